What follows belongs to an exercise in optimizing a design on an open flow for small area; a production flow would make more cautious choices. At most, simulation tests tie the RTL to the original design; equivalence was not proved. Order is by start time. A run may have started before the one above it ended, and the first run may already hold edits. Some runs may be left out. An edit can pass the tests and still lose a function that they never use. No functional check of the RTL was part of run 2. Power and IR drop assume default switching activity. The flow treats the clock pin as an ideal source, which a real chip does not have.

==> flow/design.v <==
package uart_pkg;
  localparam int UART_DATA_BITS  = 8;
  localparam int UART_FRAME_BITS = 10;   
  localparam int UART_IDX_W      = $clog2(UART_DATA_BITS);
  typedef logic [UART_DATA_BITS-1:0] uart_byte_t;
  typedef logic [UART_IDX_W-1:0]     uart_idx_t;
  typedef enum logic [1:0] {
    IDLE  = 2'd0,
    START = 2'd1,
    DATA  = 2'd2,
    STOP  = 2'd3
  } uart_tx_state_e;
endpackage
module uart_tx_port
#(
  parameter int depth = 16
) (
  input  logic       clk,
  input  logic       reset,
  input  uart_pkg::uart_byte_t data,
  input  logic       we,
  input  logic       bit_cke,
  output logic       tx,
  output logic       full,
  output logic       busy,
  output logic       overflow
);
  localparam int AW = $clog2(depth);
  localparam logic [AW:0] FULL_CNT = {1'b1, {AW{1'b0}}};
  uart_pkg::uart_byte_t    mem [depth];
  logic [AW-1:0] wr_ptr;
  logic [AW-1:0] rd_ptr;
  logic [AW:0]   count;
  logic          empty;
  logic          push;
  logic          pop;
  uart_pkg::uart_tx_state_e state, state_nxt;
  uart_pkg::uart_byte_t     shift, shift_nxt;
  uart_pkg::uart_idx_t      idx, idx_nxt;
  logic           tx_r, tx_nxt;
  assign empty = (count == '0);
  assign full  = (count == FULL_CNT);
  assign push  = we && (!full || pop);
  assign busy  = (state != uart_pkg::IDLE) || !empty;
  assign tx    = tx_r;
  always_ff @(posedge clk) begin
    if (push) begin
      mem[wr_ptr] <= data;
    end
  end
  always_ff @(posedge clk or posedge reset) begin
    if (reset) begin
      wr_ptr   <= '0;
      rd_ptr   <= '0;
      count    <= '0;
      overflow <= 1'b0;
    end else begin
      if (push) begin
        wr_ptr <= wr_ptr + AW'(1);
      end
      if (pop) begin
        rd_ptr <= rd_ptr + AW'(1);
      end
      case ({push, pop})
        2'b10:   count <= count + (AW+1)'(1);
        2'b01:   count <= count - (AW+1)'(1);
        default: count <= count;
      endcase
      if (we && !push) begin
        overflow <= 1'b1;
      end
    end
  end
  always_ff @(posedge clk or posedge reset) begin
    if (reset) begin
      state <= uart_pkg::IDLE;
      shift <= '0;
      idx   <= '0;
      tx_r  <= 1'b1;
    end else begin
      state <= state_nxt;
      shift <= shift_nxt;
      idx   <= idx_nxt;
      tx_r  <= tx_nxt;
    end
  end
  always_comb begin
    state_nxt = state;
    shift_nxt = shift;
    idx_nxt   = idx;
    tx_nxt    = tx_r;
    pop       = 1'b0;
    if (bit_cke) begin
      case (state)
        uart_pkg::IDLE: begin
          if (!empty) begin
            pop       = 1'b1;
            shift_nxt = mem[rd_ptr];
            tx_nxt    = 1'b0;
            state_nxt = uart_pkg::START;
          end else begin
            tx_nxt = 1'b1;
          end
        end
        uart_pkg::START: begin
          tx_nxt    = shift[0];
          idx_nxt   = '0;
          state_nxt = uart_pkg::DATA;
        end
        uart_pkg::DATA: begin
          if (idx != uart_pkg::uart_idx_t'(uart_pkg::UART_DATA_BITS - 1)) begin
            shift_nxt = shift >> 1;
            tx_nxt    = shift[1];
            idx_nxt   = idx + uart_pkg::uart_idx_t'(1);
          end else begin
            tx_nxt    = 1'b1;
            state_nxt = uart_pkg::STOP;
          end
        end
        uart_pkg::STOP: begin
          if (!empty) begin
            pop       = 1'b1;
            shift_nxt = mem[rd_ptr];
            tx_nxt    = 1'b0;
            state_nxt = uart_pkg::START;
          end else begin
            tx_nxt    = 1'b1;
            state_nxt = uart_pkg::IDLE;
          end
        end
        default: begin
          tx_nxt    = 1'b1;
          state_nxt = uart_pkg::IDLE;
        end
      endcase
    end
  end
endmodule
module uart_tx_bank
#(
  parameter int n     = 8,
  parameter int depth = 16
) (
  input  logic         clk,
  input  logic         reset,
  input  uart_pkg::uart_byte_t   data,
  input  logic [n-1:0] cke,
  input  logic         bit_cke,
  output logic [n-1:0] tx,
  output logic [n-1:0] full,
  output logic [n-1:0] busy,
  output logic [n-1:0] overflow
);
  for (genvar i = 0; i < n; i++) begin : g_port
    uart_tx_port #(
      .depth(depth)
    ) u_port (
      .clk     (clk),
      .reset   (reset),
      .data    (data),
      .we      (cke[i]),
      .bit_cke (bit_cke),
      .tx      (tx[i]),
      .full    (full[i]),
      .busy    (busy[i]),
      .overflow(overflow[i])
    );
  end
endmodule
==> flow/run.sh <==
#!/bin/bash
# synth_recipe.tcl (not shown) runs the flow's synth.tcl, then flattens the netlist and writes it again
# the make line also repeats each setting of config.mk as NAME=value (left out here)
make -C /OpenROAD-flow-scripts/flow DESIGN_CONFIG=/design/flow/config.mk WORK_HOME=/design/flow/orfs CLKGATE_MAP_FILE= SYNTH_SCRIPT=/design/flow/synth_recipe.tcl finish
==> flow/config.mk <==
export PLATFORM = sky130hd
export DESIGN_NAME = uart_tx_bank
export DESIGN_NICKNAME = uart_tx_bank
export VERILOG_FILES = /design/flow/design.v
export SDC_FILE = /design/flow/constraint.sdc
export NUM_CORES = 4
export LEC_CHECK = 0
export CAP_MARGIN = 20
export CORE_MARGIN = 2
export CORE_UTILIZATION = 40
export SLEW_MARGIN = 20
==> flow/constraint.sdc <==
create_clock -name core_clock -period 10.0 [get_ports {clk}]
set_input_delay 2.0000 -clock core_clock [delete_from_list [all_inputs] [get_ports {clk}]]
set_output_delay 2.0000 -clock core_clock [all_outputs]
set_load 0.01 [all_outputs]
==> impl_results.md, run 1 <==
* Number of clock buffers inserted by TritonCTS at 133
* Detailed Route Iter0 Violations at around 1900
* Total standard cell area after synthesis at 52500 um^2
* Min-Delay Path Class: reg -> reg
* Post-DR wirelength/cell at 20.9 um
* Core area at 130000 um^2
* Setup Crit Path Kind: reg -> out
* Fraction of layout cells with a size suffix above 1 at 0.141
* Gate count of the mapped netlist at between 3000 and 4000
* Routed wire length at about 110000 um
* Clock Pin Slew Worst Setup and Hold Paths at 0.06 ns
* Final hold vios at 0
* VDD IR max at approximately 0.00017 V
* FFs w/ async S/R, synth at 0.179
* Drt drc at 0
* Largest clock skew in the final design at between 0.02 and 0.03 ns
* WP data required at about 8.0 ns
* Yosys warning total at 1
* Worst-case clock buffer depth at 3
* Total negative slack at 0 ns
* Final nets at 3419
* Result of the run: complete, no violations
* Synth Area per Inst at 16.3 um^2
* Finished Cell Area at just under 60000 um^2
* Post-cts hold buffer count at 0
* Die area at 134000 um^2
* Count of clock tree sinks at 1248
* Number of nets in the synthesized netlist at 3375
* Initial standard-cell utilization of the core at 0.404
* Number of H-tree branching levels at 4
* Total overflow reported by the global router at 0
* Endpoints failing setup at 0
* Leakage component of the power at 20.7 nW
* Post-route minimum period at 4.69 ns
* Global-route wire length before repair at 166000 um
* Final RePlAce weighted congestion at 0.792
* RSZ-0062 raised after global routing: no
* Cell type with the largest total area after synthesis: edfxtp_1
* Number of buffers inserted by post-CTS setup repair at 0
* Non-filler cells in the finished layout at 5111
* Crit. End Element: output port
* Routed via count at 26742
* Ports at 51
* CTS Root Cell: clkbuf_16
* Yosys top cell area share at 0.585
* Number of placement rows at between 100 and 150
* Number of flops mapped to enable cells by yosys at 1024
* Total iterations of the first detailed-routing run at 7
* Post-detail-place hpwl at roughly 64000 um
* Power, Total at roughly 17 mW
* Max-slew violation count at 0
* Primary FF master, synth: edfxtp_1
* Post-Place Cell Area at 54400 um^2
* Max-capacitance violation count at 0
* CTS tree: done
* Post-Place Cells at around 5000
* Sequential-to-total area share from yosys stat at 0.692
* Maximum fanout encountered on the critical timing path at 4
* Synth top area cells: edfxtp_1 59%, dfrtp_1 10%, mux4_2 5.3%
* PD cells at 294 nW/um^2
* Critical path startpoint category: flop
* Die X at 366 um
* Slew at the pin closest to its max-slew limit at 1.09 ns
* Initial antenna violation count at 2
* Fmax at 213 MHz
* Max transition margin at 0.269
* Die height at 366 um
* Clock insertion delay at the later pin of the skew report at 0.74 ns
* WP data arrival at 2.69 ns
* Via count of the first global-routing pass at 27407
* Number of port buffers at 50
* Number of distinct library cells after synthesis at 64
* GRT Overall Usage at 0.160
* Layout Area Growth over Synthesis at 12.1%
* Final cycle utilization of the critical path at 0.469
* # resized after CTS at 0
* Post-route core utilization at 0.453
* Largest net degree at the start of global routing at 111
* Register bit total from synthesis at 1248
* Vias per inst at around 5.2
* Number of nets with antenna violations after detailed routing at 0
worst paths after layout:
path / startpoint / end / depth (start not counted) / slack [ns]
max: g_port[0].u_port.count[0] / full[0] / 3 / 5.31
min: g_port[1].u_port.overflow / g_port[1].u_port.overflow / 1 / 0.47
max reg2reg: g_port[4].u_port.state[1] / g_port[4].u_port.count[4] / 12 / 6.23
min reg2reg: g_port[1].u_port.overflow / g_port[1].u_port.overflow / 1 / 0.47
max in group asynchronous: reset / g_port[7].u_port.rd_ptr[1] / 3 / 6.69
min in group asynchronous: reset / g_port[4].u_port.idx[0] / 2 / 1.83
power by group:
part           internal (mW)  switching [mW]  total [mW]
combinational           2.31            2.86        5.18
sequential              6.52           0.713        7.23
clock                   2.95            1.97        4.92
metrics by stage:
step | setup slack (ns) | hold slack, ns
floorplan | 1.88 | 0.443
global placement | 4.81 | 0.464
detailed placement | 4.84 | 0.461
CTS | 5.22 | 0.475
global route | 5.15 | 0.495
finish | 5.31 | 0.473
placed cells by master (no fill, tap or decap), types with 12 or more instances in the layout:
| cell | netlist | final |
|---|---|---|
| a22oi_1 | 90 | 90 |
| o22ai_1 | 37 | 37 |
| a221oi_1 | 14 | 14 |
| or3_1 | 37 | 37 |
| xnor2_1 | 57 | 57 |
| nand3_1 | 41 | 41 |
| a22o_1 | 21 | 21 |
| o21ai_0 | 52 | 52 |
| a21o_1 | 12 | 12 |
| nand4_1 | 14 | 14 |
| nor3_1 | 25 | 20 |
| and2_1 | 72 | 72 |
| clkdlybuf4s50_1 | 0 | 41 |
| dfrtp_1 | 216 | 211 |
| a31oi_1 | 53 | 53 |
| nand3b_1 | 12 | 12 |
| nor2_1 | 139 | 139 |
| mux4_1 | 18 | 18 |
| buf_4 | 54 | 48 |
| mux4_2 | 123 | 123 |
| bufinv_16 | 0 | 13 |
| a21oi_1 | 61 | 61 |
| and3_1 | 22 | 22 |
| o31ai_1 | 12 | 12 |
| inv_1 | 79 | 78 |
| clkbuf_1 | 47 | 21 |
| mux2_2 | 65 | 65 |
| clkinv_2 | 0 | 23 |
| mux2i_1 | 214 | 214 |
| clkbuf_16 | 0 | 140 |
| nand2b_1 | 45 | 45 |
| xor2_1 | 25 | 25 |
| a2111oi_0 | 16 | 16 |
| edfxtp_1 | 1024 | 1024 |
| ha_1 | 129 | 129 |
| nor2b_1 | 46 | 46 |
| clkinv_1 | 0 | 25 |
| nand2_1 | 171 | 171 |
registers in the layout (all words and copies together) (netlist names):
name / count
g_port.u_port.idx: 24
g_port.u_port.rd_ptr: 32
g_port.u_port.state: 16
g_port.u_port.overflow: 8
g_port.u_port.wr_ptr: 32
g_port.u_port.tx_r: 8
g_port.u_port.shift: 64
g_port.u_port.mem: 1024
g_port.u_port.count: 40
Yosys cell counts (16+ instances only):
library cell and instances:
buf_4 54, nand2_1 171, and3_1 22, xor2_1 25
and2_1 72, a2111oi_0 16, o22ai_1 37, a22oi_1 90
nand2b_1 45, nand3_1 41, a22o_1 21, mux2_2 65
o21ai_0 52, buf_2 53, mux4_2 123, a31oi_1 53
inv_1 79, xnor2_1 57, a21oi_1 61, nor2b_1 46
nor3_1 25, edfxtp_1 1024, dfrtp_1 216, clkbuf_1 47
nor2_1 139, mux4_1 18, or3_1 37, ha_1 129
mux2i_1 214
per-layer routing:
layer	vias up	GRT usage	routed length, um
li1	12469	-	-
met1	13614	0.223	48400
met2	487	0.258	51700
met3	170	0.0273	4240
met4	2	0.0518	2580
met5	-	0	11
final cells by class:
cell class,instances,area [um^2]
Fill cell,11236,71100
Sequential cell,1248,36400
Multi-Input combinational cell,1710,14800
Clock buffer,171,3720
Tap cell,1742,2180
Timing Repair Buffer,90,776
Clock inverter,69,669
Inverter,80,308
Antenna cell,1,2.50
kinds of logic after synthesis:
kind of cell	after synthesis	synth area share
AOI/OAI and AO/OA	406	0.0519
xor gates and xnor gates	82	0.0137
adders and majority gates	137	0.0338
buffers and inverters	261	0.0261
DFF	1248	0.692
muxes	420	0.116
and+or+nand+nor	665	0.0658
critical path, cell delays in order (launching register included):
cell and delay (ns):
dfrtp_1 0.41, or4_1 0.58, nor2_1 0.33, clkdlybuf4s50_1 0.63
==> run 2, diff against run 1 <==
==> flow/design.v (replaced) <==
package uart_pkg;
  localparam int UART_DATA_BITS  = 8;
  localparam int UART_FRAME_BITS = 10;   
endpackage
module uart_tx_port
#(
  parameter int depth = 16
) (
  input  logic       clk,
  input  logic       reset,
  input  logic [7:0] data,
  input  logic       we,
  input  logic       bit_cke,
  output logic       tx,
  output logic       full,
  output logic       busy,
  output logic       overflow
);
  localparam int AW = $clog2(depth);
  logic [7:0] mem [depth];
  logic [AW-1:0] wr_ptr;
  logic [AW-1:0] rd_ptr;
  logic          full_r;    
  logic          empty;
  logic          push;
  logic          pop;
  logic [3:0]           ph;
  logic [7:0] cur;
  logic                 at_end;    
  assign at_end = ~ph[3] & ~ph[2];
  assign empty  = (wr_ptr == rd_ptr) & ~full_r;
  assign full   = full_r;
  assign pop    = bit_cke & at_end & ~empty;
  assign push   = we & (~full | pop);
  assign busy   = ~(at_end & ph[0]) | ~empty;
  assign tx     = ph[3] ? cur[ph[2:0]] : ~ph[2];
  always_ff @(posedge clk) begin
    if (push) begin
      mem[wr_ptr] <= data;
    end
  end
  always_ff @(posedge clk) begin
    if (pop) begin
      cur <= mem[rd_ptr];
    end
  end
  always_ff @(posedge clk or posedge reset) begin
    if (reset) begin
      wr_ptr   <= '0;
      rd_ptr   <= '0;
      full_r   <= 1'b0;
      overflow <= 1'b0;
      ph       <= 4'b0001;
    end else begin
      if (push) begin
        wr_ptr <= wr_ptr + AW'(1);
      end
      if (pop) begin
        rd_ptr <= rd_ptr + AW'(1);
      end
      case ({push, pop})
        2'b10:   full_r <= (wr_ptr + AW'(1) == rd_ptr);
        2'b01:   full_r <= 1'b0;
        default: full_r <= full_r;
      endcase
      if (we && !push) begin
        overflow <= 1'b1;
      end
      if (bit_cke) begin
        if (at_end) begin
          ph <= empty ? 4'b0001 : 4'b0111;
        end else begin
          ph <= ph + 4'd1;
        end
      end
    end
  end
endmodule
module uart_tx_bank
#(
  parameter int n     = 8,
  parameter int depth = 16
) (
  input  logic         clk,
  input  logic         reset,
  input  logic [7:0]   data,
  input  logic [n-1:0] cke,
  input  logic         bit_cke,
  output logic [n-1:0] tx,
  output logic [n-1:0] full,
  output logic [n-1:0] busy,
  output logic [n-1:0] overflow
);
  for (genvar i = 0; i < n; i++) begin : g_port
    uart_tx_port #(
      .depth(depth)
    ) u_port (
      .clk     (clk),
      .reset   (reset),
      .data    (data),
      .we      (cke[i]),
      .bit_cke (bit_cke),
      .tx      (tx[i]),
      .full    (full[i]),
      .busy    (busy[i]),
      .overflow(overflow[i])
    );
  end
endmodule
--- a/flow/config.mk
+++ b/flow/config.mk
@@ -9,3 +9,3 @@
 export CORE_MARGIN = 2
-export CORE_UTILIZATION = 40
+export CORE_UTILIZATION = 65
 export SLEW_MARGIN = 20
==> run 2 against run 1 <==
- first-iteration DRC count increased by 15%
- maximum frequency decreased by 6.8%
- die area decreased by 42%
- register-to-register slack improved by 0.82 ns
- total power decreased by 9.0%
- combinational power decreased by 14%
- final cell count decreased by 29%
- wire length decreased by 12%
- utilization increased by 27 points
- synthesized area decreased by 6.8%
==> impl_results.md, run 2 <==
* Post-Place Cells at 3419
* Register containing the most flip-flops in the final layout: g_port.u_port.mem
* Global-route wire length before repair at 146000 um
* Final nets at 2643
* Fmax at 199 MHz
* Total negative slack at 0 ns
* GRT Overall Usage at 0.251
* Yosys warning total at 1
* Clock insertion delay at the later pin of the skew report at 0.68 ns
* Non-filler cells in the finished layout at approximately 3600
* CTS tree: done
* FF-to-FF path depth at 8
* Final cycle utilization of the critical path at 0.504
* Filler cell count at roughly 4400
* Yosys top cell area share at 0.667
* RSZ-0062 raised after global routing: no
* Post-route minimum period at a little over 5 ns
* Register bit total from synthesis at 1200
* Result of the run: complete, no violations
* Detailed Route Iter0 Violations at 2144
* Number of nets in the synthesized netlist at 2622
* VDD IR max at around 0.00023 V
* Top post-synthesis cells by count: 1088 x edfxtp_1, 268 x mux4_2, 104 x dfrtp_1
* Sequential-to-total area share from yosys stat at 0.725
* Max FFs per register at 1024
* Leakage component of the power at ~18 nW
* Ports at 51
* Worst-case clock buffer depth at 3
* CP delay by family, top: buffers and inverters
* Max transition margin at 0.308
* CP peak stage delay at 0.54 ns
* Largest regs: g_port.u_port.mem x1024, g_port.u_port.cur x64
* Most common library cell in the layout ignoring fill and taps: edfxtp_1
* Initial standard-cell utilization of the core at 0.658
* Fraction of layout cells with a size suffix above 1 at 0.213
* Count of clock tree sinks at 1200
* Critical Path, Cell by Cell: buf_4, xnor2_1, nand4_1, nor4_1, nand2_1, clkdlybuf4s50_1
* Number of nets with antenna violations after detailed routing at 0
* Number of distinct library cells after synthesis at between 50 and 60
* Primary FF master, synth: edfxtp_1
* Core area at 74400 um^2
* Routed wire length at 94600 um
* Drt drc at 0
* Register-to-register path setup slack at 7.05 ns
* Critical path startpoint category: flop
* WP data required at 8.00 ns
* Count of cell instances traversed by the critical path at 6
* Layout Area Growth over Synthesis at 10.1%
* Top-count cell post-synth: edfxtp_1
* Max-slew violation count at 0
* Die X at approximately 280 um
* Maximum fanout encountered on the critical timing path at 36
* Crit. End Element: output port
* FFs w/ async S/R, synth at 0.0933
* WP data arrival at 3.04 ns
* Clock Pin Slew Worst Setup and Hold Paths at 0.06 ns
* Vias per inst at 6.37
* Routed via count at 23147
* Number of clock buffers inserted by TritonCTS at 115
* Die height at 278 um
* Number of flops mapped to enable cells by yosys at between 1000 and 1500
* Min-Delay Path Class: reg -> reg
* Final hold vios at 0
* Number of placement rows at 100
* Number of H-tree branching levels at 3
* Number of port buffers at 50
* Worst setup path start: g_port[5].u_port.rd_ptr[0]
* Max-capacitance violation count at 0
* # resized after CTS at 0
* Synth top area cells: edfxtp_1 67%, mux4_2 12%, dfrtp_1 5.3%
* CTS Root Cell: clkbuf_16
* Critical-path top delay cell: buf_4
* Setup Crit Path Kind: reg -> out
* Largest clock skew in the final design at ~0.016 ns
* Number of buffers inserted by post-CTS setup repair at 0
* Final RePlAce weighted congestion at 0.816
* Via count of the first global-routing pass at ~24000
* Count of antenna diodes in the layout at 0
* Endpoints failing setup at 0
* Buffer and inverter count on the worst path at 2
* Total iterations of the first detailed-routing run at 6
* Largest net degree at the start of global routing at 89
* Total overflow reported by the global router at 0
* RR Endpoint: g_port[1].u_port.full_r
* Slew at the pin closest to its max-slew limit at 1.03 ns
* PD cells at 293 nW/um^2
* Synth Area per Inst at about 19 um^2
* Post-detail-place hpwl at 56300 um
* Cell type with the largest total area after synthesis: edfxtp_1
* Crit Reg-Reg Startpoint: g_port[1].u_port.rd_ptr[0]
* Initial antenna violation count at 0
* Endpoint of the most critical setup path: busy[5]
* Die area at 77500 um^2
* Post-DR wirelength/cell at around 26 um
* Post-cts hold buffer count at 0
* Most frequent cells in the layout: 1088 x edfxtp_1, 268 x mux4_2, 116 x clkbuf_16
* Gate count of the mapped netlist at around 2500
* Total standard cell area after synthesis at 49000 um^2
==> run 2: where the power goes <==
| part | switching [mW] | total [mW] | internal, mW |
|---|---|---|---|
| sequential | 0.561 | 6.86 | 6.30 |
| clock | 1.81 | 4.45 | 2.64 |
| combinational | 2.39 | 4.47 | 2.07 |
==> run 2: layout make-up <==
class / instances / area (um^2) / share of cell area
tap: 969 / 1210 / 0.0225
sequential: 1200 / 35500 / 0.659
timing repair buffer: 85 / 736 / 0.0137
multi-input combinational: 1124 / 12400 / 0.230
clock buffer: 150 / 3090 / 0.0573
clock inverter: 66 / 815 / 0.0151
inverter: 42 / 168 / 0.00311
==> run 2: kinds of logic (layout without fill, tap and decap cells) <==
family                     after synthesis  count (layout)  synth area share
buffers and inverters                  223             343            0.0242
adders and majority gates               56              56            0.0143
muxes                                  345             345             0.141
xor gates and xnor gates               112             112            0.0200
DFF                                   1200            1200             0.725
and+or+nand+nor                        395             395            0.0444
AOI/OAI and AO/OA                      216             216            0.0314
==> run 2: how the worst min path moves through the flow <==
stage	startpoint	to	slack, ns	cells after the start
2_1_floorplan	g_port[0].u_port.overflow	g_port[0].u_port.overflow	0.44	1
3_3_place_gp	g_port[7].u_port.overflow	g_port[7].u_port.overflow	0.46	1
3_5_place_dp	g_port[2].u_port.overflow	g_port[2].u_port.overflow	0.46	1
4_1_cts	g_port[2].u_port.overflow	g_port[2].u_port.overflow	0.48	1
5_1_grt	g_port[7].u_port.overflow	g_port[7].u_port.overflow	0.49	1
6_report	g_port[2].u_port.overflow	g_port[2].u_port.overflow	0.47	1
==> run 2: metrics by stage <==
stage / area [um^2] / util / setup WS [ns] / total power, mW / hold slack, ns
after floorplan: 49000 / - / 5.05 / 10.3 / 0.443
after global placement: 49900 / 0.670 / 4.70 / 11.3 / 0.455
after detailed placement: 49900 / 0.670 / 4.44 / 11.4 / 0.462
after CTS: 53800 / 0.723 / 4.87 / 15.9 / 0.476
after global routing: 53900 / 0.724 / 4.66 / 16.5 / 0.491
final: 53900 / 0.724 / 4.96 / 15.8 / 0.472
==> run 2: layer usage <==
layer,global-route usage,part of all wire
met1,0.376,0.43
met2,0.400,0.49
met3,0.0327,0.056
met4,0.0710,0.022
met5,0,0
==> run 2: worst reg2reg max path: cells and delay by family, from the launching register on <==
kind                       cells  cell delay (ns)
AOI/OAI and AO/OA              2             0.56
DFF                            1             0.34
and+or+nand+nor                2             0.54
adders and majority gates      1             0.39
xor gates and xnor gates       1             0.23
buffers and inverters          2             0.84
==> run 3, diff against run 2 <==
--- a/flow/design.v
+++ b/flow/design.v
@@ -19,15 +19,13 @@
   localparam int AW = $clog2(depth);
-  logic [7:0] mem [depth];
-  logic [AW-1:0] wr_ptr;
-  logic [AW-1:0] rd_ptr;
-  logic          full_r;    
-  logic          empty;
-  logic          push;
-  logic          pop;
-  logic [3:0]           ph;
-  logic [7:0] cur;
-  logic                 at_end;    
+  logic [7:0]  slot [depth+1];
+  logic [AW:0] count;
+  logic        empty;
+  logic        push;
+  logic        pop;
+  logic [3:0]  ph;
+  logic        at_end;    
+  logic [7:0]  cur;
   assign at_end = ~ph[3] & ~ph[2];
-  assign empty  = (wr_ptr == rd_ptr) & ~full_r;
-  assign full   = full_r;
+  assign empty  = (count == '0);
+  assign full   = count[AW];
   assign pop    = bit_cke & at_end & ~empty;
@@ -35,6 +33,28 @@
   assign busy   = ~(at_end & ph[0]) | ~empty;
+  assign cur    = slot[count];
   assign tx     = ph[3] ? cur[ph[2:0]] : ~ph[2];
-  always_ff @(posedge clk) begin
-    if (push) begin
-      mem[wr_ptr] <= data;
+  logic          up;
+  logic          dn;
+  logic [AW:0]   cnt_flip;
+  assign up = push & ~pop;
+  assign dn = pop & ~push;
+  always_comb begin
+    logic ones, zeros;
+    ones  = 1'b1;
+    zeros = 1'b1;
+    for (int k = 0; k <= AW; k++) begin
+      cnt_flip[k] = (up & ones) | (dn & zeros);
+      ones  = ones & count[k];
+      zeros = zeros & ~count[k];
+    end
+  end
+  logic [3:0] ph_nxt;
+  always_comb begin
+    if (at_end) begin
+      ph_nxt = empty ? 4'b0001 : 4'b0111;
+    end else begin
+      ph_nxt[0] = ~ph[0];
+      ph_nxt[1] = ph[1] ^ ph[0];
+      ph_nxt[2] = ph[2] ^ (ph[1] & ph[0]);
+      ph_nxt[3] = ph[3] ^ (ph[2] & ph[1] & ph[0]);
     end
@@ -42,4 +62,7 @@
   always_ff @(posedge clk) begin
-    if (pop) begin
-      cur <= mem[rd_ptr];
+    if (push) begin
+      slot[0] <= data;
+      for (int k = 1; k <= depth; k++) begin
+        slot[k] <= slot[k-1];
+      end
     end
@@ -48,5 +71,3 @@
     if (reset) begin
-      wr_ptr   <= '0;
-      rd_ptr   <= '0;
-      full_r   <= 1'b0;
+      count    <= '0;
       overflow <= 1'b0;
@@ -54,13 +75,3 @@
     end else begin
-      if (push) begin
-        wr_ptr <= wr_ptr + AW'(1);
-      end
-      if (pop) begin
-        rd_ptr <= rd_ptr + AW'(1);
-      end
-      case ({push, pop})
-        2'b10:   full_r <= (wr_ptr + AW'(1) == rd_ptr);
-        2'b01:   full_r <= 1'b0;
-        default: full_r <= full_r;
-      endcase
+      count <= count ^ cnt_flip;
       if (we && !push) begin
@@ -69,7 +80,3 @@
       if (bit_cke) begin
-        if (at_end) begin
-          ph <= empty ? 4'b0001 : 4'b0111;
-        end else begin
-          ph <= ph + 4'd1;
-        end
+        ph <= ph_nxt;
       end
==> flow/flow/run.sh (new file) <==
#!/bin/bash
# Own layout flow: the standard flow (standard.sh), with two changes.
#  1. Synthesis is the standard synthesis script unchanged, except that
#     ABC maps the logic with an area-oriented script (area.abc) instead of
#     ORFS's delay-oriented one. Registers are mapped by dfflibmap before ABC
#     runs, so their names and cells are those of the standard synthesis.
#  2. Clock tree synthesis uses larger sink clusters and
#     no dummy loads.
# make's full output goes to flow.log in the work folder; ORFS writes each
# step's own log under orfs/logs/.
set -euo pipefail
W=$PWD
F=$W/flow

cat > $W/area_synth.tcl <<EOT
# Swap ABC's script for the area-oriented one wherever synthesis sets it.
set ::my_area_abc {$F/area.abc}
proc ::my_area_abc_fix {args} {
  set i [lsearch -exact \$::abc_args -script]
  if { \$i >= 0 && [lindex \$::abc_args [expr {\$i + 1}]] ne \$::my_area_abc } {
    set ::abc_args [lreplace \$::abc_args [expr {\$i + 1}] [expr {\$i + 1}] \$::my_area_abc]
  }
}
trace add variable ::abc_args write ::my_area_abc_fix
source {$W/synth_recipe.tcl}
EOT

CTS="-sink_clustering_enable -repair_clock_nets -dont_use_dummy_load"
CTS="$CTS -buf_list {sky130_fd_sc_hd__clkbuf_16}"
CTS="$CTS -sink_clustering_size 25 -sink_clustering_max_diameter 80"
bash standard.sh SYNTH_SCRIPT=$W/area_synth.tcl "CTS_ARGS=$CTS" finish > $W/flow.log 2>&1
==> flow/flow/area.abc (new file) <==
&get -n
&st
&syn2
&dch -f
&nf -a -R 1000
&st
&syn2
&dch -f
&nf -a -R 1000
&st
&dch -f
&nf -a -R 1000
&put
==> flow/standard.sh (new file) <==
#!/bin/bash
# synth_recipe.tcl (not shown) runs the flow's synth.tcl, then flattens the netlist and writes it again
# the make line also repeats each setting of config.mk as NAME=value (left out here)
make -C /OpenROAD-flow-scripts/flow DESIGN_CONFIG=/design/flow/config.mk WORK_HOME=/design/flow/orfs CLKGATE_MAP_FILE= SYNTH_SCRIPT=/design/flow/synth_recipe.tcl "${@:-finish}"
removed: flow/run.sh
==> run 3 against run 2 <==
- clock skew increased by 0.023 ns
- synthesized area decreased by 11%
- synthesized cell count decreased by 2.6%
- wire length increased by 4.0%
- combinational power decreased by 26%
- first-iteration DRC count increased by 110%
- setup slack got worse by 1.6 ns
- die area decreased by 11%
- critical path type unchanged
- critical endpoint is now tx[0]
==> impl_results.md, run 3 <==
* Number of distinct library cells after synthesis at 50
* Number of flops mapped to enable cells by yosys at 1088
* Slew at the pin closest to its max-slew limit at 1.18 ns
* Fraction of layout cells with a size suffix above 1 at 0.0470
* Global-route wire length before repair at 149000 um
* Hold path depth at 0
* Max-slew violation count at 0
* Most frequent cells in the layout: 1088 x edfxtp_1, 175 x nand2_1, 164 x a222oi_1
* Yosys top cell area share at 0.752
* Critical path startpoint category: flop
* Top-count cell post-synth: edfxtp_1
* Drt drc at 0
* PD cells at slightly below 300 nW/um^2
* Final RePlAce weighted congestion at 0.865
* Crit. End Element: output port
* Initial antenna violation count at 3
* RSZ-0062 raised after global routing: no
* Total negative slack at 0 ns
* Number of nets with antenna violations after detailed routing at 0
* Layout Area Growth over Synthesis at 7.00%
* Detailed Route Iter0 Violations at 4591
* Synth top area cells: edfxtp_1 75%, dfrtp_1 4.1%, a222oi_1 3.8%
* Core area at roughly 66000 um^2
* Post-route minimum period at 6.66 ns
* CTS Root Cell: clkbuf_16
* VDD IR max at 0.000286 V
* WP data required at 8.00 ns
* Max transition margin at 0.214
* Total iterations of the first detailed-routing run at 10
* Setup Crit Path Kind: reg -> out
* CTS tree: done
* Ports at a little over 50
* Number of buffers inserted by post-CTS setup repair at 0
* RR Endpoint: g_port[6].u_port.slot[12][4]
* Final hold vios at 0
* Endpoints failing setup at 0
* GRT Overall Usage at 0.283
* Register containing the most flip-flops in the final layout: g_port.u_port.slot
* Worst-case setup margin in the final layout at 3.34 ns
* Final cycle utilization of the critical path at 0.666
* Startpoint of the tightest hold check path: g_port[3].u_port.slot[7][5]
* Final nets at 2641
* Die area at around 70000 um^2
* Synth Area per Inst at 17.5 um^2
* Via count of the first global-routing pass at 24413
* Count of antenna diodes in the layout at 0
* Crit Reg-Reg Startpoint: g_port[6].u_port.count[1]
* Maximum fanout encountered on the critical timing path at 11
* Number of port buffers at 50
* Top post-synthesis cells by count: 1088 x edfxtp_1, 175 x nand2_1, 164 x a222oi_1
* Register-to-register path setup slack at between 6 and 7 ns
* Primary FF master, synth: edfxtp_1
* Largest clock skew in the final design at between 0.03 and 0.04 ns
* Multi-input combinational cell area at 8420 um^2
* Die height at 263 um
* FFs w/ async S/R, synth at 0.0685
* WP data arrival at ~4.7 ns
* Post-DR wirelength/cell at between 20 and 30 um
* Sequential-to-total area share from yosys stat at 0.798
* Filler cell count at 4158
* Max FFs per register at 1088
* Number of placement rows at 94
* Die X at 263 um
* # resized after CTS at 0
* Yosys warning total at 2
* Vias per inst at 7.21
* Area taken by flip-flops and latches at between 30000 and 40000 um^2
* Number of clock buffers inserted by TritonCTS at 53
* Largest regs: g_port.u_port.slot x1088, g_port.u_port.count x40, g_port.u_port.ph x32
* Clock insertion delay at the later pin of the skew report at 0.63 ns
* Result of the run: complete, no violations
* Count of clock tree sinks at 1168
* Worst Setup Slack post-DPL at 4.14 ns
* Worst Hold Path EP: g_port[3].u_port.slot[8][5]
* Initial standard-cell utilization of the core at 0.659
* Fmax at 150 MHz
* Number of H-tree branching levels at 2
* Routed wire length at roughly 98000 um
* Worst-case clock buffer depth at 3
* Post-detail-place hpwl at 59500 um
* Register bit total from synthesis at ~1200
* Largest net degree at the start of global routing at 86
* Number of nets in the synthesized netlist at 2523
* Min-Delay Path Class: reg -> reg
* Total overflow reported by the global router at 0
* Leakage component of the power at 15.1 nW
* Post-cts hold buffer count at 0
* Routed via count at between 20000 and 25000
* Gate count of the mapped netlist at 2480
* Most common library cell in the layout ignoring fill and taps: edfxtp_1
* Max-capacitance violation count at 0
* Post-route core utilization at 0.705
* Cell type with the largest total area after synthesis: edfxtp_1
* Clock Pin Slew Worst Setup and Hold Paths at 0.10 ns
* FF-to-FF path depth at 7
* Total standard cell area after synthesis at 43500 um^2
run 3: cell types whose count changed after synthesis, sizes merged, moves of 59 or more:
cell / before / now
a221oi: 2 / 82
nor2b: 69 / 0
nor2: 91 / 158
a22oi: 1 / 114
nand2: 57 / 175
mux4: 273 / 2
clkbuf: 73 / 0
a222oi: 0 / 164
buf: 108 / 32
a211oi: 60 / 1
run 3: power by group:
group,leakage [nW],total (mW),switching [mW],internal [mW]
clock network,0.653,2.33,1.38,0.948
registers,11.3,8.04,0.987,7.06
logic,3.14,3.29,2.11,1.18
total,15.1,13.7,4.48,9.18
run 3: cell families after synthesis:
group                    count (synthesis)  share of synthesized area
AO/OA/AOI/OAI                          580                      0.110
XOR/XNOR                                64                     0.0129
adder cells (fa/ha/maj)                 24                    0.00691
buffers and inverters                   65                    0.00838
multiplexers                             9                    0.00265
AND/OR/NAND/NOR                        570                     0.0614
flip-flops                            1168                      0.798
run 3: worst max-delay path by stage:
stage                               from                         to  slack [ns]  depth (start not counted)
3_5_place_dp   g_port[0].u_port.count[1]                      tx[0]        4.14                         10
5_1_grt        g_port[0].u_port.count[1]                      tx[0]        3.11                         10
6_report       g_port[0].u_port.count[1]                      tx[0]        3.34                         10
2_1_floorplan                    bit_cke  g_port[5].u_port.count[4]        3.37                          9
4_1_cts        g_port[0].u_port.count[1]                      tx[0]        3.34                         10
3_3_place_gp   g_port[0].u_port.count[1]                      tx[0]        4.23                         10
run 3: metal layers:
metal	track usage	up-vias	routed length, um
met3	0.0501	230	10400
li1	-	10623	-
met5	0	-	12
met4	0.106	2	3410
met1	0.427	12496	39800
met2	0.422	1600	44800
run 3: stage by stage:
stage	hold slack, ns	instance area (um^2)	power (mW)	cells
2_1_floorplan	0.421	43500	10.1	2480
4_1_cts	0.417	46500	13.7	3460
5_1_grt	0.424	46500	14.3	3460
3_3_place_gp	0.428	45200	11.2	3407
6_report	0.410	46500	13.7	3460
3_5_place_dp	0.433	45200	11.3	3407
run 3: cell type report:
type | count | share of cell area
Sequential cell | 1168 | 0.746
Tap cell | 864 | 0.0233
Inverter | 33 | 0.00315
Clock buffer | 53 | 0.0285
Multi-Input combinational cell | 1247 | 0.181
Timing Repair Buffer | 95 | 0.0179
run 3: critical path, stage by stage, from the launching register on:
cell and delay (ns):
dfrtp_1 0.51, nor4_1 0.87, and2_0 0.69, a222oi_1 0.27
nand2_1 0.13, nor2_1 0.06, nand3_1 0.10, o21ai_0 0.09
mux4_2 0.49, o21ai_0 0.22, clkdlybuf4s50_1 0.59
==> run 4, diff against run 3 <==
==> flow/run.sh (new file) <==
#!/bin/bash
# synth_recipe.tcl (not shown) runs the flow's synth.tcl, then flattens the netlist and writes it again
# the make line also repeats each setting of config.mk as NAME=value (left out here)
make -C /OpenROAD-flow-scripts/flow DESIGN_CONFIG=/design/flow/config.mk WORK_HOME=/design/flow/orfs CLKGATE_MAP_FILE= SYNTH_SCRIPT=/design/flow/synth_recipe.tcl finish
--- a/flow/config.mk
+++ b/flow/config.mk
@@ -10,2 +10,5 @@
 export CORE_UTILIZATION = 65
+export CTS_BUF_LIST = sky130_fd_sc_hd__clkbuf_16
+export CTS_CLUSTER_DIAMETER = 80
+export CTS_CLUSTER_SIZE = 25
 export SLEW_MARGIN = 20
removed: flow/flow/run.sh
removed: flow/flow/area.abc
removed: flow/standard.sh
==> run 4 against run 3 <==
- still clean
- sequential power fell by 0.9%
- synthesized area is 10% higher
- synthesized cell count is 27% higher
==> impl_results.md, run 4 <==
* Final cycle utilization of the critical path at 0.643
* Number of placement rows at 99
* Count of antenna diodes in the layout at 0
* PD cells at 304 nW/um^2
* Sequential-to-total area share from yosys stat at 0.726
* Number of flops mapped to enable cells by yosys at 1088
* Die X at ~280 um
* Number of buffers inserted by post-CTS setup repair at 0
* Total negative slack at 0 ns
* Die height at 275 um
* Critical-path top delay cell: dfrtp_1
* Count of clock tree sinks at 1168
* Worst-case clock buffer depth at 3
* CTS Root Cell: clkbuf_16
* Post-cts hold buffer count at 0
* Worst setup path start: g_port[7].u_port.count[2]
* Cell type with the largest total area after synthesis: edfxtp_1
* Number of distinct library cells after synthesis at 88
* Total overflow reported by the global router at 0
* Yosys top cell area share at 0.684
* Crit Reg-Reg Startpoint: g_port[3].u_port.count[4]
* Final hold vios at 0
* Most common library cell in the layout ignoring fill and taps: edfxtp_1
* Global-route wire length before repair at 164000 um
* Routed via count at 28538
* Most numerous cell on the critical path: nor3_1
* VDD IR max at 0.000424 V
* Number of H-tree branching levels at 2
* Crit. End Element: output port
* Logic pwr share at 0.321
* GRT Overall Usage at 0.282
* Max-capacitance violation count at 0
* Endpoints failing setup at 0
* Number of port buffers at 50
* Result of the run: complete, no violations
* Yosys warning total at 2
* Startpoint of the tightest hold check path: g_port[1].u_port.slot[14][3]
* Final nets at 3128
* Largest regs: g_port.u_port.slot x1088, g_port.u_port.count x40, g_port.u_port.ph x32
* Fmax at 156 MHz
* Core area at between 70000 and 80000 um^2
* Detailed Route Iter0 Violations at 4363
* Net Sw Frac at 0.361
* Primary FF master, synth: edfxtp_1
* Drt drc at 0
* Initial antenna violation count at 3
* Power, Total at approximately 15 mW
* Fraction of layout cells with a size suffix above 1 at 0.0797
* WP data required at 8.00 ns
* Clock Pin Slew Worst Setup and Hold Paths at 0.10 ns
* Min-Delay Path Class: reg -> reg
* Max FFs per register at roughly 1100
* FFs w/ async S/R, synth at 0.0685
* Register containing the most flip-flops in the final layout: g_port.u_port.slot
* Maximum fanout encountered on the critical timing path at 23
* Register share of total power at 0.520
* Post-DR wirelength/cell at about 26 um
* Most frequent cells in the layout: 1088 x edfxtp_1, 152 x nor2_1, 147 x nand2_1
* Ports at 51
* Total standard cell area after synthesis at 47800 um^2
* Max transition margin at 0.216
* Post-route minimum period at 6.43 ns
* Via count of the first global-routing pass at 27066
* RSZ-0062 raised after global routing: no
* Max-slew violation count at 0
* Setup Crit Path Kind: reg -> out
* Largest clock skew in the final design at about 0.021 ns
* Top-count cell post-synth: edfxtp_1
* Gate count of the mapped netlist at 3146
* WP data arrival at around 4.4 ns
* Clock insertion delay at the later pin of the skew report at roughly 0.65 ns
* # resized after CTS at 0
* Slew at the pin closest to its max-slew limit at about 1.2 ns
* Synth Area per Inst at 15.2 um^2
* Non-filler cells in the finished layout at 4085
* Number of nets in the synthesized netlist at 3189
* Clock group share of total power at 0.159
* Layout Area Growth over Synthesis at 5.54%
* Critical path startpoint category: flop
* Synth top area cells: edfxtp_1 68%, dfrtp_1 3.8%, a22oi_1 2.0%
* Vias per inst at ~7
* Leakage component of the power at 16.6 nW
* Critical Path, Cell by Cell: nand3b_1, nor3_1, a22o_1, a221oi_1, a311oi_1, nor3_1, a211oi_1, clkdlybuf4s50_1
* Die area at around 76000 um^2
* Number of clock buffers inserted by TritonCTS at 53
* Register bit total from synthesis at around 1200
* CTS tree: done
* CP peak stage delay at a little under 0.9 ns
* Post-detail-place hpwl at between 60000 and 70000 um
* Top post-synthesis cells by count: 1088 x edfxtp_1, 152 x nor2_1, 147 x nand2_1
* Initial standard-cell utilization of the core at 0.656
* Largest net degree at the start of global routing at 89
* Net load switching power at approximately 5.5 mW
* Internal cell power at 9.78 mW
* Number of nets with antenna violations after detailed routing at 0
* Routed wire length at 108000 um
* Total iterations of the first detailed-routing run at 6
* Post-Place Cells at roughly 4000
* Final RePlAce weighted congestion at about 0.95
run 4: changes by cell type after synthesis, sizes merged, moves of 48 or more:
cell | previous run | this run
a21oi | 28 | 82
a221oi | 82 | 34
a222oi | 164 | 16
a32oi | 0 | 57
buf | 32 | 122
clkbuf | 0 | 101
inv | 0 | 49
mux2 | 0 | 55
mux2i | 7 | 78
run 4: logic make-up after synthesis:
group / after synthesis / share of synthesized area
AO/OA/AOI/OAI: 712 / 0.110
XOR/XNOR: 56 / 0.0103
adder cells (fa/ha/maj): 24 / 0.00628
buffers and inverters: 272 / 0.0259
flip-flops: 1168 / 0.726
multiplexers: 143 / 0.0340
AND/OR/NAND/NOR: 771 / 0.0883
run 4: metal layers:
layer / track usage / vias to the layer above / part of all wire
met5: 0 / - / 0
met4: 0.0799 / 0 / 0.027
met3: 0.0408 / 231 / 0.090
met2: 0.426 / 1685 / 0.46
met1: 0.436 / 14260 / 0.43
li1: - / 12362 / -
run 4: layout make-up:
class / count / area, um^2
Clock inverter: 42 / 170
Multi-Input combinational cell: 1706 / 11900
Fill cell: 4914 / 22400
Inverter: 49 / 206
Clock buffer: 54 / 1350
Timing Repair Buffer: 107 / 951
Tap cell: 959 / 1200
Sequential cell: 1168 / 34700
run 4: final timing paths:
kind                       depth (start not counted)  slack, ns                            to
setup / recovery                                   8       3.57                         tx[7]
hold / removal                                     0       0.45  g_port[1].u_port.slot[15][3]
setup reg to reg                                  11       5.75     g_port[3].u_port.count[2]
hold reg to reg                                    0       0.45  g_port[1].u_port.slot[15][3]
max in group asynchronous                          3       7.05        g_port[6].u_port.ph[2]
min in group asynchronous                          2       1.79     g_port[4].u_port.count[0]
run 4: per-stage QoR:
step	setup WS, ns	hold slack [ns]	utilization	area (um^2)
floorplan	3.48	0.417	-	47800
global placement	4.28	0.423	0.671	48900
detailed placement	4.03	0.424	0.671	48900
CTS	3.61	0.447	0.692	50400
global route	3.42	0.454	0.693	50400
finish	3.57	0.445	0.693	50400
run 4: power by group through the flow:
stage                     combinational (mW)  sequential, mW  clock [mW]
after floorplan                         3.68            7.65           0
after global placement                  4.72            7.99           0
after detailed placement                4.81            8.03           0
after CTS                               4.82            7.95        2.50
after global routing                    5.29            8.09        2.65
final                                   4.91            7.97        2.44
run 4: worst max-delay path: cells and delay by family, from the launching register on:
family	cells	cell delay, ns
AOI/OAI and AO/OA	4	1.01
buffers and inverters	1	0.62
DFF	1	0.87
and+or+nand+nor	3	1.28
==> run 5, diff against run 4 <==
==> flow/flow/run.sh (new file) <==
#!/bin/bash
# Own layout flow: the standard flow (standard.sh), with three changes.
#  1. Synthesis is the standard synthesis script unchanged, except that
#     ABC maps the logic with an area-oriented script (area.abc) instead of
#     ORFS's delay-oriented one. Registers are mapped by dfflibmap before ABC
#     runs, so their names and cells are those of the standard synthesis.
#  2. Port buffers are the smallest buffer (buf_1); repair_design resizes
#     any that must drive more.
#  3. Clock tree synthesis uses larger sink clusters and
#     no dummy loads.
# make's full output goes to flow.log in the work folder; ORFS writes each
# step's own log under orfs/logs/.
set -euo pipefail
W=$PWD
F=$W/flow

cat > $W/area_synth.tcl <<EOT
# Swap ABC's script for the area-oriented one wherever synthesis sets it.
set ::my_area_abc {$F/area.abc}
proc ::my_area_abc_fix {args} {
  set i [lsearch -exact \$::abc_args -script]
  if { \$i >= 0 && [lindex \$::abc_args [expr {\$i + 1}]] ne \$::my_area_abc } {
    set ::abc_args [lreplace \$::abc_args [expr {\$i + 1}] [expr {\$i + 1}] \$::my_area_abc]
  }
}
trace add variable ::abc_args write ::my_area_abc_fix
source {$W/synth_recipe.tcl}
EOT

CTS="-sink_clustering_enable -repair_clock_nets -dont_use_dummy_load"
CTS="$CTS -buf_list {sky130_fd_sc_hd__clkbuf_16}"
CTS="$CTS -sink_clustering_size 25 -sink_clustering_max_diameter 80"
bash standard.sh SYNTH_SCRIPT=$W/area_synth.tcl "CTS_ARGS=$CTS" \
  "BUFFER_PORTS_ARGS=-buffer_cell sky130_fd_sc_hd__buf_1" finish > $W/flow.log 2>&1
==> flow/flow/area.abc (new file) <==
&get -n
&st
&syn2
&dch -f
&nf -a -p -C 32 -F 8 -A 6 -R 1000 -E 10
&st
&syn2
&dch -f
&nf -a -p -C 32 -F 8 -A 6 -R 1000 -E 10
&put
==> flow/standard.sh (new file) <==
#!/bin/bash
# synth_recipe.tcl (not shown) runs the flow's synth.tcl, then flattens the netlist and writes it again
# the make line also repeats each setting of config.mk as NAME=value (left out here)
make -C /OpenROAD-flow-scripts/flow DESIGN_CONFIG=/design/flow/config.mk WORK_HOME=/design/flow/orfs CLKGATE_MAP_FILE= SYNTH_SCRIPT=/design/flow/synth_recipe.tcl "${@:-finish}"
--- a/flow/config.mk
+++ b/flow/config.mk
@@ -10,5 +10,2 @@
 export CORE_UTILIZATION = 65
-export CTS_BUF_LIST = sky130_fd_sc_hd__clkbuf_16
-export CTS_CLUSTER_DIAMETER = 80
-export CTS_CLUSTER_SIZE = 25
 export SLEW_MARGIN = 20
removed: flow/run.sh
==> run 5 against run 4 <==
- synthesized cell count fell by 24%
- critical endpoint is now tx[4]
- largest cell class unchanged
- critical path type unchanged
- still clean on timing, DRC and antenna
- worst hold slack got worse by 0.020 ns
- setup slack improved by 0.33 ns
- synthesized area fell by 9.5%
- combinational power fell by 35%
- highest routed layer unchanged
- wire length fell by 8.7%
==> impl_results.md, run 5 <==
* PD cells at 294 nW/um^2
* CTS Root Cell: clkbuf_16
* WP data required at ~8.0 ns
* Ports at 51
* Core area at ~66000 um^2
* Number of flops mapped to enable cells by yosys at 1088
* Drt drc at 0
* Register-to-register path setup slack at 6.50 ns
* Top post-synthesis cells by count: 1088 x edfxtp_1, 210 x a222oi_1, 149 x nor2_1
* Yosys top cell area share at 0.756
* Max FFs per register at 1088
* Post-route core utilization at 0.699
* Via count of the first global-routing pass at around 24000
* GRT Overall Usage at 0.285
* Max-capacitance violation count at 0
* Sequential-to-total area share from yosys stat at 0.802
* Total negative slack at 0 ns
* Hold path depth at 0
* Final cycle utilization of the critical path at 0.610
* Global-route wire length before repair at around 150000 um
* Routed wire length at 98400 um
* Area taken by flip-flops and latches at 34700 um^2
* Number of nets in the synthesized netlist at 2437
* Number of clock buffers inserted by TritonCTS at 52
* Synth top area cells: edfxtp_1 76%, a222oi_1 4.9%, dfrtp_1 4.2%
* Gate count of the mapped netlist at 2394
* Number of placement rows at between 90 and 100
* Result of the run: complete, no violations
* Register containing the most flip-flops in the final layout: g_port.u_port.slot
* Max-slew violation count at 0
* FFs w/ async S/R, synth at 0.0685
* Max transition margin at 0.241
* Critical Path, Cell by Cell: nand3b_1, nor3_1, buf_4, a22oi_1, nand3_1, o22ai_1, mux4_2, o21ai_0, buf_1
* RR Endpoint: g_port[6].u_port.slot[4][0]
* Worst Hold Path EP: g_port[3].u_port.slot[16][1]
* Yosys warning total at 2
* Post-cts hold buffer count at 0
* RSZ-0062 raised after global routing: no
* Multi-input combinational cell area at between 8000 and 9000 um^2
* Crit Reg-Reg Startpoint: g_port[6].u_port.ph[2]
* Worst-case clock buffer depth at 3
* Post-detail-place hpwl at 59800 um
* Endpoints failing setup at 0
* VDD IR max at 0.000298 V
* Number of buffers inserted by post-CTS setup repair at 0
* Layout Area Growth over Synthesis at 6.44%
* Worst hold slack across all endpoints at 0.425 ns
* Critical path startpoint category: flop
* Total overflow reported by the global router at 0
* Final RePlAce weighted congestion at 0.844
* Number of port buffers at 50
* Initial antenna violation count at 2
* Top-count cell post-synth: edfxtp_1
* Leakage component of the power at 14.7 nW
* Number of H-tree branching levels at 2
* Post-DR wirelength/cell at 29.1 um
* FF-to-FF path depth at 6
* Number of nets with antenna violations after detailed routing at 0
* Largest regs: g_port.u_port.slot x1088, g_port.u_port.count x40, g_port.u_port.ph x32
* Register bit total from synthesis at 1168
* Initial standard-cell utilization of the core at 0.657
* CP peak stage delay at 0.80 ns
* Fraction of layout cells with a size suffix above 1 at 0.0517
* Count of clock tree sinks at about 1200
* Vias per inst at between 7 and 8
* Post-route minimum period at 6.10 ns
* Filler cell count at ~4200
* Largest net degree at the start of global routing at 97
* Die height at between 200 and 300 um
* Power, Total at 13.5 mW
* CTS tree: done
* Maximum fanout encountered on the critical timing path at 19
* Final nets at 2560
* Total iterations of the first detailed-routing run at 12
* Detailed Route Iter0 Violations at 4922
* # resized after CTS at 0
* Most frequent cells in the layout: 1088 x edfxtp_1, 210 x a222oi_1, 149 x nor2_1
* Largest clock skew in the final design at approximately 0.04 ns
* Min-Delay Path Class: reg -> reg
* Clock insertion delay at the later pin of the skew report at 0.64 ns
* Total standard cell area after synthesis at 43200 um^2
* Setup Crit Path Kind: reg -> out
* Synth Area per Inst at 18.1 um^2
* Slew at the pin closest to its max-slew limit at between 1 and 1.5 ns
* Number of distinct library cells after synthesis at 46
* Fmax at roughly 160 MHz
* Most common library cell in the layout ignoring fill and taps: edfxtp_1
* Clock Pin Slew Worst Setup and Hold Paths at approximately 0.10 ns
* Crit. End Element: output port
* Die area at 68600 um^2
* Cell type with the largest total area after synthesis: edfxtp_1
* Primary FF master, synth: edfxtp_1
* Routed via count at 24903
* Final hold vios at 0
* Die X at between 200 and 300 um
* WP data arrival at 4.10 ns
* Startpoint of the tightest hold check path: g_port[3].u_port.slot[15][1]
* Critical-path top delay cell: nor3_1
## run 5: cell types whose count changed after synthesis, moves of 46 or more
cell      change
a21oi_1      -66
a222oi_1    +194
a32oi_1      -55
buf_2        -60
clkbuf_1    -101
inv_1        -49
mux2_2       -55
mux2i_1      -70
nand3_1      -54
o21ai_0      -46
## run 5: layout make-up
type,count,share of cell area
repair buffers,101,0.0127
clock buffers,52,0.0283
flip-flops and latches,1168,0.754
diodes,1,0.0000544
multi-input cells,1171,0.180
inverters,23,0.00237
well taps,864,0.0235
## run 5: routing by layer
metal  part of all wire  up-vias  track usage
li1                   -    10468            -
met1               0.39    12461        0.425
met2               0.45     1711        0.426
met3               0.12      263       0.0583
met4              0.035        0        0.103
met5                  0        -            0
## run 5: critical path: cells and delay by family, from the launching register on
kind	cells	cell delay [ns]
simple gates	3	1.34
mux	1	0.49
buf+inv	2	0.47
flops	1	0.66
compound gates	3	0.49
## run 5: cell families after synthesis
logic type      count (synthesis)  share of synthesized area
buf+inv                        55                    0.00755
fa+ha+maj                      24                    0.00694
flops                        1168                      0.802
xor+xnor                       71                     0.0144
simple gates                  502                     0.0564
mux                            10                    0.00289
compound gates                564                      0.110
## run 5: worst max path at each step
stage,from,end,cells past startpoint
floorplan,bit_cke,g_port[5].u_port.count[4],8
global placement,bit_cke,g_port[6].u_port.slot[9][6],7
detailed placement,bit_cke,g_port[6].u_port.slot[7][0],7
CTS,g_port[5].u_port.count[3],tx[5],12
global route,g_port[5].u_port.count[3],tx[5],11
finish,g_port[4].u_port.count[4],tx[4],9
## run 5: power by group
group	internal [mW]	switching [mW]	leakage, nW
clock network	0.931	1.37	0.641
logic	1.10	2.08	2.78
registers	7.04	0.996	11.3
## run 5: metrics by stage
step | setup WS, ns | instance area [um^2] | cells
6_report | 3.90 | 46000 | 3380
5_1_grt | 3.59 | 46000 | 3379
4_1_cts | 3.93 | 46000 | 3379
3_5_place_dp | 4.60 | 44700 | 3327
3_3_place_gp | 4.74 | 44700 | 3327
2_1_floorplan | 3.16 | 43200 | 2394
==> run 6, diff against run 5 <==
--- a/flow/flow/run.sh
+++ b/flow/flow/run.sh
@@ -31,3 +31,3 @@
 CTS="$CTS -buf_list {sky130_fd_sc_hd__clkbuf_16}"
-CTS="$CTS -sink_clustering_size 25 -sink_clustering_max_diameter 80"
+CTS="$CTS -sink_clustering_size 30 -sink_clustering_max_diameter 80"
 bash standard.sh SYNTH_SCRIPT=$W/area_synth.tcl "CTS_ARGS=$CTS" \
==> run 6 against run 5 <==
- global-route usage decreased by 0.23 points
- sequential power is essentially flat
- first-iteration DRC count rose by 4.5%
- maximum frequency rose by 0.93%
==> impl_results.md, run 6 <==
* Final cycle utilization of the critical path at 0.605
* Worst-case setup margin in the final layout at 3.95 ns
* CTS tree: done
* Total standard cell area after synthesis at 43200 um^2
* Most common library cell in the layout ignoring fill and taps: edfxtp_1
* Drt drc at 0
* Number of distinct library cells after synthesis at between 40 and 50
* Most frequent cells in the layout: 1088 x edfxtp_1, 210 x a222oi_1, 149 x nor2_1
* Die X at 262 um
* WP data required at ~8 ns
* Number of buffers inserted by post-CTS setup repair at 0
* Layout Area Growth over Synthesis at 6.16%
* Max Used Layer: met4
* Met3 layer wire length in the routed design at 11500 um
* Synth Area per Inst at 18.1 um^2
* Worst Setup Slack post-DPL at 4.60 ns
* Number of nets with antenna violations after detailed routing at 0
* WP data arrival at about 4.1 ns
* Maximum fanout encountered on the critical timing path at 19
* Total overflow reported by the global router at 0
* Min-Delay Path Class: reg -> reg
* Post-DR wirelength/cell at a little under 30 um
* Number of nets in the synthesized netlist at around 2400
* Clock Pin Slew Worst Setup and Hold Paths at 0.10 ns
* Synth top area cells: edfxtp_1 76%, a222oi_1 4.9%, dfrtp_1 4.2%
* Initial antenna violation count at 2
* Area taken by flip-flops and latches at 34700 um^2
* Gate count of the mapped netlist at 2394
* Clock insertion delay at the later pin of the skew report at 0.63 ns
* Number of H-tree branching levels at 2
* Global-route wire length before repair at 146000 um
* Post-route minimum period at 6.05 ns
* Filler cell count at 4175
* Max-capacitance violation count at 0
* Final hold vios at 0
* Fraction of layout cells with a size suffix above 1 at 0.0498
* Register-to-register path setup slack at roughly 6.6 ns
* Top post-synthesis cells by count: 1088 x edfxtp_1, 210 x a222oi_1, 149 x nor2_1
* Setup Crit Path Kind: reg -> out
* Routed wire length at approximately 100000 um
* Largest net degree at the start of global routing at 97
* Largest clock skew in the final design at 0.0394 ns
* Vias per inst at 7.34
* Sequential-to-total area share from yosys stat at 0.802
* Initial standard-cell utilization of the core at 0.657
* Worst-case clock buffer depth at 3
* Total negative slack at 0 ns
* CTS Root Cell: clkbuf_16
* Die area at between 60000 and 70000 um^2
* Top-count cell post-synth: edfxtp_1
* Number of port buffers at 50
* Routed via count at 24781
* PD cells at 292 nW/um^2
* Yosys warning total at 2
* Largest regs: g_port.u_port.slot x1088, g_port.u_port.count x40, g_port.u_port.ph x32
* Crit. End Element: output port
* Die height at 262 um
* Max transition margin at 0.246
* Detailed Route Iter0 Violations at just over 5000
* Endpoints failing setup at 0
* Multi-input combinational cell area at between 8000 and 9000 um^2
* Register bit total from synthesis at 1168
* Yosys top cell area share at 0.756
* Metal1 wirelength at around 39000 um
* Total iterations of the first detailed-routing run at 9
* Post-cts hold buffer count at 0
* Max FFs per register at 1088
* Number of clock buffers inserted by TritonCTS at 47
* Number of placement rows at 94
* Leakage component of the power at 14.6 nW
* Max-slew violation count at 0
* # resized after CTS at 0
* Result of the run: complete, no violations
* Wire length on met2 at 44500 um
* Final nets at 2555
* Via count of the first global-routing pass at 23722
* Ports at 51
* Primary FF master, synth: edfxtp_1
* Final RePlAce weighted congestion at between 0.8 and 0.9
* Number of flops mapped to enable cells by yosys at 1088
* Register containing the most flip-flops in the final layout: g_port.u_port.slot
* Slew at the pin closest to its max-slew limit at between 1 and 1.5 ns
* Critical path startpoint category: flop
* GRT Overall Usage at 0.283
* VDD IR max at roughly 0.00024 V
* Count of clock tree sinks at around 1200
* Fmax at 165 MHz
* Post-detail-place hpwl at ~60000 um
* Cell type with the largest total area after synthesis: edfxtp_1
* RSZ-0062 raised after global routing: no
* Core area at about 66000 um^2
* FFs w/ async S/R, synth at 0.0685
run 6: cell counts after synthesis:
Identical to the previous run, type by type.
run 6: power by group:
group          internal (mW)  total, mW  switching, mW  leakage (nW)
logic                   1.10       3.18           2.09          2.78
registers               7.04       8.03          0.996          11.3
clock network          0.848       2.19           1.34         0.579
run 6: final cells by class:
class,count,area share
Tap cell,864,0.0236
Multi-Input combinational cell,1171,0.180
Timing Repair Buffer,101,0.0127
Inverter,23,0.00237
Antenna cell,2,0.000109
Clock buffer,47,0.0256
Sequential cell,1168,0.756
run 6: metrics by stage:
stage | util | total power [mW] | instances | hold WS [ns] | area [um^2]
6_report | 0.697 | 13.4 | 3376 | 0.439 | 45900
3_3_place_gp | 0.679 | 11.1 | 3327 | 0.425 | 44700
3_5_place_dp | 0.679 | 11.2 | 3327 | 0.428 | 44700
4_1_cts | 0.697 | 13.4 | 3374 | 0.429 | 45900
2_1_floorplan | - | 10.0 | 2394 | 0.421 | 43200
5_1_grt | 0.697 | 14.0 | 3374 | 0.439 | 45900
run 6: layer usage:
metal,vias up,global-route usage
met2,1706,0.424
met5,-,0
met1,12375,0.425
met3,239,0.0566
li1,10461,-
met4,0,0.0917
run 6: kinds of logic after synthesis:
group / count (synthesis) / synth area share
muxes: 10 / 0.00289
xor gates and xnor gates: 71 / 0.0144
buffers and inverters: 55 / 0.00755
adders and majority gates: 24 / 0.00694
DFF: 1168 / 0.802
and+or+nand+nor: 502 / 0.0564
AOI/OAI and AO/OA: 564 / 0.110
run 6: worst paths after layout:
path                                              start                            to  cells past startpoint
hold / removal             g_port[3].u_port.slot[15][1]  g_port[3].u_port.slot[16][1]                      0
setup / recovery              g_port[4].u_port.count[4]                         tx[4]                      9
max in group asynchronous                         reset        g_port[2].u_port.ph[2]                      3
min in group asynchronous                         reset        g_port[4].u_port.ph[1]                      2
setup reg to reg                 g_port[6].u_port.ph[2]   g_port[6].u_port.slot[7][1]                      6
hold reg to reg            g_port[3].u_port.slot[15][1]  g_port[3].u_port.slot[16][1]                      0
run 6: worst max-delay path, cell delays in order (launching register included):
cell	delay, ns
dfrtp_1	0.65
nand3b_1	0.36
nor3_1	0.80
buf_4	0.28
a22oi_1	0.10
nand3_1	0.17
o22ai_1	0.11
mux4_2	0.49
o21ai_0	0.26
buf_1	0.19
==> run 7, diff against run 6 <==
--- a/flow/config.mk
+++ b/flow/config.mk
@@ -9,3 +9,3 @@
 export CORE_MARGIN = 2
-export CORE_UTILIZATION = 65
+export CORE_UTILIZATION = 72
 export SLEW_MARGIN = 20
==> run 7 against run 6 <==
- total power down 0.45%
- cell area down 0.52%
- critical path depth up 2
- setup slack worse by 0.032 ns
- die area down 9.6%
- still clean
- synthesized area unchanged
- largest power group unchanged
==> impl_results.md, run 7 <==
* FF-to-FF path depth at 6
* Final nets at 2545
* Sequential-to-total area share from yosys stat at 0.802
* Result of the run: complete, no violations
* Drt drc at 0
* Number of buffers inserted by post-CTS setup repair at 0
* CTS tree: done
* Count of clock tree sinks at 1168
* GRT Overall Usage at 0.308
* Gate count of the mapped netlist at ~2400
* Endpoint of the most critical setup path: tx[5]
* Max-slew violation count at 0
* CTS Root Cell: clkbuf_16
* Number of clock buffers inserted by TritonCTS at 45
* Cell type with the largest total area after synthesis: edfxtp_1
* Number of H-tree branching levels at 2
* Yosys top cell area share at 0.756
* Core area at about 59000 um^2
* Post-DR wirelength/cell at 29.4 um
* Layout Area Growth over Synthesis at 5.61%
* Register-to-register path setup slack at 6.62 ns
* Number of nets in the synthesized netlist at 2437
* Die height at 249 um
* Leakage component of the power at around 15 nW
* Most common library cell in the layout ignoring fill and taps: edfxtp_1
* Number of nets with antenna violations after detailed routing at 0
* Max-capacitance violation count at 0
* Total overflow reported by the global router at 0
* Crit. End Element: output port
* Layer with the highest usage after global routing: met1
* Largest regs: g_port.u_port.slot x1088, g_port.u_port.count x40, g_port.u_port.ph x32
* WP data required at 8.00 ns
* Min-Delay Path Class: reg -> reg
* Via count of the first global-routing pass at 23927
* Final cycle utilization of the critical path at 0.608
* Fmax at 164 MHz
* Maximum fanout encountered on the critical timing path at 12
* Largest clock skew in the final design at around 0.028 ns
* Largest net degree at the start of global routing at 102
* Top post-synthesis cells by count: 1088 x edfxtp_1, 210 x a222oi_1, 149 x nor2_1
* Post-route minimum period at 6.08 ns
* Initial standard-cell utilization of the core at 0.730
* Met3 usage in global routing at 0.0702
* Area taken by flip-flops and latches at about 35000 um^2
* Worst hold slack across all endpoints at 0.435 ns
* Detailed Route Iter0 Violations at 5321
* Slew at the pin closest to its max-slew limit at 1.15 ns
* Die area at around 62000 um^2
* Number of port buffers at 50
* RSZ-0062 raised after global routing: no
* Fraction of layout cells with a size suffix above 1 at 0.0452
* Number of placement rows at 89
* Most frequent cells in the layout: 1088 x edfxtp_1, 210 x a222oi_1, 149 x nor2_1
* Initial antenna violation count at 1
* Number of distinct library cells after synthesis at 46
* PD cells at 292 nW/um^2
* Register bit total from synthesis at 1168
* WP data arrival at 4.08 ns
* Multi-input combinational cell area at 8250 um^2
* Total iterations of the first detailed-routing run at 9
* Clock insertion delay at the later pin of the skew report at 0.63 ns
* RR Endpoint: g_port[6].u_port.slot[16][0]
* VDD IR max at around 0.00019 V
* Primary FF master, synth: edfxtp_1
* Final hold vios at 0
* Crit Reg-Reg Startpoint: g_port[6].u_port.ph[2]
* Register containing the most flip-flops in the final layout: g_port.u_port.slot
* Synth Area per Inst at 18.1 um^2
* Worst-case setup margin in the final layout at 3.92 ns
* Max FFs per register at 1088
* Post-cts hold buffer count at 0
* Yosys warning total at 2
* Critical path startpoint category: flop
* Routed wire length at 96300 um
* Setup Crit Path Kind: reg -> out
* Filler cell count at between 3000 and 4000
* Total negative slack at 0 ns
* Total standard cell area after synthesis at 43200 um^2
* Routed via count at 24900
* Worst Setup Slack post-DPL at 4.38 ns
* GR Util met2 at 0.457
* Die X at 249 um
* Max transition margin at 0.231
* Top-count cell post-synth: edfxtp_1
* Post-detail-place hpwl at 58700 um
* Worst-case clock buffer depth at 3
* Synth top area cells: edfxtp_1 76%, a222oi_1 4.9%, dfrtp_1 4.2%
* Met1 usage in global routing at 0.462
* Clock Pin Slew Worst Setup and Hold Paths at 0.11 ns
* Final RePlAce weighted congestion at 0.860
* Worst setup path start: g_port[5].u_port.count[1]
* Number of flops mapped to enable cells by yosys at 1088
* Endpoints failing setup at 0
* Vias per inst at 7.60
* # resized after CTS at 0
* Global-route wire length before repair at ~140000 um
* FFs w/ async S/R, synth at 0.0685
* Ports at 51
[run 7: power breakdown]
group	switching [mW]	total, mW	leakage, nW	internal (mW)
sequential	0.981	8.02	11.3	7.04
clock	1.34	2.15	0.555	0.814
combinational	2.09	3.18	2.74	1.09
[run 7: cells by family (layout without fill, tap and decap cells)]
logic type	after synthesis	after routing	share of synthesized area
flops	1168	1168	0.802
compound gates	564	564	0.110
xor+xnor	71	71	0.0144
buf+inv	55	161	0.00755
other cells	0	2	0
simple gates	502	502	0.0564
mux	10	10	0.00289
fa+ha+maj	24	24	0.00694
[run 7: per-stage QoR]
| step | area, um^2 | std cells | total power [mW] | utilization |
|---|---|---|---|---|
| 6_report | 45700 | 3275 | 13.3 | 0.771 |
| 3_3_place_gp | 44500 | 3228 | 11.0 | 0.751 |
| 3_5_place_dp | 44500 | 3228 | 11.2 | 0.751 |
| 2_1_floorplan | 43200 | 2394 | 10.0 | - |
| 5_1_grt | 45700 | 3273 | 13.9 | 0.771 |
| 4_1_cts | 45600 | 3273 | 13.3 | 0.770 |
[run 7: cell type report]
cell class | count | area share
Tap cell | 773 | 0.0212
Inverter | 23 | 0.00238
Timing Repair Buffer | 93 | 0.0115
Multi-Input combinational cell | 1171 | 0.181
Clock buffer | 45 | 0.0247
Antenna cell | 2 | 0.000110
Sequential cell | 1168 | 0.759
[run 7: critical path, cell delays in order (launching register included)]
cell and delay (ns):
dfrtp_1 0.52, nor4_1 0.86, xor2_1 0.51, a221oi_1 0.36, nand4_1 0.15, o22ai_1 0.18, nor2_1 0.06, o311ai_0 0.36
a31oi_1 0.08, nor2_1 0.10, o21ai_0 0.12, buf_1 0.15
[run 7: worst min path at each step]
stage,start,end,depth (start not counted)
2_1_floorplan,g_port[0].u_port.slot[0][6],g_port[0].u_port.slot[1][6],0
3_3_place_gp,g_port[0].u_port.slot[9][4],g_port[0].u_port.slot[10][4],0
3_5_place_dp,g_port[1].u_port.slot[14][7],g_port[1].u_port.slot[15][7],0
4_1_cts,g_port[1].u_port.slot[12][0],g_port[1].u_port.slot[13][0],0
5_1_grt,g_port[1].u_port.slot[12][0],g_port[1].u_port.slot[13][0],0
6_report,g_port[1].u_port.slot[12][0],g_port[1].u_port.slot[13][0],0
[run 7: per-layer routing]
metal / up-vias / wire, um
li1: 10435 / -
met1: 12340 / 36600
met2: 1909 / 43600
met3: 214 / 13000
met4: 2 / 3080
met5: - / 13
==> run 8, diff against run 7 <==
--- a/flow/config.mk
+++ b/flow/config.mk
@@ -9,3 +9,3 @@
 export CORE_MARGIN = 2
-export CORE_UTILIZATION = 72
+export CORE_UTILIZATION = 58
 export SLEW_MARGIN = 20
==> run 8 against run 7 <==
- global-route usage is 5.2 points lower
- first-iteration DRC count down 25%
- critical path depth rose by 1
- synthesized cell count did not move
- critical endpoint unchanged
- largest cell class unchanged
==> impl_results.md, run 8 <==
* Setup Crit Path Kind: reg -> out
* Total overflow reported by the global router at 0
* Final hold vios at 0
* Routed via count at about 25000
* Number of H-tree branching levels at 2
* Net load switching power at 4.42 mW
* Die area at about 77000 um^2
* Register bit total from synthesis at 1168
* Total standard cell area after synthesis at 43200 um^2
* Most numerous cell on the critical path: nor2_1
* Register containing the most flip-flops in the final layout: g_port.u_port.slot
* Max transition margin at 0.197
* Post-Place Cell Area at 44800 um^2
* Fmax at 164 MHz
* WP data arrival at 4.11 ns
* Die X at 277 um
* CTS tree: done
* Count of clock tree sinks at about 1200
* Global-route wire length before repair at 149000 um
* Critical Path, Cell by Cell: nor4_1, and2_0, a22o_1, a221oi_1, nand4_1, o22ai_1, nor2_1, o311ai_0, a31oi_1, nor2_1, o21ai_0, buf_1
* Crit. End Element: output port
* Post-cts hold buffer count at 0
* Min-Delay Path Class: reg -> reg
* Max-slew violation count at 0
* Leakage component of the power at 14.6 nW
* Number of clock buffers inserted by TritonCTS at 48
* Core area at around 74000 um^2
* Clock group share of total power at 0.165
* Maximum fanout encountered on the critical timing path at 11
* Primary FF master, synth: edfxtp_1
* Max FFs per register at 1088
* Post-detail-place hpwl at 60800 um
* Endpoints failing setup at 0
* Multi-input combinational cell area at 8270 um^2
* Power, Total at roughly 13 mW
* CTS Root Cell: clkbuf_16
* Cell type with the largest total area after synthesis: edfxtp_1
* Number of flops mapped to enable cells by yosys at around 1100
* Sequential-to-total area share from yosys stat at 0.802
* Most frequent cells in the layout: 1088 x edfxtp_1, 210 x a222oi_1, 149 x nor2_1
* Gate count of the mapped netlist at 2394
* Routed wire length at between 100000 and 150000 um
* PD cells at 292 nW/um^2
* Number of port buffers at 50
* Buffer and inverter count on the worst path at 1
* Detailed Route Iter0 Violations at 3972
* Total negative slack at 0 ns
* Worst-case clock buffer depth at 3
* Net Sw Frac at 0.330
* Fraction of layout cells with a size suffix above 1 at 0.0464
* Register share of total power at 0.599
* Post-Place Cells at approximately 3400
* Initial standard-cell utilization of the core at 0.584
* Internal cell power at 8.98 mW
* FFs w/ async S/R, synth at 0.0685
* Max-capacitance violation count at 0
* WP data required at around 8 ns
* Final nets at 2544
* Drt drc at 0
* Final RePlAce weighted congestion at 0.849
* Number of placement rows at 100
* GRT Overall Usage at 0.256
* Largest net degree at the start of global routing at around 90
* Synth Area per Inst at 18.1 um^2
* Finished Cell Area at 46000 um^2
* Critical-path top delay cell: nor4_1
* RSZ-0062 raised after global routing: no
* Number of buffers inserted by post-CTS setup repair at 0
* Area taken by flip-flops and latches at 34700 um^2
* Post-DR wirelength/cell at 28.9 um
* Number of distinct library cells after synthesis at 46
* Top-count cell post-synth: edfxtp_1
* Via count of the first global-routing pass at about 23000
* Non-filler cells in the finished layout at 3471
* Total iterations of the first detailed-routing run at 10
* Top post-synthesis cells by count: 1088 x edfxtp_1, 210 x a222oi_1, 149 x nor2_1
* Ports at 51
* Initial antenna violation count at 4
* Number of nets in the synthesized netlist at 2437
* Post-route minimum period at between 6 and 7 ns
* Result of the run: complete, no violations
* Die height at roughly 280 um
* Logic pwr share at 0.236
* Layout Area Growth over Synthesis at 6.31%
* CP delay by family, top: simple AND/OR/NAND/NOR gates
* VDD IR max at around 0.00022 V
* Synth top area cells: edfxtp_1 76%, a222oi_1 4.9%, dfrtp_1 4.2%
* Slew at the pin closest to its max-slew limit at between 1 and 1.5 ns
* Filler cell count at 5360
* Worst hold slack across all endpoints at between 0.4 and 0.5 ns
* Critical path startpoint category: flop
* Largest regs: g_port.u_port.slot x1088, g_port.u_port.count x40, g_port.u_port.ph x32
* Clock Pin Slew Worst Setup and Hold Paths at 0.10 ns
* # resized after CTS at 0
* Vias per inst at 7.07
* Clock insertion delay at the later pin of the skew report at 0.64 ns
* Yosys warning total at 2
* Yosys top cell area share at 0.756
* Number of nets with antenna violations after detailed routing at 0
* Most common library cell in the layout ignoring fill and taps: edfxtp_1
* Final cycle utilization of the critical path at 0.611
* Largest clock skew in the final design at 0.0468 ns
* CP peak stage delay at around 0.87 ns
-- run 8: cell counts after synthesis --
Identical to the previous run, type by type.
-- run 8: metal layers --
layer / vias to the layer above / part of all wire / track usage
li1: 10446 / - / -
met1: 12394 / 0.41 / 0.384
met2: 1540 / 0.45 / 0.376
met3: 174 / 0.11 / 0.0635
met4: 0 / 0.026 / 0.0779
met5: - / 0 / 0.00375
-- run 8: path summary, 6_finish.rpt --
check	startpoint	to	slack, ns	cells after the start
max in group asynchronous	reset	g_port[2].u_port.count[1]	7.50	3
setup reg to reg	g_port[5].u_port.ph[2]	g_port[5].u_port.slot[11][2]	6.65	6
hold reg to reg	g_port[6].u_port.slot[3][5]	g_port[6].u_port.slot[4][5]	0.43	0
min in group asynchronous	reset	g_port[6].u_port.count[3]	1.42	2
hold / removal	g_port[6].u_port.slot[3][5]	g_port[6].u_port.slot[4][5]	0.43	0
setup / recovery	g_port[5].u_port.count[3]	tx[5]	3.89	12
-- run 8: cell type report --
type,count,share of cell area
Antenna cell,3,0.000163
Clock buffer,48,0.0261
Inverter,23,0.00237
Multi-Input combinational cell,1171,0.180
Sequential cell,1168,0.754
Tap cell,969,0.0264
Timing Repair Buffer,89,0.0105
-- run 8: per-stage QoR --
step	utilization	setup WS, ns
floorplan	-	3.16
global placement	0.604	4.64
detailed placement	0.604	4.53
CTS	0.620	3.90
global route	0.621	3.61
finish	0.621	3.89
-- run 8: kinds of logic (layout without fill, tap and decap cells) --
| family | count (synthesis) | in the layout | synth area share |
|---|---|---|---|
| compound gates | 564 | 564 | 0.110 |
| mux | 10 | 10 | 0.00289 |
| fa+ha+maj | 24 | 24 | 0.00694 |
| simple gates | 502 | 502 | 0.0564 |
| xor+xnor | 71 | 71 | 0.0144 |
| buf+inv | 55 | 160 | 0.00755 |
| other cells | 0 | 3 | 0 |
| flops | 1168 | 1168 | 0.802 |
-- run 8: worst register-to-register path, cell delays in order (launching register included) --
cell and delay (ns):
dfrtp_1 0.46, nor2_1 0.37, o311ai_0 0.41, nand2_1 0.16
nand2_1 0.11, inv_4 0.47, buf_4 0.94
-- run 8: power groups by stage --
stage	Combinational [mW]	Clock (mW)	Sequential, mW
after floorplan	2.21	0	7.81
after global placement	3.06	0	8.07
after detailed placement	3.11	0	8.10
after CTS	3.12	2.30	8.02
after global routing	3.41	2.44	8.18
final	3.16	2.22	8.03

re-timing with driven ports:
Ports are ideal in the flow. The routed layouts listed here were re-timed in OpenROAD.
Step 1 (the two cells are an assumption about what drives the block):
set clk [get_ports {clk}]
set_driving_cell -lib_cell sky130_fd_sc_hd__clkbuf_16 $clk
set_driving_cell -lib_cell sky130_fd_sc_hd__buf_2 [delete_from_list [all_inputs] $clk]
Step 2 adds t to the input delays and takes it off the output delays; t is the mean of the earliest and latest rising clock arrival at the registers after step 1. Input paths then give back, and output paths get back, about the clock's delay inside the block.
Slacks: ideal ports / drivers / drivers and shift; pairs: ideal ports / drivers.
run | t, ns | setup WS [ns] | worst hold slack (ns) | worst setup path after step 2 | clock arrival spread, ns
run 1 | 0.795 | 5.307 / 5.237 / 4.819 | 0.473 / 0.473 / 0.473 | input to register | 0.039 / 0.039
run 2 | 0.737 | 4.963 / 4.893 / 4.661 | 0.472 / 0.472 / 0.472 | input to register | 0.028 / 0.028
run 3 | 0.681 | 3.339 / 3.273 / 3.955 | 0.410 / 0.410 / 0.410 | register to output | 0.050 / 0.049
run 4 | 0.706 | 3.570 / 3.504 / 4.210 | 0.445 / 0.445 / 0.445 | register to output | 0.028 / 0.028
run 5 | 0.692 | 3.895 / 3.828 / 4.520 | 0.425 / 0.425 / 0.425 | register to output | 0.044 / 0.044
run 6 | 0.674 | 3.952 / 3.884 / 4.559 | 0.439 / 0.439 / 0.439 | register to output | 0.049 / 0.049
run 7 | 0.684 | 3.919 / 3.855 / 4.325 | 0.435 / 0.435 / 0.435 | input to register | 0.031 / 0.030
run 8 | 0.679 | 3.885 / 3.821 / 4.500 | 0.434 / 0.434 / 0.434 | register to output | 0.050 / 0.050
After both steps setup and hold are still met in every run listed. The setup slack of run 1, which loses most, moves by -0.070 ns with the drivers and by -0.488 ns with both steps.
